What follows belongs to an exercise in optimizing a design on an open flow for small area, a short achievable clock period and few clock cycles; a production flow would make more cautious choices.
Function was checked by simulation only, so behaviour that the tests miss may differ from the original.
Order is by start time. A run may have started before the one above it ended, and the first run may already hold edits.
Not every run is shown, and edits may drop behaviour that the tests do not exercise.
No driver is modelled on the clock port, so clocking that relies on it looks cheaper here than on a real chip.
No activity file was given, so power comes from the tool's default toggle rates.

[design/flow/design.v]
package tpu_pkg;
  localparam int D_DEF      = 4;
  localparam int DATA_W_DEF = 8;
  localparam int ACC_W_DEF  = 8;
  typedef enum logic [2:0] {
    ST_IDLE,
    ST_LOAD,
    ST_FEED,
    ST_DRAIN,
    ST_WRITE,
    ST_DONE
  } state_t;
  function automatic int lane_lsb(input int idx, input int lanes, input int w);
    lane_lsb = (lanes - 1 - idx) * w;
  endfunction
endpackage
module tpu_pe_acc #(
  parameter int DATA_W = 8,
  parameter int ACC_W  = 8
) (
  input  logic              clk,
  input  logic              rst,
  input  logic              clr,
  input  logic              en,
  input  logic [DATA_W-1:0] a_i,
  input  logic [DATA_W-1:0] b_i,
  output logic [DATA_W-1:0] a_o,
  output logic [DATA_W-1:0] b_o,
  output logic [ACC_W-1:0]  acc_o
);
  logic [2*DATA_W-1:0] prod;
  logic [DATA_W-1:0]   a_q, b_q;
  logic [ACC_W-1:0]    acc_q;
  assign prod = {{DATA_W{1'b0}}, a_i} * {{DATA_W{1'b0}}, b_i};
  always_ff @(posedge clk or posedge rst) begin
    if (rst) begin
      a_q   <= '0;
      b_q   <= '0;
      acc_q <= '0;
    end else if (clr) begin
      a_q   <= '0;
      b_q   <= '0;
      acc_q <= '0;
    end else begin
      a_q <= a_i;
      b_q <= b_i;
      if (en) acc_q <= acc_q + ACC_W'(prod);
    end
  end
  assign a_o   = a_q;
  assign b_o   = b_q;
  assign acc_o = acc_q;
endmodule
module tpu_tiled_core #(
  parameter int ARRAY_DIM = tpu_pkg::D_DEF,
  parameter int DATA_W    = tpu_pkg::DATA_W_DEF,
  parameter int ACC_W     = tpu_pkg::ACC_W_DEF,
  parameter int ADDR_W    = 8,
  parameter int DIM_W     = 4
) (
  input  logic                          clk,
  input  logic                          rst,
  input  logic                          start,
  input  logic [DIM_W-1:0]              m,
  input  logic [DIM_W-1:0]              n,
  input  logic [DIM_W-1:0]              k,
  output logic                          busy,
  output logic                          done,
  output logic [ADDR_W-1:0]             a_index,
  input  logic [ARRAY_DIM*DATA_W-1:0]   a_rdata,
  output logic [ADDR_W-1:0]             b_index,
  input  logic [ARRAY_DIM*DATA_W-1:0]   b_rdata,
  output logic                          o_wr_en,
  output logic [ADDR_W-1:0]             o_index,
  output logic [ARRAY_DIM*ACC_W-1:0]    o_wdata
);
  localparam int D  = ARRAY_DIM;
  localparam int KD = 2**DIM_W;
  localparam logic [ADDR_W-1:0] DA        = ADDR_W'(D);
  localparam logic [ADDR_W-1:0] ONE       = ADDR_W'(1);
  localparam logic [ADDR_W-1:0] FEED_TAIL = ADDR_W'(2*D-3);
  tpu_pkg::state_t                state_q;
  logic                  busy_q, done_q, o_wr_en_q;
  logic [DIM_W-1:0]      m_q, n_q, k_q, tm_q, tn_q;
  logic [ADDR_W-1:0]     cnt_q, wr_q, a_index_q, b_index_q, o_index_q;
  logic [D*ACC_W-1:0]    o_wdata_q;
  logic [D*DATA_W-1:0]   abuf_q [KD];
  logic [D*DATA_W-1:0]   bbuf_q [KD];
  logic [ADDR_W-1:0]     mw, nw, kw, tmw, tnw, rem_m, rem_n, rows_c, cols_c, out_base, row_sel;
  logic                  more_tn, more_tm, dims_zero, idx_ok, pe_clr, pe_en;
  logic [DIM_W-1:0]      tm_nx, tn_nx, wptr;
  logic [D*DATA_W-1:0]   a_cap, b_cap;
  logic [D*ACC_W-1:0]    row_word_d;
  logic [DATA_W-1:0]     a_edge [D];
  logic [DATA_W-1:0]     b_edge [D];
  logic [DATA_W-1:0]     a_in   [D][D];
  logic [DATA_W-1:0]     b_in   [D][D];
  logic [DATA_W-1:0]     a_pipe [D][D];
  logic [DATA_W-1:0]     b_pipe [D][D];
  logic [ACC_W-1:0]      acc    [D][D];
  assign mw  = ADDR_W'(m_q);
  assign nw  = ADDR_W'(n_q);
  assign kw  = ADDR_W'(k_q);
  assign tmw = ADDR_W'(tm_q);
  assign tnw = ADDR_W'(tn_q);
  always_comb begin
    rem_m     = mw - tmw * DA;
    rem_n     = nw - tnw * DA;
    rows_c    = (rem_m > DA) ? DA : rem_m;
    cols_c    = (rem_n > DA) ? DA : rem_n;
    more_tn   = ((tnw + ONE) * DA) < nw;
    more_tm   = ((tmw + ONE) * DA) < mw;
    tm_nx     = more_tn ? tm_q : tm_q + 1'b1;
    tn_nx     = more_tn ? tn_q + 1'b1 : '0;
    dims_zero = (m == '0) || (n == '0) || (k == '0);
    out_base  = tnw * mw + tmw * DA;
    row_sel   = (state_q == tpu_pkg::ST_WRITE) ? wr_q : '0;
    wptr      = DIM_W'(cnt_q - ONE);
    pe_clr    = (state_q == tpu_pkg::ST_LOAD);
    pe_en     = (state_q == tpu_pkg::ST_FEED);
    idx_ok    = ((int'(tm_q) + 1) * int'(k_q) <= 2**ADDR_W) &&
                ((int'(tn_q) + 1) * int'(k_q) <= 2**ADDR_W) &&
                ((int'(tn_q) + 1) * int'(m_q) <= 2**ADDR_W);
  end
  always_comb begin
    a_cap = '0;
    b_cap = '0;
    for (int r = 0; r < D; r++) begin
      if (ADDR_W'(r) < rows_c)
        a_cap[tpu_pkg::lane_lsb(r, D, DATA_W) +: DATA_W] = a_rdata[tpu_pkg::lane_lsb(r, D, DATA_W) +: DATA_W];
      if (ADDR_W'(r) < cols_c)
        b_cap[tpu_pkg::lane_lsb(r, D, DATA_W) +: DATA_W] = b_rdata[tpu_pkg::lane_lsb(r, D, DATA_W) +: DATA_W];
    end
  end
  always_comb begin
    for (int r = 0; r < D; r++) begin
      a_edge[r] = '0;
      b_edge[r] = '0;
      if (state_q == tpu_pkg::ST_FEED && cnt_q >= ADDR_W'(r) && (cnt_q - ADDR_W'(r)) < kw) begin
        a_edge[r] = abuf_q[DIM_W'(cnt_q - ADDR_W'(r))][tpu_pkg::lane_lsb(r, D, DATA_W) +: DATA_W];
        b_edge[r] = bbuf_q[DIM_W'(cnt_q - ADDR_W'(r))][tpu_pkg::lane_lsb(r, D, DATA_W) +: DATA_W];
      end
    end
  end
  always_comb begin
    row_word_d = '0;
    for (int rr = 0; rr < D; rr++) begin
      if (ADDR_W'(rr) == row_sel) begin
        for (int c = 0; c < D; c++) begin
          if (ADDR_W'(c) < cols_c) row_word_d[tpu_pkg::lane_lsb(c, D, ACC_W) +: ACC_W] = acc[rr][c];
        end
      end
    end
  end
  for (genvar r = 0; r < D; r++) begin : g_row
    for (genvar c = 0; c < D; c++) begin : g_col
      if (c == 0) begin : g_al
        assign a_in[r][c] = a_edge[r];
      end else begin : g_ar
        assign a_in[r][c] = a_pipe[r][c-1];
      end
      if (r == 0) begin : g_bt
        assign b_in[r][c] = b_edge[c];
      end else begin : g_bd
        assign b_in[r][c] = b_pipe[r-1][c];
      end
      tpu_pe_acc #(.DATA_W(DATA_W), .ACC_W(ACC_W)) u_pe (
        .clk   (clk),
        .rst   (rst),
        .clr   (pe_clr),
        .en    (pe_en),
        .a_i   (a_in[r][c]),
        .b_i   (b_in[r][c]),
        .a_o   (a_pipe[r][c]),
        .b_o   (b_pipe[r][c]),
        .acc_o (acc[r][c])
      );
    end
  end
  always_ff @(posedge clk) begin
    if (state_q == tpu_pkg::ST_LOAD && cnt_q != '0) begin
      abuf_q[wptr] <= a_cap;
      bbuf_q[wptr] <= b_cap;
    end
  end
  always_ff @(posedge clk or posedge rst) begin
    if (rst) begin
      state_q   <= tpu_pkg::ST_IDLE;
      busy_q    <= 1'b0;
      done_q    <= 1'b0;
      m_q       <= '0;
      n_q       <= '0;
      k_q       <= '0;
      tm_q      <= '0;
      tn_q      <= '0;
      cnt_q     <= '0;
      wr_q      <= '0;
      a_index_q <= '0;
      b_index_q <= '0;
      o_wr_en_q <= 1'b0;
      o_index_q <= '0;
      o_wdata_q <= '0;
    end else begin
      case (state_q)
        tpu_pkg::ST_IDLE, tpu_pkg::ST_DONE: begin
          if (start) begin
            m_q       <= m;
            n_q       <= n;
            k_q       <= k;
            tm_q      <= '0;
            tn_q      <= '0;
            cnt_q     <= '0;
            a_index_q <= '0;
            b_index_q <= '0;
            if (dims_zero) begin
              state_q <= tpu_pkg::ST_DONE;
              busy_q  <= 1'b0;
              done_q  <= 1'b1;
            end else begin
              state_q <= tpu_pkg::ST_LOAD;
              busy_q  <= 1'b1;
              done_q  <= 1'b0;
            end
          end
        end
        tpu_pkg::ST_LOAD: begin
          if (cnt_q == kw) begin
            state_q <= tpu_pkg::ST_FEED;
            cnt_q   <= '0;
          end else begin
            cnt_q <= cnt_q + ONE;
            if (cnt_q + ONE < kw) begin
              a_index_q <= a_index_q + ONE;
              b_index_q <= b_index_q + ONE;
            end
          end
        end
        tpu_pkg::ST_FEED: begin
          if (cnt_q == kw + FEED_TAIL) state_q <= tpu_pkg::ST_DRAIN;
          else                         cnt_q   <= cnt_q + ONE;
        end
        tpu_pkg::ST_DRAIN: begin
          state_q   <= tpu_pkg::ST_WRITE;
          wr_q      <= ONE;
          o_wr_en_q <= 1'b1;
          o_index_q <= out_base;
          o_wdata_q <= row_word_d;
        end
        tpu_pkg::ST_WRITE: begin
          if (wr_q < rows_c) begin
            wr_q      <= wr_q + ONE;
            o_index_q <= out_base + wr_q;
            o_wdata_q <= row_word_d;
          end else begin
            o_wr_en_q <= 1'b0;
            o_wdata_q <= '0;
            if (more_tn || more_tm) begin
              state_q   <= tpu_pkg::ST_LOAD;
              tm_q      <= tm_nx;
              tn_q      <= tn_nx;
              cnt_q     <= '0;
              a_index_q <= ADDR_W'(tm_nx) * kw;
              b_index_q <= ADDR_W'(tn_nx) * kw;
            end else begin
              state_q <= tpu_pkg::ST_DONE;
              busy_q  <= 1'b0;
              done_q  <= 1'b1;
            end
          end
        end
        default: state_q <= tpu_pkg::ST_IDLE;
      endcase
    end
  end
  assign busy    = busy_q;
  assign done    = done_q;
  assign a_index = a_index_q;
  assign b_index = b_index_q;
  assign o_wr_en = o_wr_en_q;
  assign o_index = o_index_q;
  assign o_wdata = o_wdata_q;
endmodule
[design/flow/run.sh]
#!/bin/bash
# synth_recipe.tcl (not shown) runs the flow's synth.tcl, then flattens the netlist and writes it again
# the make line also repeats each setting of config.mk as NAME=value (left out here)
make -C /OpenROAD-flow-scripts/flow DESIGN_CONFIG=/design/flow/config.mk WORK_HOME=/design/flow/orfs CLKGATE_MAP_FILE= SYNTH_SCRIPT=/design/flow/synth_recipe.tcl finish
[design/flow/config.mk]
export PLATFORM = sky130hd
export DESIGN_NAME = tpu_tiled_core
export DESIGN_NICKNAME = tpu_tiled_core
export VERILOG_FILES = /design/flow/design.v
export SDC_FILE = /design/flow/constraint.sdc
export NUM_CORES = 4
export LEC_CHECK = 0
export CAP_MARGIN = 20
export CORE_MARGIN = 2
export CORE_UTILIZATION = 40
export SLEW_MARGIN = 20
[design/flow/constraint.sdc]
create_clock -name core_clock -period 10.0 [get_ports {clk}]
set_input_delay 2.0000 -clock core_clock [delete_from_list [all_inputs] [get_ports {clk}]]
set_output_delay 2.0000 -clock core_clock [all_outputs]
set_load 0.01 [all_outputs]
==> results of run 1 <==
[state kept, by name, indices dropped and copies added, names as in the netlist, 3 cells and up]
signal / count
state_q: 3
bbuf_q: 512
g_row.g_col.u_pe.a_q: 96
cnt_q: 8
tm_q: 4
wr_q: 8
b_index_q: 8
o_index_q: 8
g_row.g_col.u_pe.acc_q: 128
tn_q: 4
abuf_q: 512
a_index_q: 8
m_q: 4
g_row.g_col.u_pe.b_q: 96
o_wdata_q: 32
k_q: 4
n_q: 4
[cells by family (layout without fill, tap and decap cells)]
family | count (synthesis) | after routing | share of synthesized area [%]
muxes | 326 | 326 | 9.334
buffers and inverters | 823 | 1109 | 4.714
other | 2 | 20 | 0.01001
adders and majority gates | 668 | 668 | 14.22
xor gates and xnor gates | 330 | 330 | 3.975
DFF | 1442 | 1442 | 54.94
and+or+nand+nor | 1278 | 1278 | 8.340
AOI/OAI and AO/OA | 491 | 491 | 4.464
[critical path, delay by kind of cell (launching register included)]
| family | cells | cell delay (ns) |
|---|---|---|
| adder cells (fa/ha/maj) | 7 | 2.89 |
| AO/OA/AOI/OAI | 5 | 1.98 |
| buffers and inverters | 7 | 1.63 |
| XOR/XNOR | 4 | 0.64 |
| AND/OR/NAND/NOR | 2 | 0.62 |
| flip-flops | 1 | 0.34 |
[per-stage QoR]
| stage | util, % | area [um2] | instances |
|---|---|---|---|
| 2_1_floorplan | - | 75060 | 5371 |
| 3_3_place_gp | 42.63 | 79220 | 7859 |
| 3_5_place_dp | 42.64 | 79240 | 7860 |
| 4_1_cts | 45.38 | 84330 | 8136 |
| 5_1_grt | 45.40 | 84360 | 8142 |
| 6_report | 45.40 | 84360 | 8144 |
[path summary, 6_finish.rpt]
check / from / end / slack [ns] / depth (start not counted)
min in group asynchronous: rst / g_row[3].g_col[3].u_pe.acc_q[0] / 1.68 / 2
setup reg to reg: cnt_q[2] / g_row[0].g_col[1].u_pe.acc_q[7] / 1.65 / 25
setup / recovery: cnt_q[2] / g_row[0].g_col[1].u_pe.acc_q[7] / 1.65 / 25
hold / removal: o_wdata_q[0] / o_wdata_q[0] / 0.48 / 2
hold reg to reg: o_wdata_q[0] / o_wdata_q[0] / 0.48 / 2
max in group asynchronous: rst / g_row[2].g_col[1].u_pe.acc_q[0] / 6.14 / 4
[where the power goes]
| part | internal, W | leakage, nW | switching, W |
|---|---|---|---|
| Sequential | 0.00735 | 15.0 | 0.000268 |
| Clock | 0.00323 | 2.45 | 0.00247 |
| Combinational | 0.00195 | 15.9 | 0.00370 |
[metal layers]
layer	vias up	GRT usage, %	part of all wire, %
li1	19069	-	-
met1	22184	27.77	43
met2	1171	32.80	48
met3	302	3.327	5.7
met4	0	7.225	3.5
met5	-	0	0
[synthesized netlist by cell type, drive strengths merged, types with 29 or more instances]
library cell	n
clkbuf	126
buf	83
and2	386
a221oi	33
a21oi	78
a21o	49
nor2	107
dfrtp	418
edfxtp	1024
and3	35
nor2b	66
nand2	577
xor2	65
nand3	40
xnor2	260
o21ai	143
fa	308
a22o	108
ha	360
mux4	286
inv	612
mux2i	29
[area by class of cell]
class                           count  area share, %
Multi-Input combinational cell   3106          36.27
Clock inverter                     70         0.9611
Clock buffer                      206          5.069
Antenna cell                        7        0.02076
Sequential cell                  1442          48.86
Inverter                          613          2.732
Tap cell                         2480          3.678
Timing Repair Buffer              220          2.407
==> run_results.csv, run 1 <==
group,metric,value,unit
status,status,"timing/DRC/antenna clean",
grt,grt_max_degree,148,
floorplanning,pin_count,138,
setup_path,cp.arrival,8.98,ns
place,dp_hpwl,127600,um
synth,synth_cell_types,74,
min_path,hold_path_class,"register to register",
synth,ys_ff_latch,1442,
timing,setup_viol,0,
floorplanning,die_area,191000,um2
synth,syn-cell-area,75010,um2
grt,grt-ovfl-total,0,
layout,ff_latch_area,41220,um2
power_and_ir_drop,finalPower,0.01897,W
grt,grt_pass1_wl,288600,um
grt,antenna_found_initial,14,
clock_tree,h-tree-depth,4,
clock_tree,cts_tree,"built",
drt,route.antenna.remaining_nets,0,
setup_path,crit_type,"register to register",
synth,yosysSeqAreaShare,54.94,%
timing,max_freq,119.8,MHz
place,globalplace.congestion,0.8702,
drt,drt_iter0_drc,3480,
timing,fin_crit,8.348,ns
setup_path,crit_required,10.63,ns
setup_path,slowest_delay,0.85,ns
layout,mostFrequentLayoutCells,"1,024 x edfxtp_1, 610 x inv_1, 575 x nand2_1",
layout,drive_gt1_share,11.21,%
floorplanning,start_util,40.37,%
floorplanning,core,185800,um2
place,pre_cts_slack,1.760,ns
drt,post_drt_wl_per_cell,23.64,um
clock_tree,clk-insertion-delay-late,0.82,ns
drt,routed_via_density,5.246,
clock_tree,clkSlewWorstSetupHoldPaths,0.06,ns
timing,setup_tns,0,ns
job,maxCapViolCount,0,
layout,multi_input_area,30600,um2
timing,hold_viol,0,
grt,grt_usage,20.31,%
synth,synth_cells,5360,
synth,synth_area_leaders,"edfxtp_1 41%, dfrtp_1 14%, fa_1 8.2%",
setup_path,worstPathMaxFanout,32,
drt,via_count,42726,
layout,syn_to_final_growth,12.47,%
grt,grt_pass1_vias,44202,
timing,drv_slew,0,
floorplanning,fp.dieH,437.0,um
setup_path,startpoint_type,"register",
clock_tree,cts_resized,0,
synth,synthArstFlopShare,28.99,%
clock_tree,clock_sinks,1442,
clock_tree,numCtsBuffers,157,
layout,layout_commonest_cell,"edfxtp_1",
timing,fin_crit_sh,83.48,%
power_and_ir_drop,p_per_area,224.9,nW/um2
clock_tree,post_cts_buffers,0,
layout,fill_cells,16485,
floorplanning,die_w,437.0,um
power_and_ir_drop,irDropWorstVdd,0.0002040,V
synth,synth-main-ff-cell,"edfxtp_1",
timing,setup_ws,1.652,ns
drt,dr.pass1.iters,5,
clock_tree,root_buffer,"clkbuf_16",
layout,num-nets-final,6287,
drt,route.detailed.drc,0,
power_and_ir_drop,leakagePower,33.40,nW
clock_tree,cts_hold_repair.buffers,0,
synth,synth_edf_count,1024,
timing,relSlewSlack,21.97,%
floorplanning,core.rowCount,158,
synth,syn_area_per_cell,13.99,um2
synth,ys_warn_count,13,
timing,rsz0062_at_grt,"no",
setup_path,end_kind,"register",
setup_path,slowest_stage,"o2111a_1",
timing,hold-worst-slack,0.4767,ns
synth,yosysTopAreaCellShare,40.99,%
clock_tree,cts_max_path_buffers,3,
drt,drt-total-wl,192500,um
timing,worst_pin_slew,1.162,ns
synth,synth_area_leader_cell,"edfxtp_1",
timing,skew,0.05913,ns
place,io_buffer_count,137,
Testbench counts, summed over its fixed seeds: cycles 20,528.
==> inputs of run 2 (changes only) <==
==> design/flow/design.v (replaced) <==
package tpu_pkg;
  localparam int D_DEF      = 4;
  localparam int DATA_W_DEF = 8;
  localparam int ACC_W_DEF  = 8;
endpackage
module tpu_pe_acc (
  input  logic       clk,
  input  logic       clr,
  input  logic [7:0] a,
  input  logic [7:0] b,
  output logic [7:0] acc_o
);
  logic [7:0] acc_q;
  always_ff @(posedge clk) acc_q <= (clr ? 8'd0 : acc_q) + a * b;
  assign acc_o = acc_q;
endmodule
module tpu_tiled_core #(
  parameter int ARRAY_DIM = tpu_pkg::D_DEF,
  parameter int DATA_W    = tpu_pkg::DATA_W_DEF,
  parameter int ACC_W     = tpu_pkg::ACC_W_DEF,
  parameter int ADDR_W    = 8,
  parameter int DIM_W     = 4
) (
  input  logic                          clk,
  input  logic                          rst,
  input  logic                          start,
  input  logic [DIM_W-1:0]              m,
  input  logic [DIM_W-1:0]              n,
  input  logic [DIM_W-1:0]              k,
  output logic                          busy,
  output logic                          done,
  output logic [ADDR_W-1:0]             a_index,
  input  logic [ARRAY_DIM*DATA_W-1:0]   a_rdata,
  output logic [ADDR_W-1:0]             b_index,
  input  logic [ARRAY_DIM*DATA_W-1:0]   b_rdata,
  output logic                          o_wr_en,
  output logic [ADDR_W-1:0]             o_index,
  output logic [ARRAY_DIM*ACC_W-1:0]    o_wdata
);
  logic       busy_q, done_q, iss_q, first_q;
  logic [3:0] k_q, m_q, x_q, rows_q, ncol_q;
  logic [1:0] lane_q;
  logic [7:0] a_idx_q, b_idx_q, o_idx_q;
  logic       s1_first, s1_last, s1_final;
  logic [1:0] s1_lane;
  logic [2:0] s1_cm;
  logic       s2_first, s2_last, s2_final;
  logic [7:0] s2_a;
  logic [7:0] s2_b [4];
  logic       wr_q, fin_q;
  logic [7:0] acc [4];
  logic accept, row_end, last_row, last_tn;
  assign accept   = start && !busy_q;
  assign row_end  = (x_q == 4'd0);
  assign last_row = (rows_q == 4'd1);
  assign last_tn  = (ncol_q <= 4'd4);
  always_ff @(posedge clk or posedge rst) begin
    if (rst) begin
      busy_q   <= 1'b0;
      done_q   <= 1'b0;
      iss_q    <= 1'b0;
      s1_last  <= 1'b0;
      s1_final <= 1'b0;
      s2_last  <= 1'b0;
      s2_final <= 1'b0;
      wr_q     <= 1'b0;
      fin_q    <= 1'b0;
    end else begin
      s1_last  <= iss_q && row_end;
      s1_final <= iss_q && row_end && last_row && last_tn;
      s2_last  <= s1_last;
      s2_final <= s1_final;
      wr_q     <= s2_last;
      fin_q    <= s2_final;
      if (accept) begin
        if (m == 4'd0 || n == 4'd0 || k == 4'd0) begin
          busy_q <= 1'b0;
          done_q <= 1'b1;
        end else begin
          busy_q <= 1'b1;
          done_q <= 1'b0;
          iss_q  <= 1'b1;
        end
      end else begin
        if (iss_q && row_end && last_row && last_tn) iss_q <= 1'b0;
        if (fin_q) begin
          busy_q <= 1'b0;
          done_q <= 1'b1;
        end
      end
    end
  end
  always_ff @(posedge clk) begin
    if (accept) begin
      k_q     <= k;
      m_q     <= m;
      ncol_q  <= n;
      rows_q  <= m;
      x_q     <= k - 4'd1;
      lane_q  <= 2'd0;
      first_q <= 1'b1;
      a_idx_q <= 8'd0;
      b_idx_q <= 8'd0;
    end else if (iss_q) begin
      first_q <= row_end;
      if (!row_end) begin
        x_q     <= x_q - 4'd1;
        a_idx_q <= lane_q[0] ? a_idx_q - 8'd1 : a_idx_q + 8'd1;
        b_idx_q <= lane_q[0] ? b_idx_q - 8'd1 : b_idx_q + 8'd1;
      end else begin
        x_q <= k_q - 4'd1;
        if (last_row) begin
          ncol_q  <= ncol_q - 4'd4;
          rows_q  <= m_q;
          lane_q  <= 2'd0;
          a_idx_q <= 8'd0;
          b_idx_q <= lane_q[0] ? b_idx_q + {4'd0, k_q} : b_idx_q + 8'd1;
        end else begin
          rows_q <= rows_q - 4'd1;
          lane_q <= lane_q + 2'd1;
          if (lane_q == 2'd3) a_idx_q <= a_idx_q + {4'd0, k_q};
        end
      end
    end
  end
  always_ff @(posedge clk) begin
    if (accept) o_idx_q <= 8'd0;
    else if (wr_q) o_idx_q <= o_idx_q + 8'd1;
  end
  always_ff @(posedge clk) begin
    s1_first <= first_q;
    s1_lane  <= lane_q;
    s1_cm    <= {ncol_q > 4'd3, ncol_q > 4'd2, ncol_q > 4'd1};
    s2_first <= s1_first;
    case (s1_lane)
      2'd0: s2_a <= a_rdata[31:24];
      2'd1: s2_a <= a_rdata[23:16];
      2'd2: s2_a <= a_rdata[15:8];
      default: s2_a <= a_rdata[7:0];
    endcase
    s2_b[0] <= b_rdata[31:24];
    s2_b[1] <= s1_cm[0] ? b_rdata[23:16] : 8'd0;
    s2_b[2] <= s1_cm[1] ? b_rdata[15:8]  : 8'd0;
    s2_b[3] <= s1_cm[2] ? b_rdata[7:0]   : 8'd0;
  end
  for (genvar c = 0; c < 4; c++) begin : g_mac
    tpu_pe_acc u_mac (
      .clk   (clk),
      .clr   (s2_first),
      .a     (s2_a),
      .b     (s2_b[c]),
      .acc_o (acc[c])
    );
  end
  assign busy    = busy_q;
  assign done    = done_q;
  assign a_index = a_idx_q;
  assign b_index = b_idx_q;
  assign o_wr_en = wr_q;
  assign o_index = o_idx_q;
  assign o_wdata = {acc[0], acc[1], acc[2], acc[3]};
endmodule
==> run 2 against run 1 <==
Effect of this change: die area fell by 87%; count of clock-buffer cells in the layout is 187 lower; synthesized area is 87% lower; maximum frequency up 92%; via count is 83% lower; register-to-register slack better by 4.0 ns; critical endpoint is now g_mac[1].u_mac.acc_q[7]; largest cell class is now multi-input gates.
==> run_results.csv, run 2 <==
group,metric,value,unit
timing,skew,0.01182,ns
drt,route.antenna.remaining_nets,0,
place,io_buffer_count,137,
clock_tree,numCtsBuffers,17,
synth,synth-main-ff-cell,"dfxtp_1",
timing,setup_viol,0,
grt,grt_usage,19.13,%
timing,fin_crit_sh,43.56,%
clock_tree,cts_tree,"built",
timing,max_freq,229.6,MHz
setup_path,crit_required,10.31,ns
job,maxCapViolCount,0,
grt,grt_pass1_vias,7771,
min_path,hp-start,"s1_final",
synth,ys_ff_latch,135,
drt,routed_via_density,4.881,
clock_tree,clock_sinks,135,
layout,layout_commonest_cell,"inv_1",
clock_tree,root_buffer,"clkbuf_16",
drt,route.detailed.drc,0,
setup_path,startpoint_type,"register",
timing,worst_pin_slew,0.9706,ns
drt,via_count,7346,
timing,relSlewSlack,35.21,%
min_path,holdPathEnd,"s2_final",
synth,yosysTopAreaCellShare,21.79,%
synth,syn_area_per_cell,9.348,um2
setup_path,r2r_end,"g_mac[1].u_mac.acc_q[7]",
setup_path,cp.arrival,4.66,ns
synth,synth_edf_count,20,
setup_path,r2r_setup_slack,5.64,ns
clock_tree,cts_resized,0,
floorplanning,start_util,40.41,%
floorplanning,core.rowCount,57,
floorplanning,pin_count,138,
layout,mostFrequentLayoutCells,"152 x inv_1, 137 x nand2_1, 137 x clkdlybuf4s50_1",
setup_path,end_kind,"register",
clock_tree,cts_max_path_buffers,2,
grt,grt_max_degree,33,
synth,synthArstFlopShare,6.667,%
synth,ys_warn_count,5,
timing,hold_viol,0,
setup_path,crit_type,"register to register",
clock_tree,h-tree-depth,4,
drt,dr.pass1.iters,4,
min_path,hold_path_class,"register to register",
status,status,"timing/DRC/antenna clean",
floorplanning,die_w,160.1,um
timing,rsz0062_at_grt,"no",
synth,synth_area_leaders,"dfxtp_1 22%, fa_1 15%, ha_1 12%",
grt,grt-ovfl-total,0,
clock_tree,clk-insertion-delay-late,0.43,ns
synth,synthTopCellsByCount,"152 x inv_1, 137 x nand2_1, 106 x dfxtp_1",
synth,yosysSeqAreaShare,30.26,%
grt,antenna_found_initial,0,
synth,synthMostInstantiatedCell,"inv_1",
synth,synth_cell_types,61,
timing,fin_crit,4.356,ns
layout,drive_gt1_share,4.488,%
timing,drv_slew,0,
place,dp_hpwl,17540,um
place,globalplace.congestion,0.8517,
layout,syn_to_final_growth,22.92,%
drt,post_drt_wl_per_cell,15.36,um
synth,synth_area_leader_cell,"dfxtp_1",
min_path,min_path_cells,0,
timing,setup_tns,0,ns
layout,num-nets-final,1413,
synth,syn-cell-area,9741,um2
drt,drt_iter0_drc,244,
clock_tree,clkSlewWorstSetupHoldPaths,0.06,ns
grt,grt_pass1_wl,39100,um
clock_tree,cts_hold_repair.buffers,0,
clock_tree,post_cts_buffers,0,
drt,drt-total-wl,23120,um
floorplanning,core,24110,um2
setup_path,worstPathMaxFanout,20,
setup_path,r2r_start,"s2_a[3]",
floorplanning,die_area,25620,um2
layout,fill_cells,2340,
layout,reg_top3,"g_mac.u_mac.acc_q (32), s2_b (32)",
synth,synth_cells,1042,
layout,n_antenna_cell,0,
setup_path,reg2reg_depth,14,
floorplanning,fp.dieH,160.1,um
## run 2: changes by cell type in the layout (fill, tap and decap cells not counted), moves of 100 or more
cell,previous run,this run
a22o_1,108,1
and2_1,385,65
clkbuf_16,160,17
dfrtp_1,415,9
dfxtp_1,0,106
edfxtp_1,1024,20
fa_1,308,75
ha_1,359,91
inv_1,610,152
mux4_2,247,8
nand2_1,575,137
o21ai_0,134,34
xnor2_1,256,66
## run 2: logic make-up (layout without fill, tap and decap cells)
kind of cell               Yosys count  after routing  synth area share (%)
muxes                                9              9                 1.952
buffers and inverters              189            328                 7.630
AOI/OAI and AO/OA                  129            129                 8.221
xor gates and xnor gates            90             90                 8.092
and+or+nand+nor                    324            324                 16.74
adders and majority gates          166            166                 27.10
DFF                                135            135                 30.26
## run 2: worst max path at each step
stage	startpoint	endpoint	slack, ns	cells after the start
after floorplan	s2_a[3]	g_mac[1].u_mac.acc_q[7]	5.95	16
after global placement	start	x_q[2]	5.58	6
after global routing	s2_a[3]	g_mac[1].u_mac.acc_q[7]	5.43	14
after CTS	s2_a[3]	g_mac[1].u_mac.acc_q[7]	5.61	14
after detailed placement	start	x_q[2]	5.54	7
final	s2_a[3]	g_mac[1].u_mac.acc_q[7]	5.64	14
## run 2: worst max-delay path, cell delays in order, from the launching register on
cell,delay [ns]
dfxtp_1,0.87
nand2_1,0.17
fa_1,0.57
inv_1,0.05
fa_1,0.45
ha_1,0.28
inv_1,0.05
fa_1,0.52
inv_1,0.07
fa_1,0.46
a21o_1,0.18
a21oi_1,0.17
xnor2_1,0.15
xnor2_1,0.15
xnor2_1,0.09
## run 2: layer usage
layer	up-vias	part of all wire (%)	track usage, %
li1	3598	-	-
met1	3540	45	24.50
met2	176	48	32.43
met3	32	5.2	4.182
met4	0	1.8	5.815
met5	-	0	0
## run 2: layout make-up
type / instances / area, um2 / area share [%]
Timing Repair Buffer: 143 / 1416 / 11.83
Tap cell: 324 / 405.4 / 3.386
Multi-Input combinational cell: 718 / 6050 / 50.53
Sequential cell: 135 / 2948 / 24.62
Clock buffer: 19 / 432.9 / 3.616
Clock inverter: 13 / 146.4 / 1.223
Inverter: 153 / 574.3 / 4.797
## run 2: metrics by stage
| stage | utilization [%] | worst slack, ns | cells | hold slack [ns] | cell area [um2] |
|---|---|---|---|---|---|
| finish | 49.67 | 5.644 | 1505 | 0.3511 | 11970 |
| CTS | 49.67 | 5.610 | 1505 | 0.3535 | 11970 |
| detailed placement | 47.26 | 5.535 | 1473 | 0.3363 | 11390 |
| global route | 49.67 | 5.433 | 1505 | 0.3659 | 11970 |
| floorplan | - | 5.953 | 1042 | 0.3096 | 9741 |
| global placement | 47.26 | 5.576 | 1473 | 0.3353 | 11390 |
Testbench counts for the RTL of run 2, summed over its fixed seeds: cycles 20,215.
Power of run 2 is not shown: the default activity estimate is doubtful for this run.
==> inputs of run 3 (changes only) <==
--- a/design/flow/design.v
+++ b/design/flow/design.v
@@ -12,4 +12,100 @@
 );
-  logic [7:0] acc_q;
-  always_ff @(posedge clk) acc_q <= (clr ? 8'd0 : acc_q) + a * b;
+  logic [7:0] acc_q, r0, r1, s_q, c_q;
+  logic [7:0] pp [8];
+  always_comb begin
+    for (int i = 0; i < 8; i++)
+      for (int j = 0; j < 8; j++)
+        pp[i][j] = a[i] & b[j];
+  end
+  logic t1;
+  logic t2;
+  logic t3;
+  logic t4;
+  logic t5;
+  logic t6;
+  logic t7;
+  logic t8;
+  logic t9;
+  logic t10;
+  logic t11;
+  logic t12;
+  logic t13;
+  logic t14;
+  logic t15;
+  logic t16;
+  logic t17;
+  logic t18;
+  logic t19;
+  logic t20;
+  logic t21;
+  logic t22;
+  logic t23;
+  logic t24;
+  logic t25;
+  logic t26;
+  logic t27;
+  logic t28;
+  logic t29;
+  logic t30;
+  logic t31;
+  logic t32;
+  logic t33;
+  logic t34;
+  logic t35;
+  logic t36;
+  logic t37;
+  logic t38;
+  logic t39;
+  logic t40;
+  logic t41;
+  logic t42;
+  assign t1 = pp[0][6] ^ pp[1][5];
+  assign t2 = pp[0][6] & pp[1][5];
+  assign t3 = pp[0][7] ^ pp[1][6] ^ pp[2][5];
+  assign t4 = (pp[0][7] & pp[1][6]) | (pp[0][7] & pp[2][5]) | (pp[1][6] & pp[2][5]);
+  assign t5 = pp[3][4] ^ pp[4][3];
+  assign t6 = pp[3][4] & pp[4][3];
+  assign t7 = pp[0][4] ^ pp[1][3];
+  assign t8 = pp[0][4] & pp[1][3];
+  assign t9 = pp[0][5] ^ pp[1][4] ^ pp[2][3];
+  assign t10 = (pp[0][5] & pp[1][4]) | (pp[0][5] & pp[2][3]) | (pp[1][4] & pp[2][3]);
+  assign t11 = pp[3][2] ^ pp[4][1];
+  assign t12 = pp[3][2] & pp[4][1];
+  assign t13 = t1 ^ pp[2][4] ^ pp[3][3];
+  assign t14 = (t1 & pp[2][4]) | (t1 & pp[3][3]) | (pp[2][4] & pp[3][3]);
+  assign t15 = pp[4][2] ^ pp[5][1] ^ pp[6][0];
+  assign t16 = (pp[4][2] & pp[5][1]) | (pp[4][2] & pp[6][0]) | (pp[5][1] & pp[6][0]);
+  assign t17 = t3 ^ t5 ^ pp[5][2];
+  assign t18 = (t3 & t5) | (t3 & pp[5][2]) | (t5 & pp[5][2]);
+  assign t19 = pp[6][1] ^ pp[7][0] ^ t2;
+  assign t20 = (pp[6][1] & pp[7][0]) | (pp[6][1] & t2) | (pp[7][0] & t2);
+  assign t21 = pp[0][3] ^ pp[1][2];
+  assign t22 = pp[0][3] & pp[1][2];
+  assign t23 = t7 ^ pp[2][2] ^ pp[3][1];
+  assign t24 = (t7 & pp[2][2]) | (t7 & pp[3][1]) | (pp[2][2] & pp[3][1]);
+  assign t25 = t9 ^ t11 ^ pp[5][0];
+  assign t26 = (t9 & t11) | (t9 & pp[5][0]) | (t11 & pp[5][0]);
+  assign t27 = t13 ^ t15 ^ t10;
+  assign t28 = (t13 & t15) | (t13 & t10) | (t15 & t10);
+  assign t29 = t17 ^ t19 ^ t14;
+  assign t30 = (t17 & t19) | (t17 & t14) | (t19 & t14);
+  assign t31 = pp[0][2] ^ pp[1][1];
+  assign t32 = pp[0][2] & pp[1][1];
+  assign t33 = t21 ^ pp[2][1] ^ pp[3][0];
+  assign t34 = (t21 & pp[2][1]) | (t21 & pp[3][0]) | (pp[2][1] & pp[3][0]);
+  assign t35 = t23 ^ pp[4][0] ^ t22;
+  assign t36 = (t23 & pp[4][0]) | (t23 & t22) | (pp[4][0] & t22);
+  assign t37 = t25 ^ t8 ^ t24;
+  assign t38 = (t25 & t8) | (t25 & t24) | (t8 & t24);
+  assign t39 = t27 ^ t12 ^ t26;
+  assign t40 = (t27 & t12) | (t27 & t26) | (t12 & t26);
+  assign t41 = t29 ^ t16 ^ t28;
+  assign t42 = (t29 & t16) | (t29 & t28) | (t16 & t28);
+  assign r0 = {t41, t39, t37, t35, t33, t31, pp[0][1], pp[0][0]};
+  assign r1 = {t40, t38, t36, t34, t32, pp[2][0], pp[1][0], 1'b0};
+  always_ff @(posedge clk) begin
+    s_q   <= r0;
+    c_q   <= r1;
+    acc_q <= (clr ? 8'd0 : acc_q) + s_q + c_q;
+  end
   assign acc_o = acc_q;
@@ -49,5 +145,6 @@
   logic [7:0] s2_b [4];
+  logic       s3_first, s3_last, s3_final;
   logic       wr_q, fin_q;
   logic [7:0] acc [4];
-  logic accept, row_end, last_row, last_tn;
+  logic accept, row_end, last_row, last_tn, final_rd;
   assign accept   = start && !busy_q;
@@ -56,2 +153,3 @@
   assign last_tn  = (ncol_q <= 4'd4);
+  assign final_rd = iss_q && row_end && last_row && last_tn;
   always_ff @(posedge clk or posedge rst) begin
@@ -65,2 +163,4 @@
       s2_final <= 1'b0;
+      s3_last  <= 1'b0;
+      s3_final <= 1'b0;
       wr_q     <= 1'b0;
@@ -69,7 +169,9 @@
       s1_last  <= iss_q && row_end;
-      s1_final <= iss_q && row_end && last_row && last_tn;
+      s1_final <= final_rd;
       s2_last  <= s1_last;
       s2_final <= s1_final;
-      wr_q     <= s2_last;
-      fin_q    <= s2_final;
+      s3_last  <= s2_last;
+      s3_final <= s2_final;
+      wr_q     <= s3_last;
+      fin_q    <= s3_final;
       if (accept) begin
@@ -84,3 +186,3 @@
       end else begin
-        if (iss_q && row_end && last_row && last_tn) iss_q <= 1'b0;
+        if (final_rd) iss_q <= 1'b0;
         if (fin_q) begin
@@ -93,3 +195,3 @@
   always_ff @(posedge clk) begin
-    if (accept) begin
+    if (!busy_q) begin
       k_q     <= k;
@@ -126,3 +228,3 @@
   always_ff @(posedge clk) begin
-    if (accept) o_idx_q <= 8'd0;
+    if (!busy_q) o_idx_q <= 8'd0;
     else if (wr_q) o_idx_q <= o_idx_q + 8'd1;
@@ -134,2 +236,3 @@
     s2_first <= s1_first;
+    s3_first <= s2_first;
     case (s1_lane)
@@ -148,3 +251,3 @@
       .clk   (clk),
-      .clr   (s2_first),
+      .clr   (s3_first),
       .a     (s2_a),
==> run 3 against run 2 <==
Effect of this change: still clean on timing, DRC and antenna; synthesized cell count up 3.5%; sequential share of layout area is 7.5 points higher; non-clock buffer count did not move; via count rose by 2.6%.
==> run_results.csv, run 3 <==
group,metric,value,unit
status,status,"timing/DRC/antenna clean",
synth,syn_area_per_cell,10.09,um2
setup_path,r2r_start,"s2_a[0]",
clock_tree,cts_tree,"built",
synth,synthMostInstantiatedCell,"dfxtp_1",
clock_tree,clk-insertion-delay-late,0.44,ns
power_and_ir_drop,irDropWorstVdd,0.0001460,V
grt,grt_usage,17.30,%
clock_tree,post_cts_buffers,0,
clock_tree,root_buffer,"clkbuf_16",
setup_path,slowest_stage,"clkdlybuf4s50_1",
synth,synth_cell_types,61,
setup_path,path_cells,"clkdlybuf4s50_1",
timing,max_freq,273.5,MHz
setup_path,slowest_delay,0.62,ns
synth,synth_edf_count,20,
grt,grt_pass1_vias,7617,
clock_tree,cts_resized,0,
synth,synth_area_leaders,"dfxtp_1 31%, fa_1 13%, ha_1 8.2%",
floorplanning,die_w,168.9,um
synth,synthTopCellsByCount,"167 x dfxtp_1, 114 x inv_1, 106 x nand2_1",
floorplanning,fp.dieH,168.9,um
drt,routed_via_density,4.820,
synth,ys_warn_count,6,
place,io_buffer_count,137,
synth,synthArstFlopShare,5.556,%
min_path,hp-start,"s2_first",
min_path,hold_path_class,"register to register",
clock_tree,cts_max_path_buffers,2,
setup_path,crit_required,8.00,ns
grt,grt_pass1_wl,38580,um
power_and_ir_drop,p_sw_share,39.65,%
synth,yosysTopAreaCellShare,30.73,%
setup_path,end_kind,"primary output",
power_and_ir_drop,power_switching,0.001766,W
place,dp_cells,1528,
synth,synth_area_leader_cell,"dfxtp_1",
setup_path,cp_top_family,"buffers and inverters",
timing,skew,0.01394,ns
timing,rsz0062_at_grt,"no",
setup_path,path_depth,1,
setup_path,cp.arrival,1.66,ns
drt,route.antenna.remaining_nets,0,
layout,final_cell_count_no_fill,1564,
job,maxCapViolCount,0,
floorplanning,die_area,28540,um2
timing,fin_crit,3.656,ns
drt,drt-total-wl,23410,um
timing,relSlewSlack,40.24,%
layout,drive_gt1_share,5.004,%
drt,route.detailed.drc,0,
setup_path,reg2reg_depth,8,
synth,yosysSeqAreaShare,38.78,%
setup_path,startpoint,"b_idx_q[5]",
floorplanning,start_util,40.60,%
grt,met2_usage,29.22,%
setup_path,crit_buf_inv,1,
floorplanning,core,26800,um2
clock_tree,cts_hold_repair.buffers,0,
layout,syn_to_final_growth,20.70,%
grt,grt_max_degree,33,
clock_tree,h-tree-depth,4,
timing,setup_tns,0,ns
floorplanning,core.rowCount,60,
synth,synth-main-ff-cell,"dfxtp_1",
grt,grt-busiest-layer,"met2",
layout,design_area,13130,um2
timing,setup_viol,0,
layout,layout_commonest_cell,"dfxtp_1",
setup_path,crit_type,"register to primary output",
timing,worst_pin_slew,0.8954,ns
synth,synth_cells,1078,
clock_tree,numCtsBuffers,17,
synth,ys_ff_latch,198,
synth,syn-cell-area,10880,um2
floorplanning,pin_count,138,
grt,antenna_found_initial,3,
drt,dr.pass1.iters,4,
timing,drv_slew,0,
grt,grt-ovfl-total,0,
place,dp_hpwl,17580,um
timing,setup_ws,6.344,ns
clock_tree,clkSlewWorstSetupHoldPaths,0.08,ns
setup_path,worstPathMaxFanout,12,
setup_path,startpoint_type,"register",
power_and_ir_drop,p_clk_share,15.1,%
power_and_ir_drop,comb_power_share,53.9,%
drt,post_drt_wl_per_cell,14.97,um
layout,num-nets-final,1427,
power_and_ir_drop,p_int,0.002687,W
layout,reg_top3,"g_mac.u_mac.acc_q (32), g_mac.u_mac.s_q (32), s2_b (32)",
place,dpl-instance-area,12550,um2
timing,fin_crit_sh,36.56,%
drt,via_count,7538,
layout,fin_util,49.00,%
power_and_ir_drop,p_per_area,339.1,nW/um2
grt,use_met3,3.577,%
timing,hold_viol,0,
drt,drt_iter0_drc,319,
clock_tree,clock_sinks,198,
power_and_ir_drop,seq_power_share,31.0,%
layout,mostFrequentLayoutCells,"166 x dfxtp_1, 137 x clkdlybuf4s50_1, 114 x inv_1",
power_and_ir_drop,leakagePower,5.615,nW
place,pre_cts_slack,6.569,ns
place,globalplace.congestion,0.8374,
grt,met1_usage,22.02,%
min_path,min_path_cells,0,
-- run 3: cell count changes after synthesis, sizes merged, moves of 5 or more --
cell,delta
ha,-20
buf,-6
nand2,-30
o21a,+5
inv,-38
mux2,+5
dfxtp,+61
nand2b,-9
nor2b,+18
and2,+31
-- run 3: through the flow --
step / total power (W) / hold WS [ns]
global route: 0.004919 / 0.3326
CTS: 0.004522 / 0.3279
detailed placement: 0.003834 / 0.3121
finish: 0.004453 / 0.3277
floorplan: 0.003146 / 0.3096
global placement: 0.003775 / 0.3119
-- run 3: worst paths after layout --
path                                          to  slack [ns]
max reg2reg                g_mac[1].u_mac.s_q[6]        7.11
min                                     s3_first        0.33
max in group asynchronous               s3_final        7.78
min in group asynchronous                s3_last        1.88
min reg2reg                             s3_first        0.33
max                                   b_index[5]        6.34
-- run 3: area by class of cell --
class / count / area [um2]
Antenna cell: 4 / 10.01
Clock buffer: 18 / 429.2
Clock inverter: 14 / 137.6
Fill cell: 2474 / 13670
Inverter: 115 / 431.7
Multi-Input combinational cell: 731 / 6061
Sequential cell: 198 / 4220
Tap cell: 341 / 426.7
Timing Repair Buffer: 143 / 1416
-- run 3: cell families (layout without fill, tap and decap cells) --
| family | after synthesis | in the layout | synth area share, % |
|---|---|---|---|
| and+or+nand+nor | 337 | 337 | 16.35 |
| DFF | 198 | 198 | 38.78 |
| buffers and inverters | 149 | 290 | 5.520 |
| AOI/OAI and AO/OA | 144 | 144 | 8.280 |
| adders and majority gates | 142 | 142 | 21.23 |
| xor gates and xnor gates | 93 | 93 | 7.486 |
| muxes | 15 | 15 | 2.357 |
| other | 0 | 4 | 0 |
-- run 3: power groups by stage --
stage	Sequential (W)	Combinational, W	Clock [W]
2_1_floorplan	0.00133	0.00182	0
4_1_cts	0.00139	0.00244	0.000691
5_1_grt	0.00142	0.00277	0.000724
3_3_place_gp	0.00140	0.00237	0
3_5_place_dp	0.00140	0.00243	0
6_report	0.00138	0.00240	0.000673
-- run 3: routing by layer --
metal	vias up	share of wire (%)	wire length, um
li1	3758	-	-
met1	3599	45	10420
met2	146	49	11420
met3	35	4.7	1093
met4	0	2.1	480
met5	-	0	0
Testbench counts for the RTL of run 3, summed over its fixed seeds: cycles 20,343.
==> inputs of run 4 (changes only) <==
==> design/flow/design.v (replaced) <==
package tpu_pkg;
  localparam int D_DEF      = 4;
  localparam int DATA_W_DEF = 8;
  localparam int ACC_W_DEF  = 8;
endpackage
module tpu_pe_acc (
  input  logic       clk,
  input  logic       clr,
  input  logic [7:0] a,
  input  logic [7:0] a3,
  input  logic [7:0] b,
  output logic [7:0] acc_o
);
  logic [7:0] acc_q, r0, r1;
  logic [7:0] pp0, pp1, pp2, pp3;
  function automatic logic [7:0] ppsel(input logic [1:0] d, input logic [7:0] x,
                                       input logic [7:0] x3);
    logic [7:0] x2;
    x2 = {x[6:0], 1'b0};
    ppsel = ({8{d == 2'd1}} & x) | ({8{d == 2'd2}} & x2) | ({8{d == 2'd3}} & x3);
  endfunction
  assign pp0 = ppsel(b[1:0], a, a3);
  assign pp1 = ppsel(b[3:2], a, a3);
  assign pp2 = ppsel(b[5:4], a, a3);
  assign pp3 = ppsel(b[7:6], a, a3);
  logic t1;
  logic t2;
  logic t3;
  logic t4;
  logic t5;
  logic t6;
  logic t7;
  logic t8;
  logic t9;
  logic t10;
  logic t11;
  logic t12;
  assign t1 = pp0[6] ^ pp1[4];
  assign t2 = pp0[6] & pp1[4];
  assign t3 = pp0[7] ^ pp1[5] ^ pp2[3];
  assign t4 = (pp0[7] & pp1[5]) | (pp0[7] & pp2[3]) | (pp1[5] & pp2[3]);
  assign t5 = pp0[4] ^ pp1[2];
  assign t6 = pp0[4] & pp1[2];
  assign t7 = pp0[5] ^ pp1[3] ^ pp2[1];
  assign t8 = (pp0[5] & pp1[3]) | (pp0[5] & pp2[1]) | (pp1[3] & pp2[1]);
  assign t9 = t1 ^ pp2[2] ^ pp3[0];
  assign t10 = (t1 & pp2[2]) | (t1 & pp3[0]) | (pp2[2] & pp3[0]);
  assign t11 = t3 ^ pp3[1] ^ t2;
  assign t12 = (t3 & pp3[1]) | (t3 & t2) | (pp3[1] & t2);
  assign r0 = {t11, t9, t7, t5, pp0[3], pp0[2], pp0[1], pp0[0]};
  assign r1 = {t10, t8, t6, pp2[0], pp1[1], pp1[0], 1'b0, 1'b0};
  logic [7:0] s_q, c_q;
  always_ff @(posedge clk) begin
    s_q   <= r0;
    c_q   <= r1;
    acc_q <= (clr ? 8'd0 : acc_q) + s_q + c_q;
  end
  assign acc_o = acc_q;
endmodule
module tpu_tiled_core #(
  parameter int ARRAY_DIM = tpu_pkg::D_DEF,
  parameter int DATA_W    = tpu_pkg::DATA_W_DEF,
  parameter int ACC_W     = tpu_pkg::ACC_W_DEF,
  parameter int ADDR_W    = 8,
  parameter int DIM_W     = 4
) (
  input  logic                          clk,
  input  logic                          rst,
  input  logic                          start,
  input  logic [DIM_W-1:0]              m,
  input  logic [DIM_W-1:0]              n,
  input  logic [DIM_W-1:0]              k,
  output logic                          busy,
  output logic                          done,
  output logic [ADDR_W-1:0]             a_index,
  input  logic [ARRAY_DIM*DATA_W-1:0]   a_rdata,
  output logic [ADDR_W-1:0]             b_index,
  input  logic [ARRAY_DIM*DATA_W-1:0]   b_rdata,
  output logic                          o_wr_en,
  output logic [ADDR_W-1:0]             o_index,
  output logic [ARRAY_DIM*ACC_W-1:0]    o_wdata
);
  logic       busy_q, idle_q, done_q, iss_q, first_q, rend_q, lrow_q;
  logic [3:0] k_q, m_q, x_q, rows_q, ncol_q;
  logic [1:0] lane_q;
  logic [7:0] a_idx_q, b_idx_q, o_idx_q, a_add, b_add;
  logic       s1_first, s1_last, s1_final;
  logic [1:0] s1_lane;
  logic [2:0] s1_cm;
  logic       s2_first, s2_last, s2_final;
  logic [7:0] s2_a, a3;
  logic [7:0] a_sel;
  logic [7:0] s2_b [4];
  logic       s3_first, s3_last, s3_final;
  logic       wr_q, fin_q;
  logic [7:0] acc [4];
  logic accept, row_end, last_row, last_tn, final_rd;
  assign accept   = start && idle_q;
  assign row_end  = rend_q;
  assign last_row = lrow_q;
  assign last_tn  = (ncol_q <= 4'd4);
  assign final_rd = iss_q && row_end && last_row && last_tn;
  always_ff @(posedge clk or posedge rst) begin
    if (rst) idle_q <= 1'b1;
    else if (accept) idle_q <= (m == 4'd0 || n == 4'd0 || k == 4'd0);
    else if (fin_q) idle_q <= 1'b1;
  end
  always_ff @(posedge clk or posedge rst) begin
    if (rst) begin
      busy_q   <= 1'b0;
      done_q   <= 1'b0;
      iss_q    <= 1'b0;
      s1_last  <= 1'b0;
      s1_final <= 1'b0;
      s2_last  <= 1'b0;
      s2_final <= 1'b0;
      s3_last  <= 1'b0;
      s3_final <= 1'b0;
      wr_q     <= 1'b0;
      fin_q    <= 1'b0;
    end else begin
      s1_last  <= iss_q && row_end;
      s1_final <= final_rd;
      s2_last  <= s1_last;
      s2_final <= s1_final;
      s3_last  <= s2_last;
      s3_final <= s2_final;
      wr_q     <= s3_last;
      fin_q    <= s3_final;
      if (accept) begin
        if (m == 4'd0 || n == 4'd0 || k == 4'd0) begin
          busy_q <= 1'b0;
          done_q <= 1'b1;
        end else begin
          busy_q <= 1'b1;
          done_q <= 1'b0;
          iss_q  <= 1'b1;
        end
      end else begin
        if (final_rd) iss_q <= 1'b0;
        if (fin_q) begin
          busy_q <= 1'b0;
          done_q <= 1'b1;
        end
      end
    end
  end
  always_comb begin
    if (!row_end) begin
      a_add = lane_q[0] ? 8'hff : 8'h01;
      b_add = lane_q[0] ? 8'hff : 8'h01;
    end else begin
      a_add = (lane_q == 2'd3) ? {4'd0, k_q} : 8'd0;
      b_add = !last_row ? 8'd0 : lane_q[0] ? {4'd0, k_q} : 8'd1;
    end
  end
  always_ff @(posedge clk) begin
    if (idle_q) begin
      k_q     <= k;
      m_q     <= m;
      ncol_q  <= n;
      rows_q  <= m;
      x_q     <= k - 4'd1;
      rend_q  <= (k == 4'd1);
      lrow_q  <= (m == 4'd1);
      lane_q  <= 2'd0;
      first_q <= 1'b1;
      a_idx_q <= 8'd0;
      b_idx_q <= 8'd0;
    end else if (iss_q) begin
      first_q <= row_end;
      a_idx_q <= (row_end && last_row) ? 8'd0 : a_idx_q + a_add;
      b_idx_q <= b_idx_q + b_add;
      if (!row_end) begin
        x_q    <= x_q - 4'd1;
        rend_q <= (x_q == 4'd1);
      end else begin
        x_q    <= k_q - 4'd1;
        rend_q <= (k_q == 4'd1);
        if (last_row) begin
          ncol_q <= ncol_q - 4'd4;
          rows_q <= m_q;
          lrow_q <= (m_q == 4'd1);
          lane_q <= 2'd0;
        end else begin
          rows_q <= rows_q - 4'd1;
          lrow_q <= (rows_q == 4'd2);
          lane_q <= lane_q + 2'd1;
        end
      end
    end
  end
  always_ff @(posedge clk) begin
    if (idle_q) o_idx_q <= 8'd0;
    else if (wr_q) o_idx_q <= o_idx_q + 8'd1;
  end
  always_comb begin
    case (s1_lane)
      2'd0: a_sel = a_rdata[31:24];
      2'd1: a_sel = a_rdata[23:16];
      2'd2: a_sel = a_rdata[15:8];
      default: a_sel = a_rdata[7:0];
    endcase
  end
  always_ff @(posedge clk) begin
    s1_first <= first_q;
    s1_lane  <= lane_q;
    s1_cm    <= {ncol_q > 4'd3, ncol_q > 4'd2, ncol_q > 4'd1};
    s2_first <= s1_first;
    s3_first <= s2_first;
    s2_a     <= a_sel;
    s2_b[0] <= b_rdata[31:24];
    s2_b[1] <= s1_cm[0] ? b_rdata[23:16] : 8'd0;
    s2_b[2] <= s1_cm[1] ? b_rdata[15:8]  : 8'd0;
    s2_b[3] <= s1_cm[2] ? b_rdata[7:0]   : 8'd0;
  end
  assign a3 = s2_a + {s2_a[6:0], 1'b0};
  for (genvar c = 0; c < 4; c++) begin : g_mac
    tpu_pe_acc u_mac (
      .clk   (clk),
      .clr   (s3_first),
      .a     (s2_a),
      .a3    (a3),
      .b     (s2_b[c]),
      .acc_o (acc[c])
    );
  end
  assign busy    = busy_q;
  assign done    = done_q;
  assign a_index = a_idx_q;
  assign b_index = b_idx_q;
  assign o_wr_en = wr_q;
  assign o_index = o_idx_q;
  assign o_wdata = {acc[0], acc[1], acc[2], acc[3]};
endmodule
==> design/flow/flow/run.sh (new file) <==
#!/bin/bash
# Layout flow: the standard flow (standard.sh, synthesis unchanged), with the port
# buffers that the standard flow places on every input and output made buf_2 cells.
set -euo pipefail
bash standard.sh "BUFFER_PORTS_ARGS=-buffer_cell sky130_fd_sc_hd__buf_2" finish > standard_flow.log 2>&1
==> design/flow/standard.sh (new file) <==
#!/bin/bash
# synth_recipe.tcl (not shown) runs the flow's synth.tcl, then flattens the netlist and writes it again
# the make line also repeats each setting of config.mk as NAME=value (left out here)
make -C /OpenROAD-flow-scripts/flow DESIGN_CONFIG=/design/flow/config.mk WORK_HOME=/design/flow/orfs CLKGATE_MAP_FILE= SYNTH_SCRIPT=/design/flow/synth_recipe.tcl "${@:-finish}"
--- a/design/flow/config.mk
+++ b/design/flow/config.mk
@@ -10,2 +10,2 @@
 export CORE_UTILIZATION = 40
-export SLEW_MARGIN = 20
+export SLEW_MARGIN = 75
removed: design/flow/run.sh
==> run 4 against run 3 <==
Effect of this change: synthesized cell count fell by 8.3%; utilization fell by 1.3 points; critical path depth rose by 12; via count fell by 3.7%; sequential share of layout area rose by 3.1 points; critical endpoint is now g_mac[2].u_mac.s_q[7]; maximum frequency rose by 16%; non-clock buffer count rose by 11; first-iteration DRC count fell by 4.7%; still clean on timing, DRC and antenna; global-route usage fell by 0.66 points; cell count fell by 6.9%.
==> run_results.csv, run 4 <==
group,metric,value,unit
status,status,"timing/DRC/antenna clean",
timing,skew,0.01065,ns
setup_path,slowest_delay,0.31,ns
layout,reg_top3,"g_mac.u_mac.acc_q (32), g_mac.u_mac.s_q (32), s2_b (32)",
layout,mostFrequentLayoutCells,"146 x dfxtp_1, 145 x buf_2, 70 x ha_1",
timing,setup_viol,0,
synth,yosysTopAreaCellShare,31.57,%
setup_path,crit_buf_inv,1,
synth,yosysSeqAreaShare,40.88,%
synth,synthMostInstantiatedCell,"dfxtp_1",
setup_path,slowest_stage,"dfxtp_1",
synth,synth_cell_types,56,
grt,grt_pass1_wl,35820,um
timing,rsz0062_at_grt,"no",
clock_tree,cts_max_path_buffers,2,
clock_tree,clkSlewWorstSetupHoldPaths,0.07,ns
place,dp_hpwl,16040,um
place,io_buffer_count,137,
layout,layout_commonest_cell,"dfxtp_1",
setup_path,cp_top_family,"compound AO/OA/AOI/OAI gates",
job,maxCapViolCount,0,
setup_path,startpoint_type,"register",
timing,worst_pin_slew,0.3376,ns
min_path,holdPathEnd,"s2_first",
layout,num-nets-final,1297,
grt,grt_max_degree,55,
setup_path,r2r_setup_slack,6.85,ns
floorplanning,pin_count,138,
timing,fin_crit_sh,31.47,%
setup_path,cp.arrival,3.51,ns
floorplanning,die_area,27140,um2
drt,route.antenna.remaining_nets,0,
setup_path,crit_type,"register to register",
synth,ys_warn_count,5,
setup_path,end_kind,"register",
layout,drive_gt1_share,25.02,%
floorplanning,start_util,40.93,%
synth,synth-main-ff-cell,"dfxtp_1",
setup_path,r2r_end,"g_mac[2].u_mac.s_q[7]",
min_path,hold_path_class,"register to register",
clock_tree,cts_hold_repair.buffers,0,
floorplanning,core,25250,um2
floorplanning,die_w,164.8,um
timing,drv_slew,0,
setup_path,worst_path_most_repeated_cell,"xnor2_1",
clock_tree,post_cts_buffers,0,
timing,hold_viol,0,
drt,dr.pass1.iters,4,
grt,grt_pass1_vias,7129,
synth,synth_area_leaders,"dfxtp_1 32%, ha_1 8.7%, fa_1 6.8%",
min_path,hp-start,"s1_first",
synth,syn_area_per_cell,10.45,um2
clock_tree,cts_resized,0,
synth,synthTopCellsByCount,"163 x dfxtp_1, 72 x ha_1, 63 x inv_1",
setup_path,reg2reg_depth,13,
setup_path,r2r_start,"s2_a[2]",
drt,drt-total-wl,21710,um
synth,ys_ff_latch,197,
clock_tree,h-tree-depth,4,
setup_path,path_cells,"buf_4 > ha_1 > a21o_1 > a21oi_1 > o21bai_1 > a21oi_1 > xor2_2 > o21ai_0 > ha_1 > xnor2_1 > xnor2_1 > xnor2_2 > xnor2_1",
timing,max_freq,317.8,MHz
drt,post_drt_wl_per_cell,14.91,um
timing,relSlewSlack,77.33,%
clock_tree,clock_sinks,197,
place,globalplace.congestion,0.8157,
clock_tree,root_buffer,"clkbuf_16",
grt,grt_usage,16.63,%
min_path,min_path_cells,0,
drt,route.detailed.drc,0,
clock_tree,clk-insertion-delay-late,0.43,ns
drt,drt_iter0_drc,304,
synth,syn-cell-area,10340,um2
clock_tree,numCtsBuffers,17,
setup_path,worstPathMaxFanout,27,
drt,routed_via_density,4.986,
synth,synthArstFlopShare,6.091,%
timing,setup_tns,0,ns
timing,fin_crit,3.147,ns
drt,via_count,7259,
synth,synth_edf_count,22,
synth,synth_area_leader_cell,"dfxtp_1",
grt,antenna_found_initial,3,
setup_path,crit_required,10.36,ns
floorplanning,fp.dieH,164.8,um
floorplanning,core.rowCount,58,
clock_tree,cts_tree,"built",
grt,grt-ovfl-total,0,
synth,synth_cells,989,
layout,syn_to_final_growth,16.66,%
==> run 4: changes by cell type after synthesis, sizes merged, moves of 8 or more <==
cell / delta
nor2b: +11
clkbuf: +12
mux2i: +16
a22o: +49
and3b: +8
mux2: +34
a21oi: +17
and2: -54
xor2: -15
fa: -36
xnor2: -9
nand2: -60
inv: -51
==> run 4: metrics by stage <==
stage	setup slack (ns)	cells	hold WS [ns]	instance area, um2	utilization (%)
2_1_floorplan	6.872	989	0.3096	10340	-
3_3_place_gp	6.543	1412	0.3121	11270	44.64
3_5_place_dp	6.426	1422	0.3184	11460	45.39
4_1_cts	6.851	1453	0.3358	12020	47.60
5_1_grt	6.609	1454	0.3488	12050	47.73
6_report	6.853	1456	0.3304	12060	47.75
==> run 4: cells by family (layout without fill, tap and decap cells) <==
logic type,after synthesis,in the layout,share of synthesized area (%)
simple gates,245,245,12.93
other cells,0,3,0
mux,65,65,7.735
xor+xnor,69,69,6.210
flops,197,197,40.88
buf+inv,114,248,4.346
compound gates,192,192,12.41
fa+ha+maj,107,107,15.49
==> run 4: layout make-up <==
type / count / area, um2
inverters: 63 / 236.5
clock inverters: 12 / 116.4
repair buffers: 154 / 810.8
diodes: 3 / 7.507
fillers: 2369 / 13200
flip-flops and latches: 197 / 4250
well taps: 330 / 412.9
clock buffers: 19 / 442.9
multi-input cells: 678 / 5781
==> run 4: worst reg2reg max path, stage by stage (launching register included) <==
cell and delay, ns:
dfxtp_1 0.31, buf_4 0.31, ha_1 0.30, a21o_1 0.16, a21oi_1 0.28, o21bai_1 0.12
a21oi_1 0.25, xor2_2 0.28, o21ai_0 0.20, ha_1 0.25, xnor2_1 0.18, xnor2_1 0.18
xnor2_2 0.15, xnor2_1 0.13
==> run 4: worst max path at each step <==
stage	startpoint	to	slack (ns)	cells after the start
after floorplan	k[0]	done_q	6.87	4
after global placement	k[0]	done_q	6.54	5
after detailed placement	m[2]	iss_q	6.43	7
after CTS	s2_a[1]	g_mac[0].u_mac.s_q[7]	6.85	13
after global routing	s2_a[2]	g_mac[2].u_mac.s_q[7]	6.61	13
final	s2_a[2]	g_mac[2].u_mac.s_q[7]	6.85	13
==> run 4: per-layer routing <==
metal	GRT usage [%]	share of wire (%)
met1	22.64	48
met2	27.06	46
met3	3.415	4.8
met4	4.308	1.2
met5	0	0.060
Testbench counts for the RTL of run 4, summed over its fixed seeds: cycles 20,343.
Power of run 4 is not shown: the default activity estimate is doubtful for this run.
==> inputs of run 5 (changes only) <==
--- a/design/flow/design.v
+++ b/design/flow/design.v
@@ -8,4 +8,6 @@
   input  logic       clr,
-  input  logic [7:0] a,
-  input  logic [7:0] a3,
+  input  logic [2:0] p1,
+  input  logic [2:0] p2,
+  input  logic [2:0] ng,
+  input  logic [1:0] e,
   input  logic [7:0] b,
@@ -13,14 +15,12 @@
 );
-  logic [7:0] acc_q, r0, r1;
-  logic [7:0] pp0, pp1, pp2, pp3;
-  function automatic logic [7:0] ppsel(input logic [1:0] d, input logic [7:0] x,
-                                       input logic [7:0] x3);
-    logic [7:0] x2;
-    x2 = {x[6:0], 1'b0};
-    ppsel = ({8{d == 2'd1}} & x) | ({8{d == 2'd2}} & x2) | ({8{d == 2'd3}} & x3);
-  endfunction
-  assign pp0 = ppsel(b[1:0], a, a3);
-  assign pp1 = ppsel(b[3:2], a, a3);
-  assign pp2 = ppsel(b[5:4], a, a3);
-  assign pp3 = ppsel(b[7:6], a, a3);
+  logic [7:0] prod_q, acc_q, r0, r1, b2;
+  logic [7:0] pp0;
+  logic [5:0] pp1;
+  logic [3:0] pp2;
+  logic [1:0] pp3;
+  assign b2  = {b[6:0], 1'b0};
+  assign pp0 = (({8{p1[0]}} & b) | ({8{p2[0]}} & b2)) ^ {8{ng[0]}};
+  assign pp1 = (({6{p1[1]}} & b[5:0]) | ({6{p2[1]}} & b2[5:0])) ^ {6{ng[1]}};
+  assign pp2 = (({4{p1[2]}} & b[3:0]) | ({4{p2[2]}} & b2[3:0])) ^ {4{ng[2]}};
+  assign pp3 = {(e[1] & b[0]) ^ (e[0] & b[1]), e[0] & b[0]};
   logic t1;
@@ -37,21 +37,35 @@
   logic t12;
-  assign t1 = pp0[6] ^ pp1[4];
-  assign t2 = pp0[6] & pp1[4];
-  assign t3 = pp0[7] ^ pp1[5] ^ pp2[3];
-  assign t4 = (pp0[7] & pp1[5]) | (pp0[7] & pp2[3]) | (pp1[5] & pp2[3]);
-  assign t5 = pp0[4] ^ pp1[2];
-  assign t6 = pp0[4] & pp1[2];
-  assign t7 = pp0[5] ^ pp1[3] ^ pp2[1];
-  assign t8 = (pp0[5] & pp1[3]) | (pp0[5] & pp2[1]) | (pp1[3] & pp2[1]);
-  assign t9 = t1 ^ pp2[2] ^ pp3[0];
-  assign t10 = (t1 & pp2[2]) | (t1 & pp3[0]) | (pp2[2] & pp3[0]);
-  assign t11 = t3 ^ pp3[1] ^ t2;
-  assign t12 = (t3 & pp3[1]) | (t3 & t2) | (pp3[1] & t2);
-  assign r0 = {t11, t9, t7, t5, pp0[3], pp0[2], pp0[1], pp0[0]};
-  assign r1 = {t10, t8, t6, pp2[0], pp1[1], pp1[0], 1'b0, 1'b0};
-  logic [7:0] s_q, c_q;
-  always_ff @(posedge clk) begin
-    s_q   <= r0;
-    c_q   <= r1;
-    acc_q <= (clr ? 8'd0 : acc_q) + s_q + c_q;
+  logic t13;
+  logic t14;
+  logic t15;
+  logic t16;
+  logic t17;
+  logic t18;
+  logic t19;
+  logic t20;
+  assign t1 = pp0[4] ^ pp1[2];
+  assign t2 = pp0[4] & pp1[2];
+  assign t3 = pp0[5] ^ pp1[3];
+  assign t4 = pp0[5] & pp1[3];
+  assign t5 = pp0[6] ^ pp1[4] ^ pp2[2];
+  assign t6 = (pp0[6] & pp1[4]) | (pp0[6] & pp2[2]) | (pp1[4] & pp2[2]);
+  assign t7 = pp0[7] ^ pp1[5] ^ pp2[3];
+  assign t8 = (pp0[7] & pp1[5]) | (pp0[7] & pp2[3]) | (pp1[5] & pp2[3]);
+  assign t9 = pp0[2] ^ pp1[0];
+  assign t10 = pp0[2] & pp1[0];
+  assign t11 = pp0[3] ^ pp1[1];
+  assign t12 = pp0[3] & pp1[1];
+  assign t13 = t1 ^ pp2[0] ^ ng[2];
+  assign t14 = (t1 & pp2[0]) | (t1 & ng[2]) | (pp2[0] & ng[2]);
+  assign t15 = t3 ^ pp2[1] ^ t2;
+  assign t16 = (t3 & pp2[1]) | (t3 & t2) | (pp2[1] & t2);
+  assign t17 = t5 ^ pp3[0] ^ t4;
+  assign t18 = (t5 & pp3[0]) | (t5 & t4) | (pp3[0] & t4);
+  assign t19 = t7 ^ pp3[1] ^ t6;
+  assign t20 = (t7 & pp3[1]) | (t7 & t6) | (pp3[1] & t6);
+  assign r0 = {t19, t17, t15, t13, t11, t9, pp0[1], pp0[0]};
+  assign r1 = {t18, t16, t14, t12, t10, ng[1], 1'b0, ng[0]};
+  always_ff @(posedge clk) begin
+    prod_q <= r0 + r1;
+    acc_q  <= (clr ? 8'd0 : acc_q) + prod_q;
   end
@@ -82,3 +96,3 @@
 );
-  logic       busy_q, idle_q, done_q, iss_q, first_q, rend_q, lrow_q;
+  logic       busy_q, idle_q, done_q, iss_q, first_q;
   logic [3:0] k_q, m_q, x_q, rows_q, ncol_q;
@@ -90,3 +104,4 @@
   logic       s2_first, s2_last, s2_final;
-  logic [7:0] s2_a, a3;
+  logic [2:0] s2_p1, s2_p2, s2_ng;
+  logic [1:0] s2_e;
   logic [7:0] a_sel;
@@ -98,4 +113,4 @@
   assign accept   = start && idle_q;
-  assign row_end  = rend_q;
-  assign last_row = lrow_q;
+  assign row_end  = (x_q == 4'd0);
+  assign last_row = (rows_q == 4'd1);
   assign last_tn  = (ncol_q <= 4'd4);
@@ -163,4 +178,2 @@
       x_q     <= k - 4'd1;
-      rend_q  <= (k == 4'd1);
-      lrow_q  <= (m == 4'd1);
       lane_q  <= 2'd0;
@@ -174,7 +187,5 @@
       if (!row_end) begin
-        x_q    <= x_q - 4'd1;
-        rend_q <= (x_q == 4'd1);
+        x_q <= x_q - 4'd1;
       end else begin
-        x_q    <= k_q - 4'd1;
-        rend_q <= (k_q == 4'd1);
+        x_q <= k_q - 4'd1;
         if (last_row) begin
@@ -182,3 +193,2 @@
           rows_q <= m_q;
-          lrow_q <= (m_q == 4'd1);
           lane_q <= 2'd0;
@@ -186,3 +196,2 @@
           rows_q <= rows_q - 4'd1;
-          lrow_q <= (rows_q == 4'd2);
           lane_q <= lane_q + 2'd1;
@@ -193,4 +202,4 @@
   always_ff @(posedge clk) begin
-    if (idle_q) o_idx_q <= 8'd0;
-    else if (wr_q) o_idx_q <= o_idx_q + 8'd1;
+    if (idle_q) o_idx_q <= 8'hff;
+    else if (s3_last) o_idx_q <= o_idx_q + 8'd1;
   end
@@ -210,3 +219,9 @@
     s3_first <= s2_first;
-    s2_a     <= a_sel;
+    for (int j = 0; j < 3; j++) begin
+      s2_p1[j] <= a_sel[2*j] ^ ((j == 0) ? 1'b0 : a_sel[2*j-1]);
+      s2_p2[j] <= (a_sel[2*j+1] && !a_sel[2*j] && !((j == 0) ? 1'b0 : a_sel[2*j-1])) ||
+                  (!a_sel[2*j+1] && a_sel[2*j] && ((j == 0) ? 1'b0 : a_sel[2*j-1]));
+      s2_ng[j] <= a_sel[2*j+1] && !(a_sel[2*j] && ((j == 0) ? 1'b0 : a_sel[2*j-1]));
+    end
+    s2_e <= {a_sel[7] ^ (a_sel[6] & a_sel[5]), a_sel[6] ^ a_sel[5]};
     s2_b[0] <= b_rdata[31:24];
@@ -216,3 +231,2 @@
   end
-  assign a3 = s2_a + {s2_a[6:0], 1'b0};
   for (genvar c = 0; c < 4; c++) begin : g_mac
@@ -221,4 +235,6 @@
       .clr   (s3_first),
-      .a     (s2_a),
-      .a3    (a3),
+      .p1    (s2_p1),
+      .p2    (s2_p2),
+      .ng    (s2_ng),
+      .e     (s2_e),
       .b     (s2_b[c]),
--- a/design/flow/config.mk
+++ b/design/flow/config.mk
@@ -10,2 +10,5 @@
 export CORE_UTILIZATION = 40
+export CTS_BUF_LIST = sky130_fd_sc_hd__clkbuf_8
+export CTS_CLUSTER_DIAMETER = 150
+export CTS_CLUSTER_SIZE = 60
 export SLEW_MARGIN = 75
==> run 5 against run 4 <==
Effect of this change: still clean on timing, DRC and antenna; clock skew up 0.0091 ns; register-to-register slack better by 0.20 ns; die area down 1.9%; synthesized cell count up 1.9%; critical path depth down 12; first-iteration DRC count up 18%; sequential share of layout area down 2.9 points; via count down 0.50%; largest cell class unchanged.
==> run_results.csv, run 5 <==
group,metric,value,unit
timing,fin_crit_sh,30.33,%
grt,grt_usage,16.14,%
timing,rsz0062_at_grt,"no",
synth,syn_area_per_cell,10.05,um2
clock_tree,post_cts_buffers,0,
drt,drt-total-wl,20670,um
timing,setup_viol,0,
timing,setup_tns,0,ns
setup_path,slowest_delay,0.41,ns
layout,drive_gt1_share,21.91,%
layout,syn_to_final_growth,15.25,%
synth,synthMostInstantiatedCell,"dfxtp_1",
setup_path,slowest_stage,"dfxtp_1",
setup_path,crit_buf_inv,1,
synth,synth_edf_count,20,
drt,post_drt_wl_per_cell,13.93,um
place,dp_hpwl,15880,um
layout,fill_cells,2411,
timing,drv_slew,0,
setup_path,end_kind,"primary output",
setup_path,r2r_setup_slack,7.05,ns
clock_tree,numCtsBuffers,17,
synth,ys_ff_latch,174,
clock_tree,clkSlewWorstSetupHoldPaths,0.10,ns
clock_tree,h-tree-depth,4,
min_path,hold_path_class,"register to register",
setup_path,startpoint_type,"register",
status,status,"timing/DRC/antenna clean",
grt,grt_pass1_vias,6962,
setup_path,cp_top_family,"flip-flops",
clock_tree,cts_max_path_buffers,2,
place,dpl-instance-area,11280,um2
clock_tree,cts_tree,"built",
drt,drt_iter0_drc,360,
grt,grt-ovfl-total,0,
timing,fin_crit,3.033,ns
grt,grt_max_degree,33,
layout,mostFrequentLayoutCells,"138 x buf_2, 130 x dfxtp_1, 115 x xnor2_1",
synth,synth_area_leader_cell,"dfxtp_1",
timing,relSlewSlack,76.92,%
setup_path,path_cells,"buf_2",
setup_path,startpoint,"a_idx_q[3]",
floorplanning,core.rowCount,58,
timing,hold_viol,0,
layout,layout_commonest_cell,"buf_2",
floorplanning,core,25040,um2
floorplanning,start_util,40.48,%
grt,grt_pass1_wl,34380,um
clock_tree,cts_hold_repair.buffers,0,
timing,worst_pin_slew,0.3433,ns
setup_path,crit_type,"register to primary output",
setup_path,r2r_start,"s2_p2[0]",
floorplanning,pin_count,138,
synth,yosysSeqAreaShare,36.95,%
floorplanning,die_area,26630,um2
layout,num-nets-final,1330,
drt,route.detailed.drc,0,
synth,syn-cell-area,10130,um2
synth,synthArstFlopShare,6.897,%
synth,ys_warn_count,5,
job,maxCapViolCount,0,
grt,antenna_found_initial,7,
clock_tree,cts_resized,0,
drt,routed_via_density,4.867,
clock_tree,clock_sinks,174,
synth,synth_cells,1008,
timing,skew,0.01978,ns
setup_path,cp.arrival,1.03,ns
clock_tree,clk-insertion-delay-late,0.46,ns
setup_path,reg2reg_depth,11,
drt,route.antenna.remaining_nets,0,
place,io_buffer_count,137,
drt,via_count,7223,
setup_path,cp-endpoint,"a_index[3]",
timing,max_freq,329.7,MHz
floorplanning,fp.dieH,163.2,um
setup_path,worstPathMaxFanout,3,
layout,design_area,11680,um2
floorplanning,die_w,163.2,um
setup_path,crit_required,8.00,ns
synth,synth_cell_types,62,
synth,synthTopCellsByCount,"142 x dfxtp_1, 115 x xnor2_1, 96 x ha_1",
setup_path,path_depth,1,
clock_tree,root_buffer,"clkbuf_8",
synth,synth_area_leaders,"dfxtp_1 28%, ha_1 12%, xnor2_1 9.9%",
setup_path,r2r_end,"g_mac[3].u_mac.prod_q[7]",
synth,synth-main-ff-cell,"dfxtp_1",
drt,dr.pass1.iters,5,
place,globalplace.congestion,0.8227,
layout,reg_top3,"g_mac.u_mac.acc_q (32), g_mac.u_mac.prod_q (32), s2_b (32)",
synth,yosysTopAreaCellShare,28.05,%
-- run 5: changes by cell type after synthesis, sizes merged, moves of 17 or more --
cell,previous run,this run
nand2,48,65
dfxtp,163,142
a21oi,63,46
xnor2,59,120
ha,72,96
xor2,10,40
a22oi,0,61
clkbuf,37,19
mux2,39,6
a22o,49,1
fa,35,18
-- run 5: cell families after synthesis --
group / after synthesis / share of synthesized area (%)
adder cells (fa/ha/maj): 114 / 15.41
multiplexers: 19 / 2.938
AO/OA/AOI/OAI: 196 / 13.96
XOR/XNOR: 160 / 14.20
flip-flops: 174 / 36.95
buffers and inverters: 99 / 4.086
AND/OR/NAND/NOR: 246 / 12.46
-- run 5: layout make-up --
class | count | area [um2] | share of cell area [%]
repair buffers | 148 | 824.5 | 7.059
clock buffers | 19 | 261.5 | 2.239
diodes | 4 | 10.01 | 0.08570
clock inverters | 13 | 105.1 | 0.8998
flip-flops and latches | 174 | 3780 | 32.36
inverters | 61 | 229.0 | 1.960
multi-input cells | 735 | 6057 | 51.86
well taps | 330 | 412.9 | 3.535
-- run 5: per-layer routing --
layer  vias up  share of wire [%]  GRT usage, %
met4         6                1.5         4.666
met3        28                6.5         4.647
li1       3709                  -             -
met2       174                 45         25.99
met1      3306                 47         21.06
met5         -               0.16             0
-- run 5: worst min-delay path by stage --
stage                  start  endpoint  slack [ns]  depth (start not counted)
global placement    s1_first  s2_first        0.31                          0
finish              s1_first  s2_first        0.33                          0
CTS                 s1_first  s2_first        0.34                          0
global route        s1_first  s2_first        0.35                          0
floorplan           s1_first  s2_first        0.31                          0
detailed placement  s1_first  s2_first        0.31                          0
-- run 5: metrics by stage --
step	hold slack, ns	instances	utilization (%)	setup slack (ns)
after CTS	0.3357	1480	46.51	6.936
final	0.3344	1484	46.65	6.967
after floorplan	0.3096	1008	-	6.989
after detailed placement	0.3121	1448	45.04	6.877
after global placement	0.3132	1441	44.25	6.846
after global routing	0.3469	1482	46.63	6.826
Testbench counts for the RTL of run 5, summed over its fixed seeds: cycles 20,343.
Power of run 5 is not shown: the default activity estimate is doubtful for this run.
==> inputs of run 6 (changes only) <==
--- a/design/flow/design.v
+++ b/design/flow/design.v
@@ -100,12 +100,14 @@
   logic [7:0] a_idx_q, b_idx_q, o_idx_q, a_add, b_add;
-  logic       s1_first, s1_last, s1_final;
+  logic       s1_first, s1_last;
   logic [1:0] s1_lane;
   logic [2:0] s1_cm;
-  logic       s2_first, s2_last, s2_final;
-  logic [2:0] s2_p1, s2_p2, s2_ng;
+  logic       s2_first, s2_last;
+  logic [2:0] s2_p1, s2_p2, s2_ng, p1_d, p2_d, ng_d;
   logic [1:0] s2_e;
+  logic [2:0] s2_p1n, s2_p2n, s2_ngn;
+  logic       s3_firstn;
   logic [7:0] a_sel;
   logic [7:0] s2_b [4];
-  logic       s3_first, s3_last, s3_final;
-  logic       wr_q, fin_q;
+  logic       s3_first, s3_last;
+  logic       wr_q, fin;
   logic [7:0] acc [4];
@@ -117,2 +119,3 @@
   assign final_rd = iss_q && row_end && last_row && last_tn;
+  assign fin      = wr_q && !iss_q && !s1_last && !s2_last && !s3_last;
   always_ff @(posedge clk or posedge rst) begin
@@ -120,3 +123,3 @@
     else if (accept) idle_q <= (m == 4'd0 || n == 4'd0 || k == 4'd0);
-    else if (fin_q) idle_q <= 1'b1;
+    else if (fin) idle_q <= 1'b1;
   end
@@ -128,18 +131,10 @@
       s1_last  <= 1'b0;
-      s1_final <= 1'b0;
       s2_last  <= 1'b0;
-      s2_final <= 1'b0;
       s3_last  <= 1'b0;
-      s3_final <= 1'b0;
       wr_q     <= 1'b0;
-      fin_q    <= 1'b0;
     end else begin
       s1_last  <= iss_q && row_end;
-      s1_final <= final_rd;
       s2_last  <= s1_last;
-      s2_final <= s1_final;
       s3_last  <= s2_last;
-      s3_final <= s2_final;
       wr_q     <= s3_last;
-      fin_q    <= s3_final;
       if (accept) begin
@@ -155,3 +150,3 @@
         if (final_rd) iss_q <= 1'b0;
-        if (fin_q) begin
+        if (fin) begin
           busy_q <= 1'b0;
@@ -213,2 +208,10 @@
   end
+  always_comb begin
+    for (int j = 0; j < 3; j++) begin
+      p1_d[j] = a_sel[2*j] ^ ((j == 0) ? 1'b0 : a_sel[2*j-1]);
+      p2_d[j] = (a_sel[2*j+1] && !a_sel[2*j] && !((j == 0) ? 1'b0 : a_sel[2*j-1])) ||
+                (!a_sel[2*j+1] && a_sel[2*j] && ((j == 0) ? 1'b0 : a_sel[2*j-1]));
+      ng_d[j] = a_sel[2*j+1] && !(a_sel[2*j] && ((j == 0) ? 1'b0 : a_sel[2*j-1]));
+    end
+  end
   always_ff @(posedge clk) begin
@@ -218,9 +221,10 @@
     s2_first <= s1_first;
-    s3_first <= s2_first;
-    for (int j = 0; j < 3; j++) begin
-      s2_p1[j] <= a_sel[2*j] ^ ((j == 0) ? 1'b0 : a_sel[2*j-1]);
-      s2_p2[j] <= (a_sel[2*j+1] && !a_sel[2*j] && !((j == 0) ? 1'b0 : a_sel[2*j-1])) ||
-                  (!a_sel[2*j+1] && a_sel[2*j] && ((j == 0) ? 1'b0 : a_sel[2*j-1]));
-      s2_ng[j] <= a_sel[2*j+1] && !(a_sel[2*j] && ((j == 0) ? 1'b0 : a_sel[2*j-1]));
-    end
+    s3_first  <= s2_first;
+    s3_firstn <= !s2_first;
+    s2_p1  <= p1_d;
+    s2_p2  <= p2_d;
+    s2_ng  <= ng_d;
+    s2_p1n <= ~p1_d;
+    s2_p2n <= ~p2_d;
+    s2_ngn <= ~ng_d;
     s2_e <= {a_sel[7] ^ (a_sel[6] & a_sel[5]), a_sel[6] ^ a_sel[5]};
@@ -234,6 +238,6 @@
       .clk   (clk),
-      .clr   (s3_first),
-      .p1    (s2_p1),
-      .p2    (s2_p2),
-      .ng    (s2_ng),
+      .clr   ((c < 2) ? s3_first : !s3_firstn),
+      .p1    ((c < 2) ? s2_p1 : ~s2_p1n),
+      .p2    ((c < 2) ? s2_p2 : ~s2_p2n),
+      .ng    ((c < 2) ? s2_ng : ~s2_ngn),
       .e     (s2_e),
==> design/flow/flow/run.sh (replaced) <==
#!/bin/bash
# Layout flow: the standard flow (standard.sh) in two calls.
#  1. synthesis, unchanged: bash standard.sh synth
#  2. the remaining steps, with two changes to how the layout is made:
#     - the port buffers that the standard flow puts on every input and output are
#       PORT_BUF cells;
#     - the delay cells (clkdlybuf4s*, dlygate4sd*, dlymetal6s*) are added to the
#       platform's don't-use list, so the resizer's repair buffers are plain buffers.
# Each call's full output goes to its own log in this folder; ORFS keeps its per-step
# logs under orfs/logs/.
set -euo pipefail
PORT_BUF=sky130_fd_sc_hd__buf_1
bash standard.sh synth > flow_synth.log 2>&1
BASE=$(make -s -C "$FLOW_HOME" DESIGN_CONFIG="$PWD/config.mk" WORK_HOME="$PWD/orfs" \
  print-DONT_USE_CELLS | sed -n 's/^DONT_USE_CELLS: //p')
if [[ -z "$BASE" ]]; then
  echo "could not read the platform's DONT_USE_CELLS" >&2
  exit 1
fi
SLOW=""
for c in clkdlybuf4s15_1 clkdlybuf4s15_2 clkdlybuf4s18_1 clkdlybuf4s18_2 clkdlybuf4s25_1 \
         clkdlybuf4s25_2 clkdlybuf4s50_1 clkdlybuf4s50_2 dlygate4sd1_1 dlygate4sd2_1 \
         dlygate4sd3_1 dlymetal6s2s_1 dlymetal6s4s_1 dlymetal6s6s_1; do
  SLOW="$SLOW sky130_fd_sc_hd__$c"
done
bash standard.sh "DONT_USE_CELLS=$BASE$SLOW" "BUFFER_PORTS_ARGS=-buffer_cell $PORT_BUF" finish \
  > flow_layout.log 2>&1
==> run 6 against run 5 <==
Effect of this change: cell count rose by 2.6%; via count increased by 2.6%; highest routed layer unchanged; worst setup slack lost 0.065 ns; routed wire length rose by 3.4%.
==> run_results.csv, run 6 <==
group,metric,value,unit
floorplanning,fp.dieH,163.4,um
clock_tree,cts_hold_repair.buffers,0,
floorplanning,start_util,40.61,%
timing,rsz0062_at_grt,"no",
timing,max_freq,322.8,MHz
timing,hold_viol,0,
grt,grt-ovfl-total,0,
grt,antenna_found_initial,4,
clock_tree,cts_max_path_buffers,2,
grt,use_met3,3.707,%
job,maxCapViolCount,0,
grt,grt_usage,16.77,%
timing,setup_viol,0,
place,globalplace.congestion,0.8300,
synth,ys_ff_latch,180,
drt,drt_iter0_drc,324,
grt,met2_usage,27.06,%
setup_path,crit_required,8.00,ns
timing,fin_crit,3.098,ns
synth,synth_edf_count,20,
grt,grt_pass1_wl,35880,um
synth,yosysSeqAreaShare,37.82,%
setup_path,cp_top_family,"flip-flops",
setup_path,reg2reg_depth,13,
clock_tree,cts_resized,0,
synth,yosysTopAreaCellShare,29.93,%
floorplanning,die_area,26710,um2
layout,mostFrequentLayoutCells,"137 x buf_1, 132 x dfxtp_1, 125 x xnor2_1",
clock_tree,post_cts_buffers,0,
min_path,hold_path_class,"register to register",
synth,synth_cell_types,62,
grt,grt_max_degree,38,
layout,num-nets-final,1369,
timing,setup_tns,0,ns
timing,relSlewSlack,76.35,%
setup_path,cp-endpoint,"o_index[0]",
setup_path,crit_type,"register to primary output",
synth,syn-cell-area,10170,um2
status,status,"timing/DRC/antenna clean",
setup_path,end_kind,"primary output",
setup_path,worstPathMaxFanout,6,
layout,drive_gt1_share,8.410,%
timing,fin_crit_sh,30.98,%
synth,synth_area_leader_cell,"dfxtp_1",
place,dp_hpwl,16580,um
drt,dr.pass1.iters,5,
setup_path,r2r_end,"b_idx_q[7]",
grt,met1_usage,21.80,%
setup_path,slowest_delay,0.45,ns
floorplanning,core.rowCount,58,
layout,final_cell_count_no_fill,1522,
clock_tree,clock_sinks,180,
grt,grt_pass1_vias,7475,
layout,reg_top3,"g_mac.u_mac.acc_q (32), g_mac.u_mac.prod_q (32), s2_b (32)",
setup_path,startpoint_type,"register",
setup_path,path_cells,"buf_1",
timing,drv_slew,0,
timing,skew,0.01790,ns
setup_path,slowest_stage,"dfxtp_1",
timing,worst_pin_slew,0.3522,ns
clock_tree,clk-insertion-delay-late,0.46,ns
clock_tree,root_buffer,"clkbuf_8",
layout,layout_commonest_cell,"buf_1",
synth,ys_warn_count,5,
drt,via_count,7408,
setup_path,path_depth,1,
drt,route.antenna.remaining_nets,0,
setup_path,crit_buf_inv,1,
drt,post_drt_wl_per_cell,14.04,um
setup_path,cp.arrival,1.10,ns
layout,syn_to_final_growth,13.83,%
drt,route.detailed.drc,0,
synth,synth_cells,1045,
place,io_buffer_count,137,
drt,routed_via_density,4.867,
drt,drt-total-wl,21380,um
grt,grt-busiest-layer,"met2",
timing,hold-worst-slack,0.3494,ns
floorplanning,die_w,163.4,um
synth,synthArstFlopShare,4.444,%
clock_tree,h-tree-depth,4,
synth,synthMostInstantiatedCell,"dfxtp_1",
clock_tree,clkSlewWorstSetupHoldPaths,0.11,ns
synth,synth_area_leaders,"dfxtp_1 30%, ha_1 12%, xnor2_1 11%",
synth,synthTopCellsByCount,"152 x dfxtp_1, 125 x xnor2_1, 96 x ha_1",
clock_tree,numCtsBuffers,17,
floorplanning,pin_count,138,
floorplanning,core,25040,um2
setup_path,r2r_setup_slack,7.09,ns
synth,synth-main-ff-cell,"dfxtp_1",
layout,fin_util,46.23,%
synth,syn_area_per_cell,9.729,um2
setup_path,startpoint,"o_idx_q[0]",
place,dp_cells,1484,
setup_path,r2r_start,"rows_q[1]",
clock_tree,cts_tree,"built",
-- run 6: per-stage QoR --
step | cell area [um2] | setup slack (ns)
detailed placement | 11070 | 6.740
global route | 11570 | 6.769
floorplan | 10170 | 6.872
finish | 11570 | 6.902
CTS | 11460 | 6.870
global placement | 10960 | 6.751
-- run 6: worst min-delay path by stage --
stage | cells past startpoint | slack (ns) | to | startpoint
floorplan | 0 | 0.31 | s2_first | s1_first
global placement | 0 | 0.34 | s1_first | first_q
detailed placement | 0 | 0.34 | s3_first | s2_first
CTS | 0 | 0.35 | s3_first | s2_first
global route | 0 | 0.36 | s3_first | s2_first
finish | 0 | 0.35 | s3_first | s2_first
-- run 6: routing by layer --
metal | vias to the layer above | wire (um)
li1 | 3817 | -
met1 | 3373 | 10030
met2 | 180 | 9597
met3 | 36 | 1169
met4 | 2 | 563
met5 | - | 13
-- run 6: cell families after synthesis --
family,count (synthesis),share of synthesized area [%]
simple gates,251,12.75
compound gates,198,12.64
flops,180,37.82
xor+xnor,160,13.78
buf+inv,123,4.726
fa+ha+maj,114,15.36
mux,19,2.929
-- run 6: area by class of cell --
cell class	count	area, um2
tap	330	412.9
fill	2446	13460
timing repair buffer	145	585.6
clock buffer	17	234.0
multi-input combinational	742	5952
inverter	90	337.8
sequential	180	3887
clock inverter	15	156.4
antenna	3	7.507
Testbench counts for the RTL of run 6, summed over its fixed seeds: cycles 20,343.
Power of run 6 is not shown: the default activity estimate is doubtful for this run.
==> inputs of run 7 (changes only) <==
--- a/design/flow/flow/run.sh
+++ b/design/flow/flow/run.sh
@@ -3,7 +3,11 @@
 #  1. synthesis, unchanged: bash standard.sh synth
-#  2. the remaining steps, with two changes to how the layout is made:
-#     - the port buffers that the standard flow puts on every input and output are
-#       PORT_BUF cells;
+#  2. the remaining steps, with these changes to how the layout is made:
+#     - the port buffers that the standard flow puts on every input and output are buf_1
+#       cells (flow/upsize_out.tcl makes the output ones buf_2 after CTS);
 #     - the delay cells (clkdlybuf4s*, dlygate4sd*, dlymetal6s*) are added to the
-#       platform's don't-use list, so the resizer's repair buffers are plain buffers.
+#       platform's don't-use list, so the resizer's repair buffers are plain buffers;
+#     - CTS runs with config.mk's buffer and clustering settings but inserts no dummy
+#       loads;
+#     - after CTS, flow/upsize_out.tcl gives each flip-flop that drives an output port
+#       buffer its _2 drive strength (same cell type) and legalizes the placement.
 # Each call's full output goes to its own log in this folder; ORFS keeps its per-step
@@ -11,3 +15,2 @@
 set -euo pipefail
-PORT_BUF=sky130_fd_sc_hd__buf_1
 bash standard.sh synth > flow_synth.log 2>&1
@@ -25,3 +28,7 @@
 done
-bash standard.sh "DONT_USE_CELLS=$BASE$SLOW" "BUFFER_PORTS_ARGS=-buffer_cell $PORT_BUF" finish \
-  > flow_layout.log 2>&1
+CTS="-sink_clustering_enable -repair_clock_nets -sink_clustering_size 60"
+CTS="$CTS -sink_clustering_max_diameter 150 -buf_list sky130_fd_sc_hd__clkbuf_8"
+CTS="$CTS -dont_use_dummy_load"
+bash standard.sh "DONT_USE_CELLS=$BASE$SLOW" \
+  "BUFFER_PORTS_ARGS=-buffer_cell sky130_fd_sc_hd__buf_1" \
+  "CTS_ARGS=$CTS" "POST_CTS_TCL=$PWD/flow/upsize_out.tcl" finish > flow_layout.log 2>&1
==> design/flow/flow/upsize_out.tcl (new file) <==
# Run after CTS (POST_CTS_TCL): give the output ports faster drivers. Each output port's
# buffer becomes a buf_2 and each flip-flop that drives such a buffer takes its _2 drive
# strength (the same cell type). The placement is then legalized again.
set db [ord::get_db]
set block [ord::get_db_block]
set nbuf 0
set nff 0
proc driver_inst {net} {
  if {$net == "NULL"} { return "NULL" }
  foreach it [$net getITerms] {
    if {[$it isOutputSignal]} { return [$it getInst] }
  }
  return "NULL"
}
foreach bterm [$block getBTerms] {
  if {[$bterm getIoType] != "OUTPUT"} { continue }
  set buf [driver_inst [$bterm getNet]]
  if {$buf == "NULL"} { continue }
  if {![string match "sky130_fd_sc_hd__buf_*" [[$buf getMaster] getName]]} { continue }
  $buf swapMaster [$db findMaster sky130_fd_sc_hd__buf_2]
  incr nbuf
  foreach it [$buf getITerms] {
    if {![$it isInputSignal]} { continue }
    set ff [driver_inst [$it getNet]]
    if {$ff == "NULL"} { continue }
    if {[regexp {^(sky130_fd_sc_hd__(dfxtp|dfrtp|dfstp))_1$} [[$ff getMaster] getName] -> base]} {
      $ff swapMaster [$db findMaster ${base}_2]
      incr nff
    }
  }
}
puts "upsize_out: $nbuf output buffers, $nff flip-flops"
detailed_placement
check_placement -verbose
==> run 7 against run 6 <==
Effect of this change: non-clock buffer count did not move; critical path type unchanged; still clean on timing, DRC and antenna; die area did not move; flip-flop and latch count did not move; utilization barely moved; global-route usage fell by 0.11 points; maximum frequency rose by 3.2%; cell area barely moved; worst hold slack got worse by 0.0043 ns; count of clock-buffer cells in the layout did not move; cell count fell by 0.99%; sequential share of layout area rose by 0.66 points; clock skew rose by 0.0049 ns.
==> run_results.csv, run 7 <==
group,metric,value,unit
drt,dr.pass1.iters,5,
synth,syn-cell-area,10170,um2
layout,layout_commonest_cell,"xnor2_1",
floorplanning,start_util,40.61,%
floorplanning,die_w,163.4,um
clock_tree,cts_tree,"built",
floorplanning,pin_count,138,
floorplanning,core,25040,um2
synth,ys_ff_latch,180,
job,maxCapViolCount,0,
drt,route.detailed.drc,0,
layout,reg_top3,"g_mac.u_mac.acc_q (32), g_mac.u_mac.prod_q (32), s2_b (32)",
grt,antenna_found_initial,4,
floorplanning,fp.dieH,163.4,um
clock_tree,clk-insertion-delay-late,0.44,ns
timing,setup_viol,0,
synth,synthTopCellsByCount,"152 x dfxtp_1, 125 x xnor2_1, 96 x ha_1",
min_path,hold_path_class,"register to register",
synth,synth_edf_count,20,
grt,grt_max_degree,38,
grt,grt_usage,16.67,%
setup_path,path_cells,"buf_2",
drt,drt_iter0_drc,284,
synth,synth_area_leader_cell,"dfxtp_1",
setup_path,crit_type,"register to primary output",
synth,synth_cells,1045,
setup_path,slowest_delay,0.41,ns
min_path,hp-start,"s2_first",
synth,synth-main-ff-cell,"dfxtp_1",
timing,worst_pin_slew,0.3509,ns
place,globalplace.congestion,0.8300,
timing,relSlewSlack,76.43,%
timing,skew,0.02276,ns
setup_path,crit_required,8.00,ns
timing,max_freq,333.1,MHz
layout,drive_gt1_share,17.46,%
layout,fin_util,46.19,%
timing,rsz0062_at_grt,"no",
timing,hold_viol,0,
layout,syn_to_final_growth,13.75,%
drt,post_drt_wl_per_cell,14.13,um
setup_path,startpoint_type,"register",
clock_tree,clkSlewWorstSetupHoldPaths,0.10,ns
synth,synth_area_leaders,"dfxtp_1 30%, ha_1 12%, xnor2_1 11%",
min_path,min_path_cells,0,
setup_path,r2r_start,"rows_q[1]",
synth,synth_cell_types,62,
synth,yosysTopAreaCellShare,29.93,%
clock_tree,clock_sinks,180,
setup_path,cp.arrival,1.00,ns
drt,routed_via_density,4.912,
layout,fill_cells,2455,
min_path,holdPathEnd,"s3_first",
synth,yosysSeqAreaShare,37.82,%
setup_path,worstPathMaxFanout,2,
setup_path,crit_buf_inv,1,
floorplanning,die_area,26710,um2
setup_path,slowest_stage,"dfrtp_2",
grt,grt_pass1_vias,7429,
layout,num-nets-final,1369,
synth,ys_warn_count,5,
place,dp_hpwl,16580,um
setup_path,cp_top_family,"flip-flops",
synth,synthArstFlopShare,4.444,%
grt,grt_pass1_wl,35670,um
grt,grt-ovfl-total,0,
layout,mostFrequentLayoutCells,"125 x xnor2_1, 96 x ha_1, 87 x inv_1",
timing,fin_crit,3.002,ns
synth,synthMostInstantiatedCell,"dfxtp_1",
timing,drv_slew,0,
floorplanning,core.rowCount,58,
drt,drt-total-wl,21300,um
synth,syn_area_per_cell,9.729,um2
drt,via_count,7402,
place,io_buffer_count,137,
setup_path,reg2reg_depth,13,
timing,setup_tns,0,ns
timing,fin_crit_sh,30.02,%
layout,design_area,11560,um2
drt,route.antenna.remaining_nets,0,
setup_path,end_kind,"primary output",
setup_path,r2r_end,"b_idx_q[7]",
setup_path,r2r_setup_slack,7.09,ns
status,status,"timing/DRC/antenna clean",
place,dpl-instance-area,11070,um2
-- run 7: cell counts after synthesis --
No cell type changed its count.
-- run 7: area by class of cell --
type,count,area (um2),area share (%)
Antenna cell,3,7.507,0.06491
Clock buffer,17,234.0,2.023
Inverter,90,337.8,2.921
Multi-Input combinational cell,742,5952,51.47
Sequential cell,180,3961,34.25
Tap cell,330,412.9,3.570
Timing Repair Buffer,145,659.4,5.702
-- run 7: worst max-delay path by stage --
stage                      from    endpoint  slack (ns)  cells past startpoint
floorplan            a_rdata[3]   s2_p2n[2]        6.87                      3
global placement    a_rdata[11]   s2_p2n[2]        6.75                      4
detailed placement  a_rdata[11]   s2_p2n[2]        6.74                      4
global route          rows_q[1]  b_idx_q[7]        6.77                     13
finish                     wr_q     o_wr_en        7.00                      1
-- run 7: per-layer routing --
metal | part of all wire, % | track usage (%) | vias up | wire [um]
met4 | 2.5 | 6.516 | 2 | 541
met2 | 45 | 26.93 | 173 | 9584
met3 | 5.4 | 3.682 | 34 | 1144
met1 | 47 | 21.71 | 3391 | 10010
li1 | - | - | 3802 | -
met5 | 0.061 | 0 | - | 13
-- run 7: through the flow --
stage / setup WS, ns / instances / hold slack (ns)
after floorplan: 6.872 / 1045 / 0.3096
after global placement: 6.751 / 1481 / 0.3412
after detailed placement: 6.740 / 1484 / 0.3376
after global routing: 6.770 / 1505 / 0.3564
final: 6.998 / 1507 / 0.3451
-- run 7: cells by family (layout without fill, tap and decap cells) --
logic type                 after synthesis  in the layout  synth area share [%]
adders and majority gates              114            114                 15.36
other                                    0              3                     0
xor gates and xnor gates               160            160                 13.78
and+or+nand+nor                        251            251                 12.75
DFF                                    180            180                 37.82
muxes                                   19             19                 2.929
AOI/OAI and AO/OA                      198            198                 12.64
buffers and inverters                  123            252                 4.726
Power of run 7 is not shown: the default activity estimate is doubtful for this run.
==> inputs of run 8 (changes only) <==
--- a/design/flow/flow/run.sh
+++ b/design/flow/flow/run.sh
@@ -8,4 +8,4 @@
 #       platform's don't-use list, so the resizer's repair buffers are plain buffers;
-#     - CTS runs with config.mk's buffer and clustering settings but inserts no dummy
-#       loads;
+#     - CTS builds the tree from clkbuf_8 cells, with sink clusters of up to 60 sinks
+#       and 150 um, and inserts no dummy loads;
 #     - after CTS, flow/upsize_out.tcl gives each flip-flop that drives an output port
--- a/design/flow/config.mk
+++ b/design/flow/config.mk
@@ -9,6 +9,3 @@
 export CORE_MARGIN = 2
-export CORE_UTILIZATION = 40
-export CTS_BUF_LIST = sky130_fd_sc_hd__clkbuf_8
-export CTS_CLUSTER_DIAMETER = 150
-export CTS_CLUSTER_SIZE = 60
+export CORE_UTILIZATION = 55
 export SLEW_MARGIN = 75
==> run 8 against run 7 <==
Effect of this change: critical endpoint is now o_index[0]; synthesized cell count stayed put; highest routed layer is now met4; critical path type unchanged; critical path depth stayed put; non-clock buffer count is 1 higher; via count is 2.4% lower; die area is 27% lower; global-route usage is 3.5 points higher; largest cell class unchanged; register-to-register slack hardly changed.
==> run_results.csv, run 8 <==
group,metric,value,unit
status,status,"timing/DRC/antenna clean",
clock_tree,clock_sinks,180,
min_path,hp-start,"s1_first",
timing,drv_slew,0,
place,dpl-instance-area,10950,um2
drt,drt-total-wl,19060,um
timing,fin_crit_sh,30.08,%
floorplanning,pin_count,138,
synth,ys_ff_latch,180,
drt,drt_iter0_drc,321,
timing,max_freq,332.5,MHz
floorplanning,die_w,140.0,um
timing,relSlewSlack,77.18,%
clock_tree,clkSlewWorstSetupHoldPaths,0.09,ns
synth,syn-cell-area,10170,um2
layout,layout_commonest_cell,"xnor2_1",
setup_path,crit_buf_inv,1,
grt,grt_usage,20.16,%
synth,synth_area_leaders,"dfxtp_1 30%, ha_1 12%, xnor2_1 11%",
grt,grt_pass1_wl,32380,um
setup_path,r2r_end,"b_idx_q[7]",
grt,met2_usage,32.66,%
grt,met1_usage,27.80,%
setup_path,crit_type,"register to primary output",
layout,fill_cells,1576,
timing,setup_tns,0,ns
drt,route.antenna.remaining_nets,0,
layout,syn_to_final_growth,11.68,%
place,io_buffer_count,137,
setup_path,startpoint_type,"register",
clock_tree,cts_tree,"built",
timing,setup_viol,0,
setup_path,path_depth,1,
synth,ys_warn_count,5,
timing,fin_crit,3.008,ns
grt,use_met3,3.487,%
min_path,hold_path_class,"register to register",
drt,dr.pass1.iters,4,
place,globalplace.congestion,0.8215,
layout,drive_gt1_share,17.36,%
timing,hold_viol,0,
grt,grt_pass1_vias,6948,
setup_path,crit_required,8.00,ns
grt,antenna_found_initial,0,
timing,setup_ws,6.992,ns
synth,synthTopCellsByCount,"152 x dfxtp_1, 125 x xnor2_1, 96 x ha_1",
setup_path,worstPathMaxFanout,6,
synth,synth-main-ff-cell,"dfxtp_1",
timing,rsz0062_at_grt,"no",
timing,skew,0.02697,ns
synth,yosysSeqAreaShare,37.82,%
timing,worst_pin_slew,0.3419,ns
layout,multi_input_area,5908,um2
drt,via_count,7228,
layout,ff_latch_area,3954,um2
setup_path,r2r_setup_slack,7.09,ns
layout,mostFrequentLayoutCells,"125 x xnor2_1, 96 x ha_1, 87 x inv_1",
setup_path,slowest_stage,"dfxtp_2",
synth,yosysTopAreaCellShare,29.93,%
grt,grt_max_degree,37,
min_path,holdPathEnd,"s2_first",
synth,synth_area_leader_cell,"dfxtp_1",
floorplanning,fp.dieH,140.0,um
setup_path,path_cells,"buf_2",
layout,design_area,11350,um2
setup_path,cp.arrival,1.01,ns
layout,num-nets-final,1370,
grt,grt-ovfl-total,0,
synth,synthMostInstantiatedCell,"dfxtp_1",
place,pre_cts_slack,6.725,ns
synth,synth_cell_types,62,
synth,synth_cells,1045,
setup_path,end_kind,"primary output",
synth,synthArstFlopShare,4.444,%
floorplanning,die_area,19590,um2
setup_path,cp_top_family,"flip-flops",
floorplanning,core.rowCount,49,
synth,synth_edf_count,20,
setup_path,reg2reg_depth,13,
place,dp_hpwl,14830,um
layout,reg_top3,"g_mac.u_mac.acc_q (32), g_mac.u_mac.prod_q (32), s2_b (32)",
drt,routed_via_density,5.148,
grt,grt-busiest-layer,"met2",
clock_tree,clk-insertion-delay-late,0.45,ns
drt,route.detailed.drc,0,
min_path,min_path_cells,0,
drt,post_drt_wl_per_cell,13.57,um
synth,syn_area_per_cell,9.729,um2
layout,n_antenna_cell,0,
setup_path,slowest_delay,0.41,ns
setup_path,r2r_start,"rows_q[1]",
job,maxCapViolCount,0,
floorplanning,core,18020,um2
floorplanning,start_util,56.41,%
==> run 8: how the worst max path moves through the flow <==
stage               start          to
2_1_floorplan  a_rdata[3]   s2_p2n[2]
3_3_place_gp   a_rdata[3]   s2_p2n[2]
3_5_place_dp   a_rdata[3]   s2_p2n[2]
5_1_grt         rows_q[1]  b_idx_q[7]
6_report       o_idx_q[0]  o_index[0]
==> run 8: routing by layer <==
metal | up-vias | share of wire (%) | routed length, um
met4 | 0 | 1.3 | 249
met3 | 17 | 4.1 | 773
met2 | 146 | 46 | 8709
met5 | - | 0 | 0
met1 | 3272 | 49 | 9323
li1 | 3793 | - | -
==> run 8: stage by stage <==
stage | hold slack [ns] | instances | util (%)
floorplan | 0.3096 | 1045 | -
global placement | 0.3104 | 1382 | 60.14
detailed placement | 0.3144 | 1387 | 60.77
global route | 0.3356 | 1404 | 62.99
finish | 0.3267 | 1404 | 62.99
==> run 8: final cells by class <==
| class | instances | share of cell area [%] |
|---|---|---|
| sequential | 180 | 34.82 |
| inverter | 90 | 2.975 |
| tap | 229 | 2.523 |
| multi-input combinational | 742 | 52.03 |
| clock buffer | 17 | 2.061 |
| timing repair buffer | 146 | 5.587 |
==> run 8: logic make-up (layout without fill, tap and decap cells) <==
logic type	after synthesis	count (layout)	synth area share [%]
XOR/XNOR	160	160	13.78
adder cells (fa/ha/maj)	114	114	15.36
AND/OR/NAND/NOR	251	251	12.75
flip-flops	180	180	37.82
buffers and inverters	123	253	4.726
AO/OA/AOI/OAI	198	198	12.64
multiplexers	19	19	2.929
Power of run 8 is not shown: the default activity estimate is doubtful for this run.
==> inputs of run 9 (changes only) <==
--- a/design/flow/design.v
+++ b/design/flow/design.v
@@ -177,3 +177,3 @@
       b_idx_q <= 8'd0;
-    end else if (iss_q) begin
+    end else begin
       first_q <= row_end;
--- a/design/flow/config.mk
+++ b/design/flow/config.mk
@@ -9,3 +9,3 @@
 export CORE_MARGIN = 2
-export CORE_UTILIZATION = 55
+export CORE_UTILIZATION = 40
 export SLEW_MARGIN = 75
==> run 9 against run 8 <==
Effect of this change: register-to-register slack is essentially flat; sequential share of layout area shrank 0.16 points; synthesized cell count shrank 2.4%.
==> run_results.csv, run 9 <==
group,metric,value,unit
setup_path,slowest_delay,0.40,ns
setup_path,end_kind,"primary output",
timing,setup_viol,0,
timing,rsz0062_at_grt,"no",
min_path,holdPathEnd,"s2_first",
place,dp_hpwl,15710,um
setup_path,r2r_end,"a_idx_q[6]",
timing,fin_crit_sh,30.18,%
synth,synth-main-ff-cell,"dfxtp_1",
setup_path,path_depth,1,
synth,synthTopCellsByCount,"156 x dfxtp_1, 124 x xnor2_1, 96 x ha_1",
synth,synth_area_leaders,"dfxtp_1 31%, ha_1 12%, xnor2_1 11%",
synth,synth_mux_area_share,2.376,%
floorplanning,fp.dieH,161.7,um
timing,worst_pin_slew,0.3304,ns
clock_tree,cts_tree,"built",
grt,grt-ovfl-total,0,
timing,hold_viol,0,
setup_path,cp_top_family,"flip-flops",
synth,synth_xor_area_share,14.43,%
grt,grt_pass1_vias,7180,
layout,mostFrequentLayoutCells,"122 x xnor2_1, 96 x ha_1, 82 x inv_1",
floorplanning,core.rowCount,57,
setup_path,cp.arrival,1.02,ns
layout,reg_top3,"g_mac.u_mac.acc_q (32), g_mac.u_mac.prod_q (32), s2_b (32)",
synth,synth_edf_count,16,
setup_path,startpoint_type,"register",
setup_path,worstPathMaxFanout,6,
grt,grt_max_degree,29,
drt,via_count,7023,
synth,yosysTopAreaCellShare,31.38,%
floorplanning,start_util,40.81,%
grt,antenna_found_initial,0,
synth,syn-cell-area,9953,um2
timing,setup_tns,0,ns
min_path,hold_path_class,"register to register",
drt,dr.pass1.iters,4,
drt,route.antenna.remaining_nets,0,
setup_path,path_cells,"buf_2",
drt,route.detailed.drc,0,
setup_path,reg2reg_depth,11,
grt,grt_usage,16.20,%
timing,relSlewSlack,77.74,%
setup_path,crit_required,8.00,ns
drt,drt-total-wl,20260,um
synth,synthArstFlopShare,4.444,%
timing,drv_slew,0,
min_path,min_path_cells,0,
layout,num-nets-final,1338,
status,status,"timing/DRC/antenna clean",
timing,skew,0.02931,ns
layout,n_antenna_cell,0,
setup_path,r2r_setup_slack,7.09,ns
setup_path,slowest_stage,"dfxtp_2",
place,io_buffer_count,137,
layout,syn_to_final_growth,13.44,%
setup_path,r2r_start,"x_q[1]",
floorplanning,die_area,26160,um2
layout,layout_commonest_cell,"xnor2_1",
synth,synth_cell_types,53,
clock_tree,clk-insertion-delay-late,0.46,ns
clock_tree,clkSlewWorstSetupHoldPaths,0.10,ns
floorplanning,core,24390,um2
place,globalplace.congestion,0.8425,
layout,fill_cells,2384,
synth,ys_ff_latch,180,
synth,synth_area_leader_cell,"dfxtp_1",
drt,routed_via_density,4.787,
clock_tree,clock_sinks,180,
grt,grt_pass1_wl,34490,um
synth,synth_cells,1020,
synth,synthMostInstantiatedCell,"dfxtp_1",
setup_path,crit_type,"register to primary output",
drt,drt_iter0_drc,199,
timing,max_freq,331.4,MHz
job,maxCapViolCount,0,
synth,ys_warn_count,5,
floorplanning,die_w,161.7,um
synth,syn_area_per_cell,9.758,um2
timing,fin_crit,3.018,ns
setup_path,crit_buf_inv,1,
synth,yosys.area_share.adder,15.69,%
synth,yosysSeqAreaShare,38.23,%
drt,post_drt_wl_per_cell,13.81,um
layout,fin_util,46.29,%
synth,synth_comb_area_leader,"adder cells",
synth,synth-compound-area-share,11.89,%
layout,drive_gt1_share,17.50,%
synth,yosys.area_share.simple,12.63,%
min_path,hp-start,"s1_first",
floorplanning,pin_count,138,
==> run 9: changes by cell type after synthesis, sizes merged, moves of 5 or more <==
cell | previous run | this run
mux2i | 5 | 0
nand2 | 65 | 57
nor2 | 53 | 58
inv | 90 | 84
o21ai | 31 | 26
xor2 | 35 | 40
==> run 9: final cells by class <==
type                    instances  area, um2  share of cell area, %
flip-flops and latches        180       3914                  34.66
well taps                     324      405.4                  3.590
inverters                      84      315.3                  2.793
repair buffers                142      641.9                  5.685
multi-input cells             720       5781                  51.20
clock buffers                  17      234.0                  2.072
==> run 9: per-stage QoR <==
| step | instances | area [um2] | worst slack [ns] | hold slack (ns) |
|---|---|---|---|---|
| global route | 1467 | 11290 | 6.835 | 0.3442 |
| floorplan | 1020 | 9953 | 6.872 | 0.3096 |
| global placement | 1446 | 10730 | 6.752 | 0.3134 |
| detailed placement | 1450 | 10870 | 6.733 | 0.3128 |
| finish | 1467 | 11290 | 6.982 | 0.3269 |
==> run 9: logic make-up (layout without fill, tap and decap cells) <==
family / Yosys count / after routing
buffers and inverters: 120 / 243
XOR/XNOR: 164 / 164
flip-flops: 180 / 180
AND/OR/NAND/NOR: 247 / 247
AO/OA/AOI/OAI: 182 / 182
adder cells (fa/ha/maj): 114 / 114
multiplexers: 13 / 13
==> run 9: worst max path at each step <==
stage / start / endpoint / slack [ns]
final: o_idx_q[0] / o_index[0] / 6.98
after floorplan: a_rdata[3] / s2_p2n[2] / 6.87
after detailed placement: a_rdata[3] / s2_p2n[2] / 6.73
after global placement: a_rdata[3] / s2_p2n[2] / 6.75
after global routing: x_q[1] / a_idx_q[7] / 6.83
==> run 9: per-layer routing <==
metal,part of all wire (%),global-route usage (%)
met5,0,0
met4,2.1,5.028
met3,5.5,4.009
met2,45,26.24
met1,48,21.39
Testbench counts for the RTL of run 9, summed over its fixed seeds: cycles 20,343.
Power of run 9 is not shown: the default activity estimate is doubtful for this run.
==> inputs of run 10 (changes only) <==
--- a/design/flow/flow/run.sh
+++ b/design/flow/flow/run.sh
@@ -8,4 +8,4 @@
 #       platform's don't-use list, so the resizer's repair buffers are plain buffers;
-#     - CTS builds the tree from clkbuf_8 cells, with sink clusters of up to 60 sinks
-#       and 150 um, and inserts no dummy loads;
+#     - CTS builds the tree from a clkbuf_16 root and clkbuf_8 cells, with sink clusters
+#       of up to 60 sinks and 150 um, and inserts no dummy loads;
 #     - after CTS, flow/upsize_out.tcl gives each flip-flop that drives an output port
@@ -30,2 +30,3 @@
 CTS="$CTS -sink_clustering_max_diameter 150 -buf_list sky130_fd_sc_hd__clkbuf_8"
+CTS="$CTS -root_buf sky130_fd_sc_hd__clkbuf_16"
 CTS="$CTS -dont_use_dummy_load"
==> run 10 against run 9 <==
Effect of this change: still clean; largest cell class unchanged; critical path type unchanged; synthesized area unchanged; maximum frequency up 2.4%; clock skew about the same; first-iteration DRC count up 11%; synthesized cell count unchanged; routed wire length about the same.
==> run_results.csv, run 10 <==
group,metric,value,unit
setup_path,cp.arrival,0.95,ns
setup_path,crit_required,8.00,ns
grt,grt_usage,16.22,%
timing,hold-worst-slack,0.3266,ns
drt,via_count,7024,
synth,synth_cells,1020,
synth,synthMostInstantiatedCell,"dfxtp_1",
synth,yosysSeqAreaShare,38.23,%
setup_path,worstPathMaxFanout,6,
grt,grt-ovfl-total,0,
drt,route.antenna.remaining_nets,0,
grt,antenna_found_initial,0,
synth,synth_area_leader_cell,"dfxtp_1",
drt,dr.pass1.iters,4,
setup_path,end_kind,"primary output",
status,status,"timing/DRC/antenna clean",
synth,synthArstFlopShare,4.444,%
setup_path,crit_type,"register to primary output",
floorplanning,die_w,161.7,um
timing,setup_tns,0,ns
setup_path,slowest_stage,"dfxtp_2",
synth,synthTopCellsByCount,"156 x dfxtp_1, 124 x xnor2_1, 96 x ha_1",
timing,setup_viol,0,
drt,drt-total-wl,20260,um
setup_path,path_cells,"buf_2",
layout,syn_to_final_growth,13.55,%
timing,fin_crit_sh,29.46,%
setup_path,slowest_delay,0.40,ns
drt,post_drt_wl_per_cell,13.81,um
timing,max_freq,339.5,MHz
floorplanning,start_util,40.81,%
drt,routed_via_density,4.788,
layout,layout_commonest_cell,"xnor2_1",
layout,design_area,11300,um2
floorplanning,pin_count,138,
layout,reg_top3,"g_mac.u_mac.acc_q (32), g_mac.u_mac.prod_q (32), s2_b (32)",
layout,drive_gt1_share,17.50,%
drt,drt_iter0_drc,220,
synth,yosysTopAreaCellShare,31.38,%
timing,rsz0062_at_grt,"no",
place,globalplace.congestion,0.8425,
layout,num-nets-final,1338,
timing,fin_crit,2.946,ns
min_path,hold_path_class,"register to register",
place,dpl-instance-area,10870,um2
layout,n_antenna_cell,0,
grt,grt_max_degree,29,
synth,syn_area_per_cell,9.758,um2
setup_path,cp_top_family,"flip-flops",
floorplanning,core,24390,um2
timing,drv_slew,0,
job,maxCapViolCount,0,
timing,relSlewSlack,77.74,%
synth,synth_area_leaders,"dfxtp_1 31%, ha_1 12%, xnor2_1 11%",
synth,synth_cell_types,53,
timing,worst_pin_slew,0.3304,ns
clock_tree,clock_sinks,180,
clock_tree,cts_tree,"built",
synth,synth_edf_count,16,
setup_path,startpoint_type,"register",
floorplanning,die_area,26160,um2
synth,syn-cell-area,9953,um2
clock_tree,clkSlewWorstSetupHoldPaths,0.10,ns
floorplanning,core.rowCount,57,
layout,mostFrequentLayoutCells,"122 x xnor2_1, 96 x ha_1, 82 x inv_1",
place,dp_hpwl,15710,um
synth,synth-main-ff-cell,"dfxtp_1",
synth,ys_warn_count,5,
place,io_buffer_count,137,
grt,grt_pass1_vias,7183,
timing,skew,0.02921,ns
synth,ys_ff_latch,180,
drt,route.detailed.drc,0,
layout,fin_util,46.34,%
grt,grt_pass1_wl,34490,um
setup_path,crit_buf_inv,1,
timing,hold_viol,0,
floorplanning,fp.dieH,161.7,um
clock_tree,clk-insertion-delay-late,0.39,ns
[run 10: layer usage]
metal	global-route usage, %	share of wire, %
met5	0	0
met4	5.672	2.2
met3	3.703	5.5
met2	26.22	45
met1	21.40	48
[run 10: final timing paths]
check	to	startpoint	cells after the start	slack (ns)
min in group asynchronous	wr_q	rst	2	1.50
max reg2reg	a_idx_q[6]	x_q[1]	11	7.09
max in group asynchronous	idle_q	rst	2	8.21
min reg2reg	s2_first	s1_first	0	0.33
min	s2_first	s1_first	0	0.33
max	o_index[0]	o_idx_q[0]	1	7.05
[run 10: kinds of logic after synthesis]
group | after synthesis | share of synthesized area (%)
DFF | 180 | 38.23
xor gates and xnor gates | 164 | 14.43
AOI/OAI and AO/OA | 182 | 11.89
muxes | 13 | 2.376
buffers and inverters | 120 | 4.752
adders and majority gates | 114 | 15.69
and+or+nand+nor | 247 | 12.63
[run 10: cell type report]
cell class / instances / area (um2)
inverter: 84 / 315.3
sequential: 180 / 3914
multi-input combinational: 720 / 5781
timing repair buffer: 142 / 641.9
tap: 324 / 405.4
clock buffer: 17 / 245.2
fill: 2382 / 13090
[run 10: through the flow]
step / setup WS, ns / std cells
after floorplan: 6.872 / 1020
after global placement: 6.752 / 1446
after global routing: 6.835 / 1467
after detailed placement: 6.733 / 1450
final: 7.054 / 1467
Power of run 10 is not shown: the default activity estimate is doubtful for this run.

[what the ideal ports hide]
How much do the figures lean on ideal ports? The routed layouts below were timed once more, with nothing changed but the port constraints.
Step 1 (the two cells are an assumption about what drives the block):
set clk [get_ports {clk}]
set_driving_cell -lib_cell sky130_fd_sc_hd__clkbuf_16 $clk
set_driving_cell -lib_cell sky130_fd_sc_hd__buf_2 [delete_from_list [all_inputs] $clk]
Step 2, shift: input delay + t, output delay - t, t = (earliest + latest rising clock arrival at the registers) / 2. This alone moves slack from input paths to output paths.
Three values: no drivers, after step 1, after step 2; two values: the first two.
run | shift t [ns] | setup WS [ns] | worst hold slack (ns) | cell pins on the clock port's net
run 1 | 0.871 | 1.652 / 1.652 / 1.652 | 0.477 / 0.477 / 0.477 | 1
run 2 | 0.465 | 5.644 / 5.644 / 5.525 | 0.351 / 0.351 / 0.351 | 1
run 3 | 0.480 | 6.344 / 6.296 / 6.577 | 0.328 / 0.328 / 0.328 | 1
run 4 | 0.475 | 6.853 / 6.853 / 6.407 | 0.330 / 0.330 / 0.330 | 1
run 5 | 0.501 | 6.967 / 6.922 / 6.862 | 0.334 / 0.334 / 0.334 | 1
run 6 | 0.496 | 6.902 / 6.862 / 6.684 | 0.349 / 0.349 / 0.349 | 1
run 7 | 0.477 | 6.998 / 6.958 / 6.687 | 0.345 / 0.345 / 0.345 | 1
run 8 | 0.477 | 6.992 / 6.952 / 6.735 | 0.327 / 0.327 / 0.327 | 1
run 9 | 0.484 | 6.982 / 6.942 / 6.725 | 0.327 / 0.327 / 0.327 | 1
run 10 | 0.417 | 7.054 / 7.009 / 6.727 | 0.327 / 0.327 / 0.327 | 1
After both steps every run listed still meets setup and hold. For run 4, which loses most, drivers alone change the setup slack by 0.000 ns; drivers and shift together by -0.446 ns.
